Source: an optimization exercise on an open RTL-to-GDS flow (aim: small area). Production flows keep margins and buffers that such runs may drop. Only simulation tests tie the RTL to the original design; equivalence was not proved. The runs stand in the order in which they began. Some may have run side by side, so a run need not build on the results above it, and the first need not be the original design. Not every run is shown, and edits may drop behaviour that the tests do not exercise. No driver is modelled on the clock port, so clocking that relies on it looks cheaper here than on a real chip.

$ cat flow/design.v
`timescale 1ns/1ps
`default_nettype none
module tap_controller (
    input  logic    tck,
    input  logic    state_test_logic_reset,  
    input  logic    tms,
    input  logic    tdi,
    output logic    tdo,
    output logic    ctrl_insn_jdpacc_select,      
    output logic    ctrl_insn_cdpacc_select,      
    output logic    ctrl_state_test_logic_reset,  
    output logic    ctrl_state_capture_dr,
    output logic    ctrl_state_shift_dr,
    output logic    ctrl_state_update_dr,
    output logic    ctrl_tdi,                     
    input  logic    jdpacc_tdo,              
    input  logic    cdpacc_tdo               
);
    localparam int IR_WIDTH = 4;  
    typedef enum logic [3:0] {
        EXIT2_DR         = 4'h0,
        EXIT1_DR         = 4'h1,
        SHIFT_DR         = 4'h2,
        PAUSE_DR         = 4'h3,
        SELECT_IR_SCAN   = 4'h4,
        UPDATE_DR        = 4'h5,
        CAPTURE_DR       = 4'h6,
        SELECT_DR_SCAN   = 4'h7,
        EXIT2_IR         = 4'h8,
        EXIT1_IR         = 4'h9,
        SHIFT_IR         = 4'hA,
        PAUSE_IR         = 4'hB,
        RUN_TEST_IDLE    = 4'hC,
        UPDATE_IR        = 4'hD,
        CAPTURE_IR       = 4'hE,
        TEST_LOGIC_RESET = 4'hF
    } tap_state_t;
    localparam logic [IR_WIDTH-1:0] IR_JDPACC  = 4'hA;     
    localparam logic [IR_WIDTH-1:0] IR_CDPACC  = 4'hB;     
    localparam logic [IR_WIDTH-1:0] IR_BYPASS  = 4'hF;     
    localparam logic [IR_WIDTH-1:0] IR_CAPTURE = 4'b0001;  
    tap_state_t          tap_state;
    tap_state_t          tap_state_next;
    logic [IR_WIDTH-1:0] ir_shift;  
    logic [IR_WIDTH-1:0] ir;        
    logic                bypass;
    logic                tap_reset;
    assign tap_reset = state_test_logic_reset || (tap_state == TEST_LOGIC_RESET);
    always_comb begin
        case (tap_state)
            TEST_LOGIC_RESET: tap_state_next = tms ? TEST_LOGIC_RESET : RUN_TEST_IDLE;
            RUN_TEST_IDLE:    tap_state_next = tms ? SELECT_DR_SCAN : RUN_TEST_IDLE;
            SELECT_DR_SCAN:   tap_state_next = tms ? SELECT_IR_SCAN : CAPTURE_DR;
            CAPTURE_DR:       tap_state_next = tms ? EXIT1_DR : SHIFT_DR;
            SHIFT_DR:         tap_state_next = tms ? EXIT1_DR : SHIFT_DR;
            EXIT1_DR:         tap_state_next = tms ? UPDATE_DR : PAUSE_DR;
            PAUSE_DR:         tap_state_next = tms ? EXIT2_DR : PAUSE_DR;
            EXIT2_DR:         tap_state_next = tms ? UPDATE_DR : SHIFT_DR;
            UPDATE_DR:        tap_state_next = tms ? SELECT_DR_SCAN : RUN_TEST_IDLE;
            SELECT_IR_SCAN:   tap_state_next = tms ? TEST_LOGIC_RESET : CAPTURE_IR;
            CAPTURE_IR:       tap_state_next = tms ? EXIT1_IR : SHIFT_IR;
            SHIFT_IR:         tap_state_next = tms ? EXIT1_IR : SHIFT_IR;
            EXIT1_IR:         tap_state_next = tms ? UPDATE_IR : PAUSE_IR;
            PAUSE_IR:         tap_state_next = tms ? EXIT2_IR : PAUSE_IR;
            EXIT2_IR:         tap_state_next = tms ? UPDATE_IR : SHIFT_IR;
            UPDATE_IR:        tap_state_next = tms ? SELECT_DR_SCAN : RUN_TEST_IDLE;
            default:          tap_state_next = TEST_LOGIC_RESET;
        endcase
    end
    always_ff @(posedge tck) begin
        if (state_test_logic_reset) begin
            tap_state <= TEST_LOGIC_RESET;  
        end else begin
            tap_state <= tap_state_next;
        end
    end
    always_ff @(posedge tck) begin
        if (tap_state == CAPTURE_IR) begin
            ir_shift <= IR_CAPTURE;
        end else if (tap_state == SHIFT_IR) begin
            ir_shift <= {tdi, ir_shift[IR_WIDTH-1:1]};
        end
    end
    always_ff @(posedge tck) begin
        if (tap_reset) begin
            ir <= IR_JDPACC;  
        end else if (tap_state == UPDATE_IR) begin
            ir <= ir_shift;
        end
    end
    always_ff @(posedge tck) begin
        if (tap_state == CAPTURE_DR) begin
            bypass <= 1'b0;
        end else if (tap_state == SHIFT_DR) begin
            bypass <= tdi;
        end
    end
    assign ctrl_insn_jdpacc_select     = (ir == IR_JDPACC);
    assign ctrl_insn_cdpacc_select     = (ir == IR_CDPACC);
    assign ctrl_state_test_logic_reset = tap_reset;  
    assign ctrl_state_capture_dr       = (tap_state == CAPTURE_DR);
    assign ctrl_state_shift_dr         = (tap_state == SHIFT_DR);
    assign ctrl_state_update_dr        = (tap_state == UPDATE_DR);
    assign ctrl_tdi                    = tdi;
    always_comb begin
        tdo = 1'b0;  
        if (tap_state == SHIFT_IR) begin
            tdo = ir_shift[0];
        end else if (tap_state == SHIFT_DR) begin
            case (ir)
                IR_JDPACC: tdo = jdpacc_tdo;
                IR_CDPACC: tdo = cdpacc_tdo;
                default:   tdo = bypass;  
            endcase
        end
    end
endmodule
`default_nettype wire
`timescale 1ns/1ps
`default_nettype none
module core_dbg_port #(
    parameter int MEMI_NR_SLAVES  = 2,   
    parameter int MEMI_ADDR_WIDTH = 5,   
    parameter int MEMI_DATA_WIDTH = 32
) (
    input  logic     tck,
    input  logic     ctrl_insn_jdpacc_select,
    input  logic     ctrl_insn_cdpacc_select,
    input  logic     ctrl_state_test_logic_reset,
    input  logic     ctrl_state_capture_dr,
    input  logic     ctrl_state_shift_dr,
    input  logic     ctrl_state_update_dr,
    input  logic     ctrl_tdi,
    output logic     jdpacc_tdo,
    output logic     cdpacc_tdo,
    output logic [MEMI_NR_SLAVES-1:0]  memi_sel,    
    output logic [MEMI_ADDR_WIDTH-1:0] memi_addr,   
    output logic                       memi_wr_rd,  
    output logic [MEMI_DATA_WIDTH-1:0] memi_wdata,
    input  logic [MEMI_DATA_WIDTH-1:0] memi_rdata_0,  
    input  logic [MEMI_DATA_WIDTH-1:0] memi_rdata_1,  
    input  logic [MEMI_NR_SLAVES-1:0]  memi_ready     
);
    localparam int DR_WIDTH = 36;  
    localparam logic [DR_WIDTH-1:0] DBG_PORT_ID = 36'h0_1D0C_DB61;  
    localparam logic [2:0] SELECT = 3'd0;  
    localparam logic [2:0] TADDR  = 3'd1;  
    localparam logic [2:0] DTR    = 3'd2;  
    localparam logic [3:0] ACK_OK    = 4'b0010;  
    localparam logic [3:0] ACK_WAIT  = 4'b0001;  
    localparam logic [3:0] ACK_FAULT = 4'b0100;  
    logic [DR_WIDTH-1:0]        jdpacc_reg;
    logic [DR_WIDTH-1:0]        cdpacc_reg;
    logic [MEMI_DATA_WIDTH-1:0] req_data;     
    logic [2:0]                 req_op;
    logic                       req_wr;
    logic [MEMI_DATA_WIDTH-1:0] select_reg;   
    logic [MEMI_DATA_WIDTH-1:0] taddr_reg;    
    logic [MEMI_DATA_WIDTH-1:0] result_reg;   
    logic [3:0]                 ack_reg;
    logic                       busy;         
    logic [MEMI_NR_SLAVES-1:0]  sel_pending;  
    logic [MEMI_NR_SLAVES-1:0]  sel_decode;
    logic                       select_fault;
    logic                       cdp_update;
    logic                       dtr_issue;
    logic [MEMI_DATA_WIDTH-1:0] bus_rdata;
    logic                       bus_ready;
    assign jdpacc_tdo = jdpacc_reg[0];
    assign cdpacc_tdo = cdpacc_reg[0];
    assign req_data   = cdpacc_reg[35:4];
    assign req_op     = cdpacc_reg[3:1];
    assign req_wr     = cdpacc_reg[0];
    assign cdp_update = ctrl_insn_cdpacc_select && ctrl_state_update_dr;
    always_ff @(posedge tck) begin
        if (ctrl_insn_jdpacc_select && ctrl_state_capture_dr) begin
            jdpacc_reg <= DBG_PORT_ID;
        end else if (ctrl_insn_jdpacc_select && ctrl_state_shift_dr) begin
            jdpacc_reg <= {ctrl_tdi, jdpacc_reg[DR_WIDTH-1:1]};
        end
    end
    always_ff @(posedge tck) begin
        if (ctrl_insn_cdpacc_select && ctrl_state_capture_dr) begin
            cdpacc_reg <= {busy ? '0 : result_reg, busy ? ACK_WAIT : ack_reg};
        end else if (ctrl_insn_cdpacc_select && ctrl_state_shift_dr) begin
            cdpacc_reg <= {ctrl_tdi, cdpacc_reg[DR_WIDTH-1:1]};
        end
    end
    always_comb begin
        for (int i = 0; i < MEMI_NR_SLAVES; i++) begin
            sel_decode[i] = (select_reg == MEMI_DATA_WIDTH'(i));
        end
    end
    assign select_fault = (select_reg >= MEMI_DATA_WIDTH'(MEMI_NR_SLAVES));  
    assign dtr_issue    = cdp_update && (req_op == DTR) && !busy && !select_fault;
    always_comb begin
        bus_rdata = '0;
        if (memi_ready[0]) begin
            bus_rdata = memi_rdata_0;
        end
        if (memi_ready[1]) begin
            bus_rdata = memi_rdata_1;
        end
    end
    assign bus_ready = |memi_ready;
    always_ff @(posedge tck) begin
        if (ctrl_state_test_logic_reset) begin
            select_reg  <= '0;
            taddr_reg   <= '0;
            result_reg  <= '0;
            ack_reg     <= ACK_OK;
            busy        <= 1'b0;
            sel_pending <= '0;
        end else begin
            sel_pending <= '0;  
            if (cdp_update) begin
                case (req_op)
                    SELECT: begin
                        if (req_wr) begin
                            select_reg <= req_data;
                        end
                        result_reg <= req_wr ? req_data : select_reg;  
                        ack_reg    <= ACK_OK;
                    end
                    TADDR: begin
                        if (req_wr) begin
                            taddr_reg <= req_data;
                        end
                        result_reg <= req_wr ? req_data : taddr_reg;
                        ack_reg    <= ACK_OK;
                    end
                    DTR: begin
                        if (!busy && select_fault) begin  
                            result_reg <= '0;
                            ack_reg    <= ACK_FAULT;
                        end else if (dtr_issue) begin
                            sel_pending <= sel_decode;
                            busy        <= 1'b1;
                        end
                    end
                    default: begin
                        result_reg <= '0;
                        ack_reg    <= ACK_FAULT;  
                    end
                endcase
            end
            if (busy && bus_ready) begin
                busy       <= 1'b0;
                result_reg <= memi_wr_rd ? memi_wdata : bus_rdata;
                ack_reg    <= ACK_OK;
            end
        end
    end
    always_ff @(posedge tck) begin
        if (ctrl_state_test_logic_reset) begin
            memi_sel <= '0;
        end else begin
            memi_sel <= sel_pending;  
        end
    end
    always_ff @(posedge tck) begin
        if (dtr_issue) begin
            memi_addr  <= taddr_reg[MEMI_ADDR_WIDTH-1:0];
            memi_wr_rd <= req_wr;
            memi_wdata <= req_data;
        end
    end
endmodule
`default_nettype wire
`timescale 1ns/1ps
`default_nettype none
module dbg_reg_bank #(
    parameter int SLAVE_INDEX     = 0,  
    parameter int MEMI_NR_SLAVES  = 2,  
    parameter int MEMI_ADDR_WIDTH = 5,  
    parameter int MEMI_DATA_WIDTH = 32
) (
    input  logic                       tck,
    input  logic                       state_test_logic_reset,
    input  logic [MEMI_NR_SLAVES-1:0]  memi_sel,    
    input  logic [MEMI_ADDR_WIDTH-1:0] memi_addr,   
    input  logic                       memi_wr_rd,  
    input  logic [MEMI_DATA_WIDTH-1:0] memi_wdata,
    output logic [MEMI_DATA_WIDTH-1:0] memi_rdata,  
    output logic                       memi_ready   
);
    logic [MEMI_DATA_WIDTH-1:0] regs [2**MEMI_ADDR_WIDTH];
    logic [MEMI_DATA_WIDTH-1:0] rdata;
    logic                       ready;
    logic                       selected;
    assign selected = memi_sel[SLAVE_INDEX];
    always_ff @(posedge tck) begin
        if (state_test_logic_reset) begin
            for (int i = 0; i < 2**MEMI_ADDR_WIDTH; i++) begin
                regs[i] <= '0;  
            end
            ready <= 1'b0;
        end else begin
            ready <= selected;
            if (selected && memi_wr_rd) begin
                regs[memi_addr] <= memi_wdata;
            end
        end
    end
    always_ff @(posedge tck) begin
        if (selected && !memi_wr_rd) begin
            rdata <= regs[memi_addr];  
        end
    end
    assign memi_ready = ready;
    assign memi_rdata = rdata;
endmodule
`default_nettype wire
`timescale 1ns/1ps
`default_nettype none
module jtag_dbg_top (
    input  logic tck,
    input  logic state_test_logic_reset,
    input  logic tms,
    input  logic tdi,
    output logic tdo
);
    localparam int MEMI_NR_SLAVES  = 2;   
    localparam int MEMI_ADDR_WIDTH = 5;   
    localparam int MEMI_DATA_WIDTH = 32;
    logic jdpacc_tdo;  
    logic cdpacc_tdo;
    logic ctrl_insn_jdpacc_select;
    logic ctrl_insn_cdpacc_select;
    logic ctrl_state_test_logic_reset;
    logic ctrl_state_capture_dr;
    logic ctrl_state_shift_dr;
    logic ctrl_state_update_dr;
    logic ctrl_tdi;
    logic [MEMI_NR_SLAVES-1:0]  memi_sel;
    logic [MEMI_ADDR_WIDTH-1:0] memi_addr;
    logic                       memi_wr_rd;
    logic [MEMI_DATA_WIDTH-1:0] memi_wdata;
    logic [MEMI_DATA_WIDTH-1:0] memi_rdata_0;
    logic [MEMI_DATA_WIDTH-1:0] memi_rdata_1;
    logic [MEMI_NR_SLAVES-1:0]  memi_ready;
    tap_controller tap_controller_i (
        .tck                         (tck),
        .state_test_logic_reset      (state_test_logic_reset),
        .tms                         (tms),
        .tdi                         (tdi),
        .tdo                         (tdo),
        .ctrl_insn_jdpacc_select     (ctrl_insn_jdpacc_select),
        .ctrl_insn_cdpacc_select     (ctrl_insn_cdpacc_select),
        .ctrl_state_test_logic_reset (ctrl_state_test_logic_reset),
        .ctrl_state_capture_dr       (ctrl_state_capture_dr),
        .ctrl_state_shift_dr         (ctrl_state_shift_dr),
        .ctrl_state_update_dr        (ctrl_state_update_dr),
        .ctrl_tdi                    (ctrl_tdi),
        .jdpacc_tdo                  (jdpacc_tdo),
        .cdpacc_tdo                  (cdpacc_tdo)
    );
    core_dbg_port core_dbg_port_i (
        .tck                         (tck),
        .ctrl_insn_jdpacc_select     (ctrl_insn_jdpacc_select),
        .ctrl_insn_cdpacc_select     (ctrl_insn_cdpacc_select),
        .ctrl_state_test_logic_reset (ctrl_state_test_logic_reset),
        .ctrl_state_capture_dr       (ctrl_state_capture_dr),
        .ctrl_state_shift_dr         (ctrl_state_shift_dr),
        .ctrl_state_update_dr        (ctrl_state_update_dr),
        .ctrl_tdi                    (ctrl_tdi),
        .jdpacc_tdo                  (jdpacc_tdo),
        .cdpacc_tdo                  (cdpacc_tdo),
        .memi_sel                    (memi_sel),
        .memi_addr                   (memi_addr),
        .memi_wr_rd                  (memi_wr_rd),
        .memi_wdata                  (memi_wdata),
        .memi_rdata_0                (memi_rdata_0),
        .memi_rdata_1                (memi_rdata_1),
        .memi_ready                  (memi_ready)
    );
    dbg_reg_bank #(.SLAVE_INDEX(0)) dbg_reg_bank_0_i (
        .tck                    (tck),
        .state_test_logic_reset (state_test_logic_reset),
        .memi_sel               (memi_sel),
        .memi_addr              (memi_addr),
        .memi_wr_rd             (memi_wr_rd),
        .memi_wdata             (memi_wdata),
        .memi_rdata             (memi_rdata_0),
        .memi_ready             (memi_ready[0])
    );
    dbg_reg_bank #(.SLAVE_INDEX(1)) dbg_reg_bank_1_i (
        .tck                    (tck),
        .state_test_logic_reset (state_test_logic_reset),
        .memi_sel               (memi_sel),
        .memi_addr              (memi_addr),
        .memi_wr_rd             (memi_wr_rd),
        .memi_wdata             (memi_wdata),
        .memi_rdata             (memi_rdata_1),
        .memi_ready             (memi_ready[1])
    );
endmodule
`default_nettype wire
$ cat flow/run.sh
#!/bin/bash
# synth_recipe.tcl (not shown) runs the flow's synth.tcl, then flattens the netlist and writes it again
# the make line also repeats each setting of config.mk as NAME=value (left out here)
make -C /OpenROAD-flow-scripts/flow DESIGN_CONFIG=/design/flow/config.mk WORK_HOME=/design/flow/orfs CLKGATE_MAP_FILE= SYNTH_SCRIPT=/design/flow/synth_recipe.tcl finish
$ cat flow/config.mk
export PLATFORM = sky130hd
export DESIGN_NAME = jtag_dbg_top
export DESIGN_NICKNAME = jtag_dbg_top
export VERILOG_FILES = /design/flow/design.v
export SDC_FILE = /design/flow/constraint.sdc
export NUM_CORES = 4
export LEC_CHECK = 0
export CAP_MARGIN = 20
export CORE_MARGIN = 2
export CORE_UTILIZATION = 40
export SLEW_MARGIN = 20
$ cat flow/constraint.sdc
create_clock -name core_clock -period 10.0 [get_ports {tck}]
set_input_delay 2.0000 -clock core_clock [delete_from_list [all_inputs] [get_ports {tck}]]
set_output_delay 2.0000 -clock core_clock [all_outputs]
set_load 0.01 [all_outputs]
==> out/metrics.yaml, run 1 <==
outcome: "finished clean"
relSlewSlack: 0.2244
synth_compound_area_frac: 0.03865
synth_comb_area_leader: "simple AND/OR/NAND/NOR gates"
synth_fp_nets: 6813
drt_wl_total_um: 298200
portBuffers: 4
grt_pass1_wl_um: 422500
hold_path.class: "reg -> reg"
grtUsageTotal: 0.2246
path_clk_slew_ps: 60
syn_to_final_growth_pct: 9.794
final_cells: 10090
grt_pass1_vias: 55970
critical_path_class: "reg -> out"
cts_buffer_depth: 3
drv_slew: 0
drt_iter0_drc: 8110
fin_crit_ps: 4889
synth_area_per_cell_um2: 15.23
die-area_um2: 263400
vias: 57050
post_cts_resize_count: 0
detail_route.wl_per_cell_um: 29.56
nFillCells: 22370
dr.pass1.iters: 8
timing.final.hold_violations: 0
dp_hpwl_um: 173900
synth_ff_type: "edfxtp_1"
period_share: 0.4889
drv_cap: 0
rows: 186
grt_overflow: 0
io_pins: 5
postCtsSetupBuffers: 0
start_util: 0.4030
core_region_area_um2: 257400
place_congestion: 0.9295
synth_edf_count: 2186
layout.nets: 6508
yosys-mux-area-fraction: 0.1183
multi_input_area_um2: 32200
antenna_left: 0
grt_max_degree: 121
dp_slack_ps: 4755
synth_area_um2: 103700
setup_ws_ps: 5111
skew_ps: 34.97
rsz0062_at_grt: "no"
setup_viol: 0
max_freq_ghz: 0.2045
die_w_um: 513.2
cts_inserted_buffers: 228
cp.arrival_ps: 2890
clk_latency_ps: 890
yosysSeqAreaShare: 0.6626
drc: 0
placedCellCount: 9657
vias_per_cell: 5.655
synth.distinct_cells: 56
cp.required_ps: 8000
drive_gt1_frac: 0.1823
cpPeakStageDelay_ps: 640
ys.warnings.count: 4
numClockSinks: 2340
antenna_found_initial: 22
cp-start-kind: "register"
async_flop_share: 0
crit_fanout: 7
htreeDepth: 4
seq_area_um2: 68730
hold_buffers: 0
ys_seq_elements: 2340
die_h_um: 513.2
finalSetupTns_ps: 0
synth_xor_area_frac: 0
cts_tree: "done"
root_buffer: "clkbuf_16"
path_cells: "mux2i_1 -> a211oi_1 -> a21oi_1 -> nor4_1 -> clkdlybuf4s50_1"
crit_path_end_kind: "output port"
slowest_stage: "clkdlybuf4s50_1"
yosys.area_share.adder: 0
postSynthCellCount: 6809
tightestPinTransition_ps: 1163
top_regs: "dbg_reg_bank_0_i.regs (1024), dbg_reg_bank_1_i.regs (1024)"
synth-simple-area-share: 0.1510
## area by class of cell
type	count	area share
multi-input combinational	3737	0.2828
inverter	34	0.001121
antenna	6	0.0001318
clock buffer	278	0.05268
clock inverter	146	0.01108
sequential	2340	0.6035
timing repair buffer	163	0.01153
tap	3384	0.03718
## cell families after synthesis
group / count (synthesis)
compound gates: 539
buf+inv: 732
mux: 582
simple gates: 2616
flops: 2340
## worst max-delay path: cells and delay by family, from the launching register on
| family | cells | cell delay [ps] |
|---|---|---|
| compound gates | 2 | 350 |
| buf+inv | 1 | 640 |
| simple gates | 1 | 360 |
| mux | 1 | 150 |
| flops | 1 | 530 |
## cell usage in the layout (no fill, tap or decap), types with 4 or more instances in the layout
master	count
edfxtp_1	2186
and2_1	2051
mux4_2	512
a22oi_1	256
nand2_1	242
clkbuf_16	233
dfxtp_1	154
buf_4	153
a21oi_1	101
nand4_1	67
or2_2	67
nor2_2	62
clkinv_1	55
clkbuf_1	45
o21ai_0	44
clkinv_2	44
mux2i_1	37
inv_1	34
mux2_2	33
o31ai_1	32
nor2b_1	32
a221oi_1	32
o32ai_1	32
a311oi_2	32
nand2b_1	26
bufinv_16	19
clkinvlp_4	15
nor2_1	11
nor4_1	9
diode_2	6
clkinv_8	6
nor2_4	4
nand3b_1	4
nor2b_2	4
nand3_1	4
buf_12	4
## worst paths after layout
path / from / cells past startpoint / slack, ps / to
worst max-delay path: tap_controller_i.ir[0] / 5 / 5110 / tdo
worst min-delay path: core_dbg_port_i.jdpacc_reg[14] / 2 / 440 / core_dbg_port_i.jdpacc_reg[14]
worst max register to register: core_dbg_port_i.memi_addr[0] / 5 / 5300 / dbg_reg_bank_1_i.rdata[8]
worst min register to register: core_dbg_port_i.jdpacc_reg[14] / 2 / 440 / core_dbg_port_i.jdpacc_reg[14]
## routing by layer
metal | wire length, um | vias to the layer above | GRT usage
met5 | 186 | - | 0.004932
met4 | 11390 | 2 | 0.08284
met3 | 28450 | 428 | 0.04696
met2 | 139700 | 2609 | 0.3532
met1 | 118500 | 29530 | 0.3073
li1 | - | 24480 | -
## Yosys cell counts (2+ instances only)
| cell type | number | area (um2) |
|---|---|---|
| buf_2 | 116 | 580.6 |
| o21ai_0 | 44 | 220.2 |
| and3_1 | 4 | 25.02 |
| nand3_1 | 5 | 25.02 |
| mux4_2 | 512 | 11530 |
| or2_2 | 67 | 419.2 |
| nor3b_1 | 4 | 30.03 |
| inv_1 | 34 | 127.6 |
| edfxtp_1 | 2186 | 65640 |
| clkbuf_1 | 544 | 2042 |
| buf_4 | 12 | 90.09 |
| nand3b_1 | 4 | 30.03 |
| a22oi_1 | 256 | 1922 |
| buf_6 | 14 | 157.7 |
| mux2i_1 | 37 | 370.4 |
| nand4_2 | 2 | 25.02 |
| nand2b_1 | 26 | 162.7 |
| nor2b_1 | 35 | 219.0 |
| o32ai_1 | 32 | 280.3 |
| o31ai_1 | 32 | 240.2 |
| nand2_1 | 242 | 908.4 |
| o21ai_1 | 2 | 10.01 |
| nand4_1 | 67 | 419.2 |
| nor2_1 | 77 | 289.0 |
| dfxtp_1 | 154 | 3083 |
| mux2_2 | 33 | 371.6 |
| nor4_1 | 9 | 56.30 |
| nor2b_2 | 2 | 17.52 |
| and2_1 | 2053 | 12840 |
| and3b_1 | 3 | 26.28 |
| a21oi_1 | 101 | 505.5 |
| a221oi_1 | 32 | 280.3 |
| a311oi_2 | 32 | 480.5 |
| buf_1 | 11 | 41.29 |
| or3b_1 | 2 | 17.52 |
| nor3_1 | 3 | 15.01 |
## stage by stage
step                hold slack [ps]  utilization  instance area [um2]
finish                        435.9       0.4424               113900
global route                  451.4       0.4424               113900
CTS                           438.7       0.4423               113800
detailed placement            425.7       0.4141               106600
global placement              419.5       0.4139               106500
floorplan                     405.7            -               103700
Power of run 1 is not shown: the default activity estimate is doubtful for this run.
==> inputs of run 2 (changes only) <==
==> flow/design.v (replaced) <==
`timescale 1ns/1ps
`default_nettype none
module jtag_dbg_top (
    input  logic tck,
    input  logic state_test_logic_reset,
    input  logic tms,
    input  logic tdi,
    output logic tdo
);
    localparam logic [3:0] EXIT2_DR = 4'h0, EXIT1_DR = 4'h1, SHIFT_DR = 4'h2, PAUSE_DR = 4'h3,
                           SEL_IR = 4'h4, UPDATE_DR = 4'h5, CAPTURE_DR = 4'h6, SEL_DR = 4'h7,
                           EXIT2_IR = 4'h8, EXIT1_IR = 4'h9, SHIFT_IR = 4'hA, PAUSE_IR = 4'hB,
                           RTI = 4'hC, UPDATE_IR = 4'hD, CAPTURE_IR = 4'hE, TLR = 4'hF;
    localparam logic [35:0] DBG_PORT_ID = 36'h0_1D0C_DB61;
    logic       rst;
    logic [3:0] st;
    logic [3:0] st_nx;
    logic       tap_rst;
    assign rst     = state_test_logic_reset;
    assign tap_rst = rst || (st == TLR);
    always_comb begin
        case (st)
            TLR:        st_nx = tms ? TLR : RTI;
            RTI:        st_nx = tms ? SEL_DR : RTI;
            SEL_DR:     st_nx = tms ? SEL_IR : CAPTURE_DR;
            CAPTURE_DR: st_nx = tms ? EXIT1_DR : SHIFT_DR;
            SHIFT_DR:   st_nx = tms ? EXIT1_DR : SHIFT_DR;
            EXIT1_DR:   st_nx = tms ? UPDATE_DR : PAUSE_DR;
            PAUSE_DR:   st_nx = tms ? EXIT2_DR : PAUSE_DR;
            EXIT2_DR:   st_nx = tms ? UPDATE_DR : SHIFT_DR;
            UPDATE_DR:  st_nx = tms ? SEL_DR : RTI;
            SEL_IR:     st_nx = tms ? TLR : CAPTURE_IR;
            CAPTURE_IR: st_nx = tms ? EXIT1_IR : SHIFT_IR;
            SHIFT_IR:   st_nx = tms ? EXIT1_IR : SHIFT_IR;
            EXIT1_IR:   st_nx = tms ? UPDATE_IR : PAUSE_IR;
            PAUSE_IR:   st_nx = tms ? EXIT2_IR : PAUSE_IR;
            EXIT2_IR:   st_nx = tms ? UPDATE_IR : SHIFT_IR;
            default:    st_nx = tms ? SEL_DR : RTI;  
        endcase
    end
    always_ff @(posedge tck) begin
        if (rst) st <= TLR;
        else     st <= st_nx;
    end
    logic cap_any, shift_any, cap_ir, shift_ir, shift_dr, upd_dr;
    assign cap_any   = (st[2:0] == 3'b110);  
    assign shift_any = (st[2:0] == 3'b010);  
    assign cap_ir    = (st == CAPTURE_IR);
    assign shift_ir  = (st == SHIFT_IR);
    assign shift_dr  = (st == SHIFT_DR);
    assign upd_dr    = (st == UPDATE_DR);
    logic ir_j;  
    logic ir_c;  
    logic [35:0] sr;  
    always_ff @(posedge tck) begin
        if (tap_rst) begin
            ir_j <= 1'b1;
            ir_c <= 1'b0;
        end else if (st == UPDATE_IR) begin
            ir_j <= (sr[3:0] == 4'b1010);
            ir_c <= (sr[3:0] == 4'b1011);
        end
    end
    logic [31:0] sel_q;    
    logic        sel_z;
    logic [31:0] taddr_q;  
    logic        taddr_z;
    logic [31:0] res_q;    
    logic        res_z;
    logic        fault;    
    logic [1:0]  bcnt;     
    logic        bwr;      
    logic        busy;
    assign busy = (bcnt != 2'd0);
    logic [35:0] cap_v;
    always_comb begin
        if (ir_j) begin
            cap_v = DBG_PORT_ID;
        end else begin
            cap_v[35:4] = (busy || res_z) ? 32'h0 : res_q;
            cap_v[3:0]  = busy ? 4'b0001 : (fault ? 4'b0100 : 4'b0010);
        end
    end
    logic ir_dr;  
    assign ir_dr = ir_j || ir_c;
    always_ff @(posedge tck) begin
        if (cap_any) begin
            sr[35:4] <= cap_v[35:4];
        end else if (shift_any) begin
            sr[35:4] <= {tdi, sr[35:5]};
        end
        if (cap_ir) begin
            sr[3:1] <= 3'b000;
        end else if (cap_any) begin
            sr[3:1] <= cap_v[3:1];
        end else if (shift_ir) begin
            sr[3:1] <= {tdi, sr[3:2]};
        end else if (shift_dr) begin
            sr[3:1] <= sr[4:2];
        end
        if (cap_ir) begin
            sr[0] <= 1'b1;
        end else if (cap_any) begin
            sr[0] <= ir_dr ? cap_v[0] : 1'b0;
        end else if (shift_any) begin
            sr[0] <= (shift_dr && !ir_dr) ? tdi : sr[1];
        end
    end
    assign tdo = shift_any ? sr[0] : 1'b0;
    logic [31:0] rq_data;
    logic [2:0]  rq_op;
    logic        rq_wr;
    logic        cdp_upd;
    logic        sel_fault;
    logic        dtr_go;
    assign rq_data   = sr[35:4];
    assign rq_op     = sr[3:1];
    assign rq_wr     = sr[0];
    assign cdp_upd   = ir_c && upd_dr;
    assign sel_fault = !sel_z && (sel_q[31:1] != 31'h0);
    assign dtr_go    = cdp_upd && (rq_op == 3'd2) && !sel_fault;
    logic [5:0] widx;
    assign widx = {sel_q[0] && !sel_z, taddr_z ? 5'h0 : taddr_q[4:0]};
    logic [5:0]        ph;
    logic [63:0][31:0] ring;
    logic [1:0]        clr_cnt;  
    logic              clr;
    logic              acc_now;  
    logic              acc_wr;
    logic [5:0]        ins_pos;
    logic [5:0]        rd_pos;
    logic [31:0]       wbus;
    logic [31:0]       tap;
    logic [15:0]       ins;
    always_ff @(posedge tck) begin
        ph <= ph + 6'd1;
    end
    assign clr     = rst || (clr_cnt != 2'd0);
    assign acc_now = dtr_go || busy;
    assign acc_wr  = busy ? bwr : rq_wr;
    assign ins_pos = widx + ph + 6'd1;
    assign rd_pos  = widx + ph;
    assign wbus    = clr ? 32'h0 : (busy ? res_q : rq_data);
    assign tap     = ring[{rd_pos[5:2], 2'b00}];
    always_comb begin
        for (int k = 0; k < 16; k++) begin
            ins[k] = clr || (acc_now && acc_wr && ins_pos == 6'(4 * k));
        end
    end
    always_ff @(posedge tck) begin
        for (int p = 0; p < 64; p++) begin
            if (p % 4 == 0 && ins[p / 4]) begin
                ring[p] <= wbus;
            end else begin
                ring[p] <= ring[(p + 63) % 64];
            end
        end
    end
    always_ff @(posedge tck) begin
        if (rst) clr_cnt <= 2'd3;
        else if (clr_cnt != 2'd0) clr_cnt <= clr_cnt - 2'd1;
    end
    always_ff @(posedge tck) begin
        if (cdp_upd && rq_op == 3'd0 && rq_wr) sel_q <= rq_data;
        if (cdp_upd && rq_op == 3'd1 && rq_wr) taddr_q <= rq_data;
    end
    always_ff @(posedge tck) begin
        if (tap_rst) begin
            sel_z   <= 1'b1;
            taddr_z <= 1'b1;
        end else begin
            if (cdp_upd && rq_op == 3'd0 && rq_wr) sel_z <= 1'b0;
            if (cdp_upd && rq_op == 3'd1 && rq_wr) taddr_z <= 1'b0;
        end
    end
    always_ff @(posedge tck) begin
        if (cdp_upd && rq_op[2:1] == 2'b00) begin
            res_q <= rq_wr ? rq_data : (rq_op[0] ? taddr_q : sel_q);
        end else if (dtr_go && rq_wr) begin
            res_q <= rq_data;
        end else if (acc_now && !acc_wr && rd_pos[1:0] == 2'b00) begin
            res_q <= tap;
        end
    end
    always_ff @(posedge tck) begin
        if (tap_rst) begin
            res_z <= 1'b1;
            fault <= 1'b0;
            bcnt  <= 2'd0;
        end else begin
            if (busy) bcnt <= bcnt - 2'd1;
            if (cdp_upd) begin
                case (rq_op)
                    3'd0: begin
                        res_z <= rq_wr ? 1'b0 : sel_z;
                        fault <= 1'b0;
                    end
                    3'd1: begin
                        res_z <= rq_wr ? 1'b0 : taddr_z;
                        fault <= 1'b0;
                    end
                    3'd2: begin
                        if (sel_fault) begin
                            res_z <= 1'b1;
                            fault <= 1'b1;
                        end else begin
                            res_z <= 1'b0;
                            fault <= 1'b0;
                            bcnt  <= 2'd3;
                        end
                    end
                    default: begin
                        res_z <= 1'b1;
                        fault <= 1'b1;
                    end
                endcase
            end
        end
    end
    always_ff @(posedge tck) begin
        if (dtr_go) bwr <= rq_wr;
    end
endmodule
`default_nettype wire
==> out/metrics.yaml, run 2 <==
outcome: "finished clean"
max_freq_ghz: 0.2005
syn_to_final_growth_pct: 14.60
grt_max_degree: 202
regMostFlops: "ring"
vias: 30580
critical_path_class: "reg -> reg"
cp.arrival_ps: 5710
final_common_cell: "dfxtp_1"
synth_area_per_cell_um2: 14.07
hold_buffers: 0
drt_iter0_drc: 2048
drv_cap: 0
nFillCells: 12810
synth.distinct_cells: 58
min_path_cells: 0
hold_path.class: "reg -> reg"
dr.pass1.iters: 5
synth.top_cell.area_share: 0.6945
cts_buffer_depth: 3
clk_latency_ps: 830
ys.warnings.count: 1
grt_overflow: 0
worstHoldStart: "ring[350]"
stdcell_area_um2: 68450
post_cts_resize_count: 0
layout.nets: 4264
io_pins: 5
place_congestion: 0.8307
skew_ps: 46.58
root_buffer: "clkbuf_16"
netlist_top_cells_area: "dfxtp_1, mux2i_1, edfxtp_1"
detail_route.wl_per_cell_um: 20.73
synth_top_area_cell: "dfxtp_1"
async_flop_share: 0
worstReg2RegEnd: "ring[797]"
start_util: 0.4035
synth_ff_type: "dfxtp_1"
dp_hpwl_um: 69580
min_to: "ring[382]"
grt_pass1_vias: 30750
top_regs: "ring (2048), sr (36)"
tightestPinTransition_ps: 1167
postSynthCellCount: 4246
rows: 141
final_cell_mix: "dfxtp_1, nand2_1, mux2i_1, clkbuf_16, nand3_1"
core_region_area_um2: 148000
drv_slew: 0
ys_seq_elements: 2201
crit_family: "buffers and inverters"
portBuffers: 4
synth_area_um2: 59730
cts_tree: "done"
grt_pass1_wl_um: 197800
r2r_start: "taddr_z"
fin_crit_ps: 4986
synth_fp_nets: 4258
rr_worst_depth: 12
yosys.cell_count.top_type: "dfxtp_1"
antenna_left: 0
antenna_found_initial: 1
cts_inserted_buffers: 199
relSlewSlack: 0.2223
path_buf_inv: 2
timing.final.hold_violations: 0
drt_wl_total_um: 131600
rsz0062_at_grt: "no"
cp-start-kind: "register"
crit_path_end_kind: "register"
grtUsageTotal: 0.1722
cp.required_ps: 10720
slowest_stage: "xnor2_2"
period_share: 0.4986
rrSetupSlack_ps: 5010
setup_viol: 0
numClockSinks: 2201
drc: 0
path_clk_slew_ps: 60
path_cells: "nor2b_1 -> ha_1 -> fa_1 -> a21oi_1 -> o21bai_1 -> xnor2_2 -> buf_4 -> nor2_1 -> o2111ai_4 -> buf_4 -> nand3_1 -> o21ai_0"
crit_top_cell: "buf_4"
crit_fanout: 48
finalSetupTns_ps: 0
postCtsSetupBuffers: 0
synth_edf_count: 129
die_w_um: 390.4
vias_per_cell: 4.818
drive_gt1_frac: 0.1265
die-area_um2: 152400
placed_area_um2: 61690
htreeDepth: 4
yosysSeqAreaShare: 0.7593
diodes: 0
largest_reg_flops: 2048
die_h_um: 390.4
synth_common_cells: "dfxtp_1, nand2_1, mux2i_1, nand3_1, clkbuf_1"
cpPeakStageDelay_ps: 910
run 2: cell count changes in the layout (fill, tap and decap cells not counted), moves of 352 or more:
| cell | delta |
|---|---|
| and2_1 | -2049 |
| dfxtp_1 | +1917 |
| edfxtp_1 | -2057 |
| mux2i_1 | +352 |
| mux4_2 | -384 |
| nand2_1 | +368 |
run 2: worst max-delay path by stage:
stage / from / end / slack [ps] / cells after the start
6_report: taddr_z / ring[797] / 5010 / 12
5_1_grt: taddr_z / ring[403] / 4790 / 13
4_1_cts: taddr_z / ring[395] / 5020 / 13
3_5_place_dp: state_test_logic_reset / ring[392] / 4730 / 6
3_3_place_gp: state_test_logic_reset / ring[408] / 4840 / 6
2_1_floorplan: taddr_q[0] / res_q[29] / 6440 / 11
run 2: cell families (layout without fill, tap and decap cells):
| family | count (synthesis) | after routing | share of synthesized area |
|---|---|---|---|
| buf+inv | 261 | 433 | 0.01904 |
| fa+ha+maj | 8 | 8 | 0.001801 |
| mux | 528 | 528 | 0.1155 |
| simple gates | 876 | 876 | 0.06389 |
| compound gates | 359 | 359 | 0.03815 |
| flops | 2201 | 2201 | 0.7593 |
| xor+xnor | 13 | 13 | 0.002262 |
run 2: final cells by class:
cell class | count | area, um2 | share of cell area
Timing Repair Buffer | 54 | 469.2 | 0.006855
Sequential cell | 2201 | 45350 | 0.6626
Clock inverter | 77 | 913.4 | 0.01334
Inverter | 12 | 45.04 | 0.0006581
Clock buffer | 290 | 5837 | 0.08527
Multi-Input combinational cell | 1784 | 13420 | 0.1960
Tap cell | 1930 | 2415 | 0.03528
run 2: routing by layer:
layer	up-vias	wire length [um]	track usage
met3	208	5499	0.02632
met2	638	58140	0.2631
met1	15310	64740	0.2503
met5	-	16	0
met4	2	3205	0.05511
li1	14430	-	-
run 2: stage by stage:
step           setup slack, ps  hold WS (ps)  utilization  instances
6_report                  5014         296.0       0.4624       6348
5_1_grt                   4792         303.4       0.4624       6348
4_1_cts                   5018         297.0       0.4624       6348
3_5_place_dp              4727         312.1       0.4168       5981
3_3_place_gp              4836         309.6       0.4168       5981
2_1_floorplan             6440         309.6            -       4246
Power of run 2 is not shown: the default activity estimate is doubtful for this run.
==> inputs of run 3 (changes only) <==
--- a/flow/design.v
+++ b/flow/design.v
@@ -127,4 +127,5 @@
     logic              clr;
-    logic              acc_now;  
-    logic              acc_wr;
+    logic              wr_now;   
+    logic              rd_now;   
+    logic              rq_dtr_wr;
     logic [5:0]        ins_pos;
@@ -132,4 +133,9 @@
     logic [31:0]       wbus;
+    logic [31:0]       tap_e;    
+    logic [31:0]       tap_o;    
     logic [31:0]       tap;
-    logic [15:0]       ins;
+    logic              rd_hit;
+    logic [15:0]       ins;      
+    logic [15:0]       hold_n;   
+    logic [15:0]       keep;     
     always_ff @(posedge tck) begin
@@ -137,12 +143,15 @@
     end
-    assign clr     = rst || (clr_cnt != 2'd0);
-    assign acc_now = dtr_go || busy;
-    assign acc_wr  = busy ? bwr : rq_wr;
-    assign ins_pos = widx + ph + 6'd1;
-    assign rd_pos  = widx + ph;
-    assign wbus    = clr ? 32'h0 : (busy ? res_q : rq_data);
-    assign tap     = ring[{rd_pos[5:2], 2'b00}];
+    assign clr       = rst || (clr_cnt != 2'd0);
+    assign rq_dtr_wr = ir_c && rq_op == 3'd2 && rq_wr && !sel_fault;
+    assign wr_now    = (rq_dtr_wr && (((st == EXIT1_DR || st == EXIT2_DR) && tms) || st == UPDATE_DR))
+                    || (bwr && bcnt[1]);
+    assign rd_now    = (ir_c && !st[3] && st != SEL_IR && st != SEL_DR) || (busy && !bwr);
+    assign ins_pos   = widx + ph + 6'd1;
+    assign rd_pos    = widx + ph;
+    assign wbus      = rq_data;
     always_comb begin
         for (int k = 0; k < 16; k++) begin
-            ins[k] = clr || (acc_now && acc_wr && ins_pos == 6'(4 * k));
+            ins[k]    = !clr && wr_now && ins_pos == 6'(4 * k);
+            hold_n[k] = ins[k] || clr;
+            keep[k]   = !ins[k] && !clr;
         end
@@ -151,8 +160,24 @@
         for (int p = 0; p < 64; p++) begin
-            if (p % 4 == 0 && ins[p / 4]) begin
-                ring[p] <= wbus;
+            if (p % 8 == 0) begin
+                ring[p] <= ~((ring[(p + 63) % 64] | {32{hold_n[p / 4]}}) & (~wbus | {32{!ins[p / 4]}}));
+            end else if (p % 8 == 4) begin
+                ring[p] <= ~((ring[p - 1] & {32{keep[p / 4]}}) | (wbus & {32{ins[p / 4]}}));
             end else begin
-                ring[p] <= ring[(p + 63) % 64];
+                ring[p] <= ring[p - 1];
             end
         end
+    end
+    always_comb begin
+        tap_e  = '0;
+        tap_o  = '0;
+        rd_hit = 1'b0;
+        for (int p = 0; p < 64; p += 6) begin
+            if (rd_pos == 6'(p)) begin
+                rd_hit = 1'b1;
+                if ((p / 4) % 2 == 0) tap_e = ring[p];
+                else                  tap_o = ring[p];
+            end
+        end
+        tap = (rd_pos == 6'd6 || rd_pos == 6'd12 || rd_pos == 6'd30 || rd_pos == 6'd36 ||
+               rd_pos == 6'd54 || rd_pos == 6'd60) ? ~tap_o : tap_e;
     end
@@ -178,5 +203,5 @@
             res_q <= rq_wr ? rq_data : (rq_op[0] ? taddr_q : sel_q);
-        end else if (dtr_go && rq_wr) begin
+        end else if (cdp_upd && rq_dtr_wr) begin
             res_q <= rq_data;
-        end else if (acc_now && !acc_wr && rd_pos[1:0] == 2'b00) begin
+        end else if (rd_now && rd_hit) begin
             res_q <= tap;
--- a/flow/config.mk
+++ b/flow/config.mk
@@ -10,2 +10,4 @@
 export CORE_UTILIZATION = 40
+export CTS_CLUSTER_DIAMETER = 80
+export CTS_CLUSTER_SIZE = 20
 export SLEW_MARGIN = 20
==> out/metrics.yaml, run 3 <==
synth_top_area_cell: "dfxtp_1"
die_w_um: 382.8
async_flop_share: 0
grt_pass1_vias: 30030
final_cell_mix: "dfxtp_1, nand2_1, a21oi_1, o31ai_1, and3_1"
regMostFlops: "ring"
numClockSinks: 2201
cp-start-kind: "primary input"
start_util: 0.4015
yosys.cell_count.top_type: "dfxtp_1"
grt_max_degree: 89
drt_wl_total_um: 139000
io_pins: 5
clk_latency_ps: 760
grtUsageTotal: 0.1873
final_common_cell: "dfxtp_1"
die_h_um: 382.8
rsz0062_at_grt: "no"
cts_inserted_buffers: 121
top_regs: "ring (2048), sr (36)"
rrSetupSlack_ps: 4940
path_cells: "clkdlybuf4s50_1 -> nor2b_4 -> buf_4 -> nand3_1 -> nor2_2 -> nand2_1 -> nor3b_4 -> buf_4 -> a21oi_1"
drc: 0
synth_ff_type: "dfxtp_1"
critical_path_class: "in -> reg"
min_to: "ring[1901]"
cp.arrival_ps: 6290
largest_reg_flops: 2048
path_clk_slew_ps: 80
period_share: 0.5693
fin_crit_ps: 5693
max_freq_ghz: 0.1757
setup_ws_ps: 4307
worstHoldStart: "ring[1869]"
crit_start: "state_test_logic_reset"
netlist_top_cells_area: "dfxtp_1, edfxtp_1, o31ai_1"
skew_ps: 47.94
dp_hpwl_um: 77000
multi_input_area_um2: 10860
cts_tree: "done"
antenna_found_initial: 14
path_buf_inv: 3
dp_slack_ps: 3625
detail_route.wl_per_cell_um: 22.65
timing.final.hold_violations: 0
crit_top_cell: "buf_4"
synth_area_per_cell_um2: 13.31
drv_cap: 0
post-route-util: 0.4375
crit_fanout: 88
worstReg2RegEnd: "ring[1160]"
rr_worst_depth: 12
vias: 31170
core_region_area_um2: 143000
rows: 139
hold_path.class: "reg -> reg"
slowest_stage: "nor3b_4"
crit_family: "simple AND/OR/NAND/NOR gates"
root_buffer: "clkbuf_16"
drive_gt1_frac: 0.06591
synth_common_cells: "dfxtp_1, nand2_1, a21oi_1, o31ai_1, and3_1"
post_cts_resize_count: 0
hold_slack_ps: 296.0
cp.required_ps: 10600
grt_pass1_wl_um: 203500
drv_slew: 0
outcome: "finished clean"
synth_fp_nets: 4323
min_path_cells: 0
ys.warnings.count: 1
grt_overflow: 0
nFillCells: 12870
portBuffers: 4
antenna_left: 0
cts_buffer_depth: 3
yosysSeqAreaShare: 0.7902
postSynthCellCount: 4311
cpPeakStageDelay_ps: 1000
finalSetupTns_ps: 0
vias_per_cell: 5.079
synth_edf_count: 129
dr.pass1.iters: 5
syn_to_final_growth_pct: 8.975
postCtsSetupBuffers: 0
tightestPinTransition_ps: 1205
crit_path_end_kind: "register"
die-area_um2: 146500
r2r_start: "taddr_z"
setup_viol: 0
synth_area_um2: 57400
seq_area_um2: 45350
synth.top_cell.area_share: 0.7227
layout.nets: 4206
relSlewSlack: 0.1965
hold_buffers: 0
drt_iter0_drc: 3215
ys_seq_elements: 2201
synth.distinct_cells: 74
htreeDepth: 3
place_congestion: 0.8349
## run 3: cells by family (layout without fill, tap and decap cells)
logic type	after synthesis	after routing	share of synthesized area
flip-flops	2201	2201	0.7902
AO/OA/AOI/OAI	905	905	0.1029
AND/OR/NAND/NOR	821	821	0.07231
buffers and inverters	328	250	0.02394
multiplexers	38	38	0.007107
XOR/XNOR	10	10	0.001657
adder cells (fa/ha/maj)	8	8	0.001875
other	0	1	0
## run 3: worst max path at each step
| stage | slack, ps | to | cells past startpoint |
|---|---|---|---|
| global route | 4120 | ring[1666] | 9 |
| floorplan | 5270 | sel_q[0] | 6 |
| global placement | 3760 | ring[1666] | 9 |
| finish | 4310 | ring[1174] | 9 |
| detailed placement | 3620 | ring[1675] | 9 |
| CTS | 4440 | ring[1685] | 9 |
## run 3: area by class of cell
class / count / area share
Tap cell: 1903 / 0.03807
Clock buffer: 153 / 0.05151
Antenna cell: 1 / 0.00004001
Inverter: 16 / 0.0009602
Multi-Input combinational cell: 1782 / 0.1736
Clock inverter: 9 / 0.001740
Timing Repair Buffer: 72 / 0.008922
Sequential cell: 2201 / 0.7251
## run 3: worst register-to-register path, stage by stage (launching register included)
cell and delay, ps:
dfxtp_1 470, nor2b_1 110, ha_1 230, fa_1 490, and3_1 230, o21a_1 240, nor2_1 690, nand3_1 370
mux2i_4 320, nand4_2 900, buf_4 570, and3_1 210, a21oi_1 130
## run 3: routing by layer
metal  global-route usage  share of wire
met4              0.05687          0.025
met3              0.02612          0.055
met2               0.2869           0.44
met5                    0        0.00014
met1               0.2743           0.48
## run 3: stage by stage
step / cell area (um2) / cells
final: 62550 / 6137
after global routing: 62550 / 6136
after CTS: 62530 / 6135
after detailed placement: 59200 / 5973
after global placement: 59190 / 5973
after floorplan: 57400 / 4311
Power of run 3 is not shown: the default activity estimate is doubtful for this run.
==> inputs of run 4 (changes only) <==
==> flow/flow/run.sh (new file) <==
#!/bin/bash
# Own layout flow: the standard layout (standard.sh), with two changes:
#  - synthesis maps logic with flow/abc_area.script, an area-oriented ABC script
#    (the rest of synth_recipe.tcl, flip-flop mapping included, is unchanged);
#  - clock tree synthesis builds larger sink clusters and inserts no dummy loads.
set -euo pipefail
here=$(pwd)
{
  head -n 1 synth_recipe.tcl
  echo "proc abc {args} { set i [lsearch \$args -script]; yosys abc {*}[lreplace \$args \$i [expr {\$i + 1}] -script $here/flow/abc_area.script] }"
  tail -n +2 synth_recipe.tcl
} > own_synth.tcl
export CTS_ARGS="-sink_clustering_enable -repair_clock_nets -sink_clustering_size 30 -sink_clustering_max_diameter 80 -dont_use_dummy_load"
bash standard.sh SYNTH_SCRIPT=$here/own_synth.tcl finish > flow_make.log 2>&1
==> flow/flow/abc_area.script (new file) <==
strash
ifraig
scorr
dc2
strash
&get -n
&dch -f
&nf -R 1000 -p
&put
==> flow/standard.sh (new file) <==
#!/bin/bash
# synth_recipe.tcl (not shown) runs the flow's synth.tcl, then flattens the netlist and writes it again
# the make line also repeats each setting of config.mk as NAME=value (left out here)
make -C /OpenROAD-flow-scripts/flow DESIGN_CONFIG=/design/flow/config.mk WORK_HOME=/design/flow/orfs CLKGATE_MAP_FILE= SYNTH_SCRIPT=/design/flow/synth_recipe.tcl "${@:-finish}"
--- a/flow/config.mk
+++ b/flow/config.mk
@@ -10,4 +10,2 @@
 export CORE_UTILIZATION = 40
-export CTS_CLUSTER_DIAMETER = 80
-export CTS_CLUSTER_SIZE = 20
 export SLEW_MARGIN = 20
removed: flow/run.sh
==> out/metrics.yaml, run 4 <==
async_flop_share: 0
synth_ff_type: "dfxtp_1"
drc: 0
place_congestion: 0.8309
final_cell_mix: "dfxtp_1, o21ai_0, nand2_1, a22oi_1, edfxtp_1"
diodes: 0
post_cts_resize_count: 0
root_buffer: "clkbuf_16"
postCtsSetupBuffers: 0
yosysSeqAreaShare: 0.8391
grt_max_degree: 71
grt_pass1_vias: 27340
cp-start-kind: "register"
timing.final.hold_violations: 0
die_h_um: 371.6
grt_overflow: 0
rrSetupSlack_ps: 4620
min_to: "ring[379]"
detail_route.wl_per_cell_um: 23.43
grtUsageTotal: 0.1900
max_freq_ghz: 0.1858
period_share: 0.5383
ys.warnings.count: 1
antenna_found_initial: 9
grt_pass1_wl_um: 190600
cpPeakStageDelay_ps: 770
htreeDepth: 3
drt_wl_total_um: 132400
cts_tree: "done"
synth.distinct_cells: 46
synth_edf_count: 129
slowest_stage: "nor2_4"
synth_area_um2: 54050
cp.required_ps: 10460
antenna_left: 0
seq_area_um2: 45360
multi_input_area_um2: 9034
vias_per_cell: 5.120
synth_area_per_cell_um2: 14.55
regMostFlops: "ring"
dr.pass1.iters: 6
hold_path.class: "reg -> reg"
numClockSinks: 2201
stdcell_area_um2: 59520
rows: 134
cp.arrival_ps: 5840
path_clk_slew_ps: 110
vias: 28920
crit_fanout: 33
synth_top_area_cell: "dfxtp_1"
postSynthCellCount: 3716
synth_common_cells: "dfxtp_1, o21ai_0, nand2_1, a22oi_1, edfxtp_1"
cts_inserted_buffers: 85
io_pins: 5
netlist_top_cells_area: "dfxtp_1, edfxtp_1, a22oi_1"
top_regs: "ring (2048), sr (36)"
drv_cap: 0
drv_slew: 0
worstHoldStart: "ring[347]"
drt_iter0_drc: 3287
largest_reg_flops: 2048
r2r_start: "taddr_z"
rr_worst_depth: 16
syn_to_final_growth_pct: 10.11
core_region_area_um2: 133800
layout.nets: 3894
min_path_cells: 0
hold_buffers: 0
fin_crit_ps: 5383
rsz0062_at_grt: "no"
synth.top_cell.area_share: 0.7674
final_common_cell: "dfxtp_1"
tightestPinTransition_ps: 1143
synth_fp_nets: 3728
dp_hpwl_um: 79120
drive_gt1_frac: 0.05515
nFillCells: 11860
outcome: "finished clean"
start_util: 0.4040
skew_ps: 101.4
die_w_um: 371.6
cts_buffer_depth: 3
portBuffers: 4
setup_viol: 0
crit_path_end_kind: "register"
post-route-util: 0.4448
clk_latency_ps: 720
critical_path_class: "reg -> reg"
ys_seq_elements: 2201
relSlewSlack: 0.2383
yosys.cell_count.top_type: "dfxtp_1"
worstReg2RegEnd: "res_q[25]"
die-area_um2: 138100
path_cells: "nor2b_1 -> ha_1 -> a21o_1 -> a21oi_1 -> o21bai_1 -> a21oi_1 -> xor2_1 -> nand2_1 -> nor3_2 -> buf_4 -> nor2_4 -> nand3_1 -> nor3_1 -> a31o_1 -> nand3_2 -> buf_12"
placed_area_um2: 57280
crit_top_cell: "a21oi_1"
finalSetupTns_ps: 0
## run 4: cell count changes in the layout (fill, tap and decap cells not counted), moves of 28 or more
cell / before / now
o21ai_0: 25 / 337
o31ai_1: 277 / 0
and3_1: 259 / 2
a22oi_1: 63 / 286
a21oi_1: 322 / 106
a211oi_1: 42 / 0
clkbuf_16: 124 / 85
a222oi_1: 0 / 32
clkbuf_1: 28 / 0
## run 4: worst max-delay path by stage
stage,from,endpoint,slack (ps),cells past startpoint
5_1_grt,taddr_z,res_q[10],4320,16
3_3_place_gp,tms,ring[1664],4090,11
6_report,taddr_z,res_q[25],4620,16
2_1_floorplan,taddr_q[1],res_q[0],3910,14
4_1_cts,taddr_z,res_q[17],4220,15
3_5_place_dp,tms,ring[148],4070,13
## run 4: cells by family after synthesis
family,count (synthesis),share of synthesized area
muxes,34,0.006343
xor gates and xnor gates,16,0.002593
buffers and inverters,10,0.0006945
DFF,2201,0.8391
adders and majority gates,8,0.001991
and+or+nand+nor,525,0.04019
AOI/OAI and AO/OA,922,0.1091
## run 4: critical path: cells and delay by family, from the launching register on
kind,cells,cell delay (ps)
buffers and inverters,2,700
and+or+nand+nor,7,2320
DFF,1,500
AOI/OAI and AO/OA,5,1030
xor gates and xnor gates,1,220
adders and majority gates,1,290
## run 4: cell type report
cell class	instances	share of cell area
tap	1768	0.03717
timing repair buffer	79	0.01261
multi-input combinational	1505	0.1518
inverter	10	0.0006307
clock buffer	85	0.03574
sequential	2201	0.7621
## run 4: layer usage
metal,wire length (um),GRT usage,vias to the layer above
li1,-,-,13330
met3,9310,0.02992,206
met4,3406,0.05490,0
met1,61520,0.2771,14400
met2,58120,0.2914,994
met5,0,0,-
## run 4: through the flow
step	setup WS [ps]	instances	hold slack, ps
floorplan	3907	3716	309.6
global placement	4094	5554	309.6
detailed placement	4067	5558	312.1
CTS	4220	5643	262.6
global route	4315	5648	268.5
finish	4617	5648	257.4
Power of run 4 is not shown: the default activity estimate is doubtful for this run.
==> inputs of run 5 (changes only) <==
--- a/flow/flow/run.sh
+++ b/flow/flow/run.sh
@@ -12,3 +12,3 @@
 } > own_synth.tcl
-export CTS_ARGS="-sink_clustering_enable -repair_clock_nets -sink_clustering_size 30 -sink_clustering_max_diameter 80 -dont_use_dummy_load"
+export CTS_ARGS="-sink_clustering_enable -repair_clock_nets -sink_clustering_size 26 -sink_clustering_max_diameter 70 -dont_use_dummy_load"
 bash standard.sh SYNTH_SCRIPT=$here/own_synth.tcl finish > flow_make.log 2>&1
==> flow/flow/abc_area.script (replaced) <==
strash
ifraig
scorr
dc2
balance
rewrite
refactor
balance
rewrite -z
refactor -z
strash
dch -f
map -a
==> out/metrics.yaml, run 5 <==
outcome: "finished clean"
tightestPinTransition_ps: 1199
grt_max_degree: 64
synth.distinct_cells: 32
drv_cap: 0
portBuffers: 4
drv_slew: 0
die_w_um: 369.9
rows: 134
final_cells: 5545
hold_slack_ps: 287.5
vias: 28840
cts_tree: "done"
synth_common_cells: "dfxtp_1, o22ai_1, a22oi_1, o21ai_0"
synth_edf_count: 129
crit_path_end_kind: "register"
syn_to_final_growth_pct: 10.40
cts_inserted_buffers: 98
finalSetupTns_ps: 0
max_freq_ghz: 0.1420
postSynthCellCount: 3605
synth_area_per_cell_um2: 14.86
hold_path.class: "reg -> reg"
netlist_top_cells_area: "dfxtp_1, edfxtp_1, a22oi_1"
skew_ps: 71.82
cp.required_ps: 10510
final_cell_mix: "dfxtp_1, o22ai_1, a22oi_1, o21ai_0, edfxtp_1"
ys.warnings.count: 1
detail_route.wl_per_cell_um: 24.41
async_flop_share: 0
period_share: 0.7044
synth_area_um2: 53560
synth.top_cell.area_share: 0.7745
grt_pass1_wl_um: 193300
antenna_found_initial: 2
die-area_um2: 136800
largest_reg_flops: 2048
dp_hpwl_um: 77920
cp-start-kind: "primary input"
post-route-util: 0.4441
htreeDepth: 3
layout.nets: 3790
cts_buffer_depth: 3
critical_path_class: "in -> reg"
drc: 0
vias_per_cell: 5.201
post_cts_resize_count: 0
grtUsageTotal: 0.1946
synth_top_area_cell: "dfxtp_1"
postCtsSetupBuffers: 0
dr.pass1.iters: 5
drt_wl_total_um: 135400
setup_viol: 0
yosysSeqAreaShare: 0.8468
top_regs: "ring (2048), sr (36)"
clk_latency_ps: 710
synth_ff_type: "dfxtp_1"
grt_pass1_vias: 27580
io_pins: 5
grt_overflow: 0
root_buffer: "clkbuf_16"
start_util: 0.4023
cp.arrival_ps: 7550
drive_gt1_frac: 0.06382
final_common_cell: "dfxtp_1"
relSlewSlack: 0.1981
regMostFlops: "ring"
hold_buffers: 0
ys_seq_elements: 2201
die_h_um: 369.9
fin_crit_ps: 7044
timing.final.hold_violations: 0
drt_iter0_drc: 2816
yosys.cell_count.top_type: "dfxtp_1"
path_clk_slew_ps: 90
place_congestion: 0.8081
rsz0062_at_grt: "no"
numClockSinks: 2201
core_region_area_um2: 133100
antenna_left: 0
placedCellCount: 5444
synth_fp_nets: 3617
crit_fanout: 33
-- run 5: changes by cell type after synthesis, sizes merged, moves of 16 or more --
cell / delta
o221ai: -16
a22o: -19
clkinv: +104
o22ai: +260
a222oi: -32
a221oi: +27
o21ai: -211
o211ai: -18
nand3: +46
nand2: -186
a22oi: +18
nor3: -22
mux2i: -32
-- run 5: final cells by class --
class	instances	area, um2
repair buffers	73	630.6
inverters	114	427.9
clock buffers	98	2452
diodes	1	2.502
well taps	1768	2212
multi-input cells	1290	8044
flip-flops and latches	2201	45360
fillers	11800	74000
-- run 5: final timing paths --
| check | startpoint | cells after the start | slack [ps] | end |
|---|---|---|---|---|
| setup / recovery | state_test_logic_reset | 9 | 2960 | ring[275] |
| hold / removal | ring[812] | 0 | 290 | ring[844] |
| setup reg to reg | sel_q[10] | 10 | 3730 | ring[275] |
| hold reg to reg | ring[812] | 0 | 290 | ring[844] |
-- run 5: logic make-up after synthesis --
logic type	count (synthesis)	synth area share
AO/OA/AOI/OAI	933	0.1146
XOR/XNOR	6	0.0009812
adder cells (fa/ha/maj)	8	0.002009
buffers and inverters	114	0.007990
flip-flops	2201	0.8468
AND/OR/NAND/NOR	343	0.02757
-- run 5: critical path, cell delays in order --
cell and delay [ps]:
clkdlybuf4s50_1 700, nor2_1 800, clkinv_1 800, nor2_1 600, nand2_1 150, nor2_1 330, nand3_2 850, nand2_2 1130
o22ai_1 170
-- run 5: layer usage --
layer | wire [um] | global-route usage | share of wire | vias up
li1 | - | - | - | 13130
met2 | 60500 | 0.3029 | 0.45 | 905
met5 | 0 | 0 | 0 | -
met3 | 8342 | 0.02705 | 0.062 | 197
met1 | 62830 | 0.2831 | 0.46 | 14610
met4 | 3697 | 0.05441 | 0.027 | 0
-- run 5: stage by stage --
step	area (um2)	setup WS [ps]
3_5_place_dp	56620	2329
4_1_cts	59070	3067
6_report	59130	2956
2_1_floorplan	53560	4169
5_1_grt	59120	2657
3_3_place_gp	56560	2561
Power of run 5 is not shown: the default activity estimate is doubtful for this run.
==> inputs of run 6 (changes only) <==
--- a/flow/design.v
+++ b/flow/design.v
@@ -133,6 +133,2 @@
     logic [31:0]       wbus;
-    logic [31:0]       tap_e;    
-    logic [31:0]       tap_o;    
-    logic [31:0]       tap;
-    logic              rd_hit;
     logic [15:0]       ins;      
@@ -147,3 +143,3 @@
                     || (bwr && bcnt[1]);
-    assign rd_now    = (ir_c && !st[3] && st != SEL_IR && st != SEL_DR) || (busy && !bwr);
+    assign rd_now    = !clr && ((ir_c && !st[3] && st != SEL_IR && st != SEL_DR) || res_z || (busy && !bwr));
     assign ins_pos   = widx + ph + 6'd1;
@@ -169,16 +165,2 @@
     end
-    always_comb begin
-        tap_e  = '0;
-        tap_o  = '0;
-        rd_hit = 1'b0;
-        for (int p = 0; p < 64; p += 6) begin
-            if (rd_pos == 6'(p)) begin
-                rd_hit = 1'b1;
-                if ((p / 4) % 2 == 0) tap_e = ring[p];
-                else                  tap_o = ring[p];
-            end
-        end
-        tap = (rd_pos == 6'd6 || rd_pos == 6'd12 || rd_pos == 6'd30 || rd_pos == 6'd36 ||
-               rd_pos == 6'd54 || rd_pos == 6'd60) ? ~tap_o : tap_e;
-    end
     always_ff @(posedge tck) begin
@@ -200,10 +182,21 @@
     end
-    always_ff @(posedge tck) begin
-        if (cdp_upd && rq_op[2:1] == 2'b00) begin
-            res_q <= rq_wr ? rq_data : (rq_op[0] ? taddr_q : sel_q);
-        end else if (cdp_upd && rq_dtr_wr) begin
-            res_q <= rq_data;
-        end else if (rd_now && rd_hit) begin
-            res_q <= tap;
-        end
+    logic        ld_data, ld_sel, ld_taddr, ld_upd;
+    logic [7:0]  ld_tap;
+    logic [31:0] res_d;
+    assign ld_data  = cdp_upd && ((rq_op[2:1] == 2'b00 && rq_wr) || rq_dtr_wr);
+    assign ld_sel   = cdp_upd && rq_op == 3'd0 && !rq_wr;
+    assign ld_taddr = cdp_upd && rq_op == 3'd1 && !rq_wr;
+    assign ld_upd   = ld_data || ld_sel || ld_taddr;
+    always_comb begin
+        for (int i = 0; i < 8; i++) begin
+            ld_tap[i] = rd_now && !ld_upd && rd_pos == 6'(8 * i);
+        end
+        res_d = ({32{ld_data}} & rq_data) | ({32{ld_sel}} & sel_q) | ({32{ld_taddr}} & taddr_q)
+              | ({32{!ld_upd && !(|ld_tap)}} & res_q);
+        for (int i = 0; i < 8; i++) begin
+            res_d = res_d | ({32{ld_tap[i]}} & ring[8 * i]);
+        end
+    end
+    always_ff @(posedge tck) begin
+        res_q <= res_d;
     end
--- a/flow/flow/run.sh
+++ b/flow/flow/run.sh
@@ -12,3 +12,3 @@
 } > own_synth.tcl
-export CTS_ARGS="-sink_clustering_enable -repair_clock_nets -sink_clustering_size 26 -sink_clustering_max_diameter 70 -dont_use_dummy_load"
+export CTS_ARGS="-sink_clustering_enable -repair_clock_nets -sink_clustering_size 30 -sink_clustering_max_diameter 70 -dont_use_dummy_load"
 bash standard.sh SYNTH_SCRIPT=$here/own_synth.tcl finish > flow_make.log 2>&1
--- a/flow/config.mk
+++ b/flow/config.mk
@@ -9,3 +9,4 @@
 export CORE_MARGIN = 2
-export CORE_UTILIZATION = 40
+export CORE_UTILIZATION = 70
+export PLACE_DENSITY = 0.8
 export SLEW_MARGIN = 20
==> out/metrics.yaml, run 6 <==
outcome: "finished clean"
rr_worst_depth: 11
synth_comb_area_leader: "compound AO/OA/AOI/OAI gates"
netlist_top_cells_area: "dfxtp_1, edfxtp_1, a22oi_1"
cp.required_ps: 10490
drive_gt1_frac: 0.05637
grt_pass1_vias: 28140
yosys-mux-area-fraction: 0
synth_fp_nets: 3372
crit_path_end_kind: "register"
yosys.area_share.adder: 0.002063
yosysSeqAreaShare: 0.8632
drv_cap: 0
grt_overflow: 0
start_util: 0.7043
worstHoldStart: "ring[1879]"
synth_edf_count: 97
dp_hpwl_um: 71880
worstReg2RegEnd: "ring[1296]"
core_region_area_um2: 74070
synth_area_per_cell_um2: 15.53
hold_path.class: "reg -> reg"
rsz0062_at_grt: "no"
postSynthCellCount: 3360
die_w_um: 277.0
min_path_cells: 0
nFillCells: 4090
post_cts_resize_count: 0
die_h_um: 277.0
r2r_start: "sel_q[24]"
detail_route.wl_per_cell_um: 28.22
vias: 28350
drt_wl_total_um: 126100
cp-start-kind: "primary input"
place_congestion: 0.8815
io_pins: 5
dr.pass1.iters: 6
grt_pass1_wl_um: 182700
clk_latency_ps: 690
antenna_left: 0
synth.top_cell.area_share: 0.8074
rows: 100
grtUsageTotal: 0.3253
path_clk_slew_ps: 110
ys.warnings.count: 1
top_regs: "ring (2048), sr (36)"
skew_ps: 59.32
synth-simple-area-share: 0.02278
antenna_found_initial: 5
grt_max_degree: 39
setup_viol: 0
drt_iter0_drc: 3619
drv_slew: 0
yosys.cell_count.top_type: "dfxtp_1"
fin_crit_ps: 6378
timing.final.hold_violations: 0
max_freq_ghz: 0.1568
tightestPinTransition_ps: 1226
synth.distinct_cells: 31
async_flop_share: 0
postCtsSetupBuffers: 0
regMostFlops: "ring"
period_share: 0.6378
drc: 0
numClockSinks: 2201
synth_area_um2: 52170
portBuffers: 4
cts_inserted_buffers: 84
ys_seq_elements: 2201
synth_compound_area_frac: 0.1041
synth_common_cells: "dfxtp_1, a22oi_1, o22ai_1, edfxtp_1, nand2_1"
relSlewSlack: 0.1801
final_cell_mix: "dfxtp_1, a22oi_1, o22ai_1, edfxtp_1, clkinv_1"
htreeDepth: 3
cp.arrival_ps: 6870
hold_buffers: 0
vias_per_cell: 6.346
synth_top_area_cell: "dfxtp_1"
root_buffer: "clkbuf_16"
synth_xor_area_frac: 0.001175
syn_to_final_growth_pct: 8.186
cts_tree: "done"
critical_path_class: "in -> reg"
rrSetupSlack_ps: 3660
layout.nets: 3509
crit_fanout: 33
cts_buffer_depth: 3
synth_ff_type: "dfxtp_1"
finalSetupTns_ps: 0
die-area_um2: 76730
final_common_cell: "dfxtp_1"
min_to: "ring[1911]"
largest_reg_flops: 2048
==> run 6: changes by cell type in the layout (fill, tap and decap cells not counted), sizes merged, moves of 22 or more <==
| cell | before | now |
|---|---|---|
| buf | 69 | 47 |
| a21oi | 94 | 31 |
| a22oi | 304 | 369 |
| dfxtp | 2072 | 2104 |
| nand4 | 5 | 28 |
| o22ai | 305 | 258 |
| nand2 | 129 | 93 |
| o21ai | 134 | 59 |
| nor2 | 116 | 77 |
| edfxtp | 129 | 97 |
==> run 6: routing by layer <==
| metal | vias up | GRT usage | part of all wire |
|---|---|---|---|
| met3 | 385 | 0.06142 | 0.099 |
| met4 | 2 | 0.1410 | 0.048 |
| li1 | 12130 | - | - |
| met2 | 1749 | 0.5101 | 0.46 |
| met1 | 14080 | 0.4491 | 0.40 |
| met5 | - | 0 | 0.00010 |
==> run 6: area by class of cell <==
| class | instances | area [um2] | share of cell area |
|---|---|---|---|
| flip-flops and latches | 2201 | 45030 | 0.7979 |
| well taps | 969 | 1212 | 0.02148 |
| repair buffers | 51 | 643.1 | 0.01139 |
| inverters | 92 | 345.3 | 0.006119 |
| diodes | 3 | 7.507 | 0.0001330 |
| clock buffers | 84 | 2102 | 0.03724 |
| multi-input cells | 1067 | 7096 | 0.1257 |
==> run 6: cell families after synthesis <==
kind of cell / count (synthesis)
and+or+nand+nor: 268
buffers and inverters: 92
DFF: 2201
xor gates and xnor gates: 7
adders and majority gates: 8
AOI/OAI and AO/OA: 784
==> run 6: worst max-delay path by stage <==
stage / from / to / slack, ps
finish: state_test_logic_reset / ring[1296] / 3620
global route: state_test_logic_reset / ring[1693] / 3620
CTS: state_test_logic_reset / ring[257] / 3580
detailed placement: state_test_logic_reset / ring[285] / 2980
global placement: state_test_logic_reset / ring[671] / 3290
floorplan: state_test_logic_reset / ring[128] / 4740
==> run 6: through the flow <==
step                area (um2)  utilization  setup WS (ps)  cells  hold slack [ps]
finish                   56440       0.7620           3622   4467            293.9
global route             56430       0.7619           3624   4464            300.9
CTS                      56390       0.7613           3575   4463            298.3
detailed placement       54290       0.7329           2976   4379            312.1
global placement         53950       0.7283           3288   4365            309.6
floorplan                52170            -           4739   3360            309.6
==> run 6: worst max-delay path: stages <==
cell             delay, ps
clkdlybuf4s50_1        460
nor2_1                 200
buf_4                  250
clkinv_1               610
nor2_1                 750
and3_2                 430
nand2_2                690
nand2_2               1240
o22ai_1                170
Power of run 6 is not shown: the default activity estimate is doubtful for this run.
==> inputs of run 7 (changes only) <==
--- a/flow/design.v
+++ b/flow/design.v
@@ -85,8 +85,11 @@
     assign ir_dr = ir_j || ir_c;
-    always_ff @(posedge tck) begin
-        if (cap_any) begin
-            sr[35:4] <= cap_v[35:4];
-        end else if (shift_any) begin
-            sr[35:4] <= {tdi, sr[35:5]};
-        end
+    logic        sr_sh;
+    logic        sr_hd;
+    logic [31:0] sr_hi_d;
+    assign sr_sh   = shift_any && !cap_any;
+    assign sr_hd   = !shift_any && !cap_any;
+    assign sr_hi_d = ({32{cap_any}} & cap_v[35:4]) | ({32{sr_sh}} & {tdi, sr[35:5]})
+                   | ({32{sr_hd}} & sr[35:4]);
+    always_ff @(posedge tck) begin
+        sr[35:4] <= sr_hi_d;
         if (cap_ir) begin
@@ -133,2 +136,3 @@
     logic [31:0]       wbus;
+    logic [31:0]       wbus_c;   
     logic [15:0]       ins;      
@@ -147,2 +151,3 @@
     assign wbus      = rq_data;
+    assign wbus_c    = clr ? 32'h0 : rq_data;
     always_comb begin
@@ -159,3 +164,3 @@
             end else if (p % 8 == 4) begin
-                ring[p] <= ~((ring[p - 1] & {32{keep[p / 4]}}) | (wbus & {32{ins[p / 4]}}));
+                ring[p] <= ~((ring[p - 1] | {32{ins[p / 4]}}) & (wbus_c | {32{keep[p / 4]}}));
             end else begin
==> out/metrics.yaml, run 7 <==
outcome: "finished clean"
post_cts_resize_count: 0
largest_reg_flops: 2048
core_region_area_um2: 73080
grt_pass1_wl_um: 191500
root_buffer: "clkbuf_16"
placedCellCount: 4444
drc: 0
crit_fanout: 22
layout.nets: 3584
die_h_um: 276.1
synth_area_um2: 51830
hold_buffers: 0
drv_slew: 0
start_util: 0.7092
cts_buffer_depth: 3
post-route-util: 0.7644
synth.distinct_cells: 28
rr_worst_depth: 11
cp.required_ps: 8000
synth_top_area_cell: "dfxtp_1"
setup_viol: 0
yosys.cell_count.top_type: "dfxtp_1"
die-area_um2: 76230
io_pins: 5
synth.top_cell.area_share: 0.8250
synth_edf_count: 65
antenna_left: 0
rows: 99
dp_hpwl_um: 72550
dr.pass1.iters: 8
regMostFlops: "ring"
final_cells: 4530
ys_seq_elements: 2201
synth_common_cells: "dfxtp_1, o22ai_1, nand2_1, nor2_1, a22oi_1"
cp.arrival_ps: 4380
postSynthCellCount: 3433
period_share: 0.6376
vias: 29130
yosysSeqAreaShare: 0.8627
final_common_cell: "dfxtp_1"
cts_tree: "done"
syn_to_final_growth_pct: 7.780
timing.final.hold_violations: 0
max_freq_ghz: 0.1568
finalSetupTns_ps: 0
fin_crit_ps: 6376
path_clk_slew_ps: 110
drt_wl_total_um: 132900
grt_max_degree: 35
top_regs: "ring (2048), sr (36)"
netlist_top_cells_area: "dfxtp_1, o22ai_1, edfxtp_1"
detail_route.wl_per_cell_um: 29.34
portBuffers: 4
relSlewSlack: 0.1646
htreeDepth: 3
ys.warnings.count: 1
synth_ff_type: "dfxtp_1"
grtUsageTotal: 0.3434
drv_cap: 0
place_congestion: 0.9556
synth_area_per_cell_um2: 15.10
cts_inserted_buffers: 83
crit_path_end_kind: "output port"
min_path_cells: 0
synth_fp_nets: 3445
grt_overflow: 0
rsz0062_at_grt: "no"
grt_pass1_vias: 29020
cp-start-kind: "register"
async_flop_share: 0
antenna_found_initial: 2
drt_iter0_drc: 3790
drive_gt1_frac: 0.05322
vias_per_cell: 6.429
postCtsSetupBuffers: 0
die_w_um: 276.1
hold_path.class: "reg -> reg"
numClockSinks: 2201
tightestPinTransition_ps: 1249
skew_ps: 52.16
critical_path_class: "reg -> out"
hold_slack_ps: 306.9
clk_latency_ps: 680
final_cell_mix: "dfxtp_1, o22ai_1, a22oi_1, nand2_1, clkinv_1"
==> run 7: worst paths after layout <==
| check | slack (ps) | start | to |
|---|---|---|---|
| hold reg to reg | 310 | ring[1241] | ring[1273] |
| hold / removal | 310 | ring[1241] | ring[1273] |
| setup / recovery | 3620 | st[1] | tdo |
| setup reg to reg | 4460 | sel_q[17] | res_q[27] |
==> run 7: through the flow <==
step | worst slack (ps) | instance area [um2]
6_report | 3624 | 55860
3_5_place_dp | 3579 | 53760
4_1_cts | 3895 | 55830
2_1_floorplan | 4255 | 51830
5_1_grt | 3585 | 55860
3_3_place_gp | 3812 | 53670
==> run 7: per-layer routing <==
layer / up-vias / track usage / routed length [um]
met3: 460 / 0.08307 / 14300
met2: 1881 / 0.5243 / 58950
met5: - / 0 / 0
met4: 0 / 0.1778 / 7793
met1: 14420 / 0.4618 / 51860
li1: 12360 / - / -
==> run 7: cell type report <==
class,count,area [um2]
Sequential cell,2201,44710
Fill cell,4099,17220
Multi-Input combinational cell,1132,7007
Clock buffer,83,2077
Tap cell,959,1200
Timing Repair Buffer,54,488.0
Inverter,100,375.4
Antenna cell,1,2.502
==> run 7: logic make-up after synthesis <==
kind of cell	count (synthesis)	synth area share
AO/OA/AOI/OAI	801	0.1007
XOR/XNOR	6	0.001014
adder cells (fa/ha/maj)	8	0.002076
buffers and inverters	100	0.007242
flip-flops	2201	0.8627
AND/OR/NAND/NOR	317	0.02631
==> run 7: worst max-delay path, stage by stage (launching register included) <==
cell             delay, ps
dfxtp_1                450
clkinv_1               130
nor2_2                  90
buf_4                  360
clkinv_1               850
nor2_1                 470
clkinv_1               170
nor2_1                 530
clkdlybuf4s50_1        660
Power of run 7 is not shown: the default activity estimate is doubtful for this run.
==> inputs of run 8 (changes only) <==
--- a/flow/design.v
+++ b/flow/design.v
@@ -141,3 +141,4 @@
     always_ff @(posedge tck) begin
-        ph <= ph + 6'd1;
+        if (rst) ph <= 6'd0;
+        else     ph <= ph + 6'd1;
     end
==> flow/run.sh (new file) <==
#!/bin/bash
# synth_recipe.tcl (not shown) runs the flow's synth.tcl, then flattens the netlist and writes it again
# the make line also repeats each setting of config.mk as NAME=value (left out here)
make -C /OpenROAD-flow-scripts/flow DESIGN_CONFIG=/design/flow/config.mk WORK_HOME=/design/flow/orfs CLKGATE_MAP_FILE= SYNTH_SCRIPT=/design/flow/synth_recipe.tcl finish
--- a/flow/config.mk
+++ b/flow/config.mk
@@ -9,4 +9,5 @@
 export CORE_MARGIN = 2
-export CORE_UTILIZATION = 70
-export PLACE_DENSITY = 0.8
+export CORE_UTILIZATION = 40
+export CTS_CLUSTER_DIAMETER = 80
+export CTS_CLUSTER_SIZE = 20
 export SLEW_MARGIN = 20
removed: flow/flow/run.sh
removed: flow/flow/abc_area.script
removed: flow/standard.sh
==> out/metrics.yaml, run 8 <==
yosys.cell_count.top_type: "dfxtp_1"
die-area_um2: 145800
portBuffers: 4
drv_slew: 0
synth_ff_type: "dfxtp_1"
netlist_top_cells_area: "dfxtp_1, nand2_1, edfxtp_1"
min_to: "ring[758]"
grt_pass1_wl_um: 181900
grt_overflow: 0
layout.nets: 4072
postCtsSetupBuffers: 0
final_common_cell: "dfxtp_1"
rr_worst_depth: 11
min_path_cells: 0
dr.pass1.iters: 9
dp_hpwl_um: 70470
critical_path_class: "in -> reg"
synth_fp_nets: 4159
tightestPinTransition_ps: 1169
htreeDepth: 3
crit_path_end_kind: "register"
skew_ps: 44.77
outcome: "finished clean"
detail_route.wl_per_cell_um: 20.33
vias: 28740
synth_edf_count: 65
relSlewSlack: 0.2197
regMostFlops: "ring"
grtUsageTotal: 0.1645
drive_gt1_frac: 0.09951
hold_buffers: 0
ys.warnings.count: 1
cp.arrival_ps: 5970
antenna_left: 0
syn_to_final_growth_pct: 9.108
cts_tree: "done"
grt_max_degree: 155
drt_iter0_drc: 2379
synth.distinct_cells: 79
clk_latency_ps: 750
finalSetupTns_ps: 0
crit_fanout: 64
hold_path.class: "reg -> reg"
core_region_area_um2: 141600
synth_common_cells: "dfxtp_1, nand2_1, o31ai_1, clkbuf_1, mux2_2"
worstReg2RegEnd: "ring[405]"
period_share: 0.5288
die_w_um: 381.8
cp.required_ps: 10680
largest_reg_flops: 2048
postSynthCellCount: 4147
fin_crit_ps: 5288
worstHoldStart: "ring[726]"
numClockSinks: 2201
vias_per_cell: 4.811
antenna_found_initial: 2
rows: 138
start_util: 0.4032
ys_seq_elements: 2201
rrSetupSlack_ps: 4890
async_flop_share: 0
rsz0062_at_grt: "no"
synth_area_per_cell_um2: 13.77
setup_viol: 0
drv_cap: 0
cts_buffer_depth: 3
drc: 0
synth_top_area_cell: "dfxtp_1"
top_regs: "ring (2048), sr (36)"
path_clk_slew_ps: 80
place_congestion: 0.8310
timing.final.hold_violations: 0
root_buffer: "clkbuf_16"
drt_wl_total_um: 121500
synth_area_um2: 57090
grt_pass1_vias: 27990
die_h_um: 381.8
max_freq_ghz: 0.1891
final_cell_mix: "dfxtp_1, nand2_1, o31ai_1, mux2_2, clkbuf_16"
yosysSeqAreaShare: 0.7832
r2r_start: "taddr_z"
post_cts_resize_count: 0
cts_inserted_buffers: 121
io_pins: 5
synth.top_cell.area_share: 0.7490
cp-start-kind: "primary input"
[run 8: cell types whose count changed in the layout (fill, tap and decap cells not counted), sizes merged, moves of 52 or more]
cell    previous run  this run
nor2             110        43
o31ai              0       257
clkinv            99         0
a22oi            108        29
nand2            116       579
clkbuf            83       135
o22ai            519         1
mux2               0       274
[run 8: layer usage]
layer | vias to the layer above | GRT usage | routed length, um
met5 | - | 0 | 0
met4 | 0 | 0.04710 | 3449
met3 | 190 | 0.02239 | 4850
met2 | 543 | 0.2563 | 53940
met1 | 14170 | 0.2384 | 59260
li1 | 13840 | - | -
[run 8: kinds of logic (layout without fill, tap and decap cells)]
group	Yosys count	after routing	share of synthesized area
AO/OA/AOI/OAI	541	541	0.07245
XOR/XNOR	8	8	0.001359
adder cells (fa/ha/maj)	8	8	0.001885
buffers and inverters	288	221	0.02016
flip-flops	2201	2201	0.7832
multiplexers	291	291	0.05746
other	0	5	0
AND/OR/NAND/NOR	810	810	0.06353
[run 8: how the worst max path moves through the flow]
| stage | startpoint | end | slack, ps | depth (start not counted) |
|---|---|---|---|---|
| floorplan | state_test_logic_reset | res_q[18] | 5920 | 10 |
| global placement | state_test_logic_reset | res_q[24] | 3870 | 10 |
| detailed placement | state_test_logic_reset | res_q[29] | 3900 | 10 |
| CTS | state_test_logic_reset | res_q[29] | 4690 | 10 |
| global route | state_test_logic_reset | res_q[29] | 4500 | 10 |
| finish | state_test_logic_reset | res_q[29] | 4710 | 10 |
[run 8: worst max-delay path, cell delays in order]
cell	delay, ps
clkdlybuf4s50_1	410
buf_4	220
nand2b_4	570
or4_1	690
a2111oi_0	310
o211ai_1	140
buf_4	300
nor2_1	850
a222oi_1	290
nand4_1	150
[run 8: cell type report]
type                       count  area, um2
fill                       12660      79290
sequential                  2201      44710
multi-input combinational   1658      11400
clock buffer                 135       3123
tap                         1890       2365
timing repair buffer          60      480.5
clock inverter                 8      132.6
inverter                      18      67.56
antenna                        5      12.51
[run 8: stage by stage]
step / cell area (um2) / utilization / hold slack, ps / setup WS (ps) / std cells
5_1_grt: 62280 / 0.4399 / 316.6 / 4496 / 5970
2_1_floorplan: 57090 / - / 309.6 / 5921 / 4147
4_1_cts: 62260 / 0.4397 / 300.9 / 4693 / 5969
6_report: 62290 / 0.4400 / 295.2 / 4712 / 5975
3_3_place_gp: 59000 / 0.4167 / 309.7 / 3866 / 5826
3_5_place_dp: 59010 / 0.4167 / 312.1 / 3898 / 5826
Power of run 8 is not shown: the default activity estimate is doubtful for this run.
==> inputs of run 9 (changes only) <==
==> flow/flow/run.sh (new file) <==
#!/bin/bash
# Own layout flow: the standard layout (standard.sh), with two changes:
#  - synthesis maps logic with flow/abc_area.script, an area-oriented ABC script
#    (the rest of synth_recipe.tcl, flip-flop mapping included, is unchanged);
#  - clock tree synthesis builds larger sink clusters and inserts no dummy loads.
set -euo pipefail
here=$(pwd)
{
  head -n 1 synth_recipe.tcl
  echo "proc abc {args} { set i [lsearch \$args -script]; yosys abc {*}[lreplace \$args \$i [expr {\$i + 1}] -script $here/flow/abc_area.script] }"
  tail -n +2 synth_recipe.tcl
} > own_synth.tcl
export CTS_ARGS="-sink_clustering_enable -repair_clock_nets -sink_clustering_size 30 -sink_clustering_max_diameter 70 -dont_use_dummy_load"
bash standard.sh SYNTH_SCRIPT=$here/own_synth.tcl finish > flow_make.log 2>&1
==> flow/flow/abc_area.script (new file) <==
strash
ifraig
scorr
dc2
balance
rewrite
refactor
balance
rewrite -z
refactor -z
strash
dch -f
map -a
==> flow/standard.sh (new file) <==
#!/bin/bash
# synth_recipe.tcl (not shown) runs the flow's synth.tcl, then flattens the netlist and writes it again
# the make line also repeats each setting of config.mk as NAME=value (left out here)
make -C /OpenROAD-flow-scripts/flow DESIGN_CONFIG=/design/flow/config.mk WORK_HOME=/design/flow/orfs CLKGATE_MAP_FILE= SYNTH_SCRIPT=/design/flow/synth_recipe.tcl "${@:-finish}"
--- a/flow/config.mk
+++ b/flow/config.mk
@@ -9,5 +9,4 @@
 export CORE_MARGIN = 2
-export CORE_UTILIZATION = 40
-export CTS_CLUSTER_DIAMETER = 80
-export CTS_CLUSTER_SIZE = 20
+export CORE_UTILIZATION = 70
+export PLACE_DENSITY = 0.8
 export SLEW_MARGIN = 20
removed: flow/run.sh
==> out/metrics.yaml, run 9 <==
fin_crit_ps: 6807
final_common_cell: "dfxtp_1"
layout.nets: 3581
die_w_um: 276.3
relSlewSlack: 0.1917
dp_hpwl_um: 74060
regMostFlops: "ring"
rrSetupSlack_ps: 4310
htreeDepth: 3
largest_reg_flops: 2048
die-area_um2: 76330
critical_path_class: "reg -> out"
netlist_top_cells_area: "dfxtp_1, o22ai_1, edfxtp_1"
yosys.cell_count.top_type: "dfxtp_1"
cp-start-kind: "register"
io_pins: 5
drv_cap: 0
antenna_left: 0
hold_path.class: "reg -> reg"
synth_ff_type: "dfxtp_1"
grt_pass1_wl_um: 185500
drv_slew: 0
place_congestion: 0.8847
skew_ps: 52.48
grt_pass1_vias: 28620
yosysSeqAreaShare: 0.8616
grt_use_met1: 0.4514
vias_per_cell: 6.334
antenna_found_initial: 8
drt_wl_total_um: 127900
synth_common_cells: "dfxtp_1, o22ai_1, nor2_1, a22oi_1, clkinv_1"
final_cell_mix: "dfxtp_1, o22ai_1, a22oi_1, clkinv_1, nor2_1"
grt_max_degree: 41
stdcell_area_um2: 56130
min_to: "ring[1361]"
synth_top_area_cell: "dfxtp_1"
grt_overflow: 0
top_regs: "ring (2048), sr (36)"
post_cts_resize_count: 0
max_freq_ghz: 0.1469
start_util: 0.7089
busiest_layer: "met2"
root_buffer: "clkbuf_16"
finalSetupTns_ps: 0
synth_area_per_cell_um2: 15.13
grtUsageTotal: 0.3305
postCtsSetupBuffers: 0
globalRouteMet3Util: 0.08095
worstHoldStart: "ring[1329]"
clk_latency_ps: 670
die_h_um: 276.3
min_path_cells: 0
synth.distinct_cells: 28
syn_to_final_growth_pct: 8.157
placed_area_um2: 53920
crit_fanout: 34
core_region_area_um2: 73210
async_flop_share: 0
tightestPinTransition_ps: 1211
dr.pass1.iters: 5
detail_route.wl_per_cell_um: 28.26
cp.required_ps: 8000
cp.arrival_ps: 4810
synth_area_um2: 51890
ys.warnings.count: 1
cts_buffer_depth: 3
crit_start: "st[1]"
drt_iter0_drc: 3410
setup_viol: 0
rows: 99
synth_fp_nets: 3442
worstReg2RegEnd: "ring[396]"
synth.top_cell.area_share: 0.8240
crit_path_end_kind: "output port"
period_share: 0.6807
path_clk_slew_ps: 100
synth_edf_count: 65
cts_tree: "done"
drc: 0
grt_use_met2: 0.5025
ys_seq_elements: 2201
drive_gt1_frac: 0.05635
postSynthCellCount: 3430
outcome: "finished clean"
cts_inserted_buffers: 84
numClockSinks: 2201
vias: 28670
hold_buffers: 0
rr_worst_depth: 14
rsz0062_at_grt: "no"
portBuffers: 4
r2r_start: "sel_q[17]"
timing.final.hold_violations: 0
-- run 9: worst max-delay path, cell delays in order, from the launching register on --
cell and delay [ps]:
dfxtp_1 370, clkinv_1 140, nor2_2 110, buf_4 380
clkinv_1 860, nor2_1 590, clkinv_1 120, buf_4 280
nor2_1 620, clkdlybuf4s50_1 670
-- run 9: kinds of logic after synthesis --
kind of cell	Yosys count	synth area share
flip-flops	2201	0.8616
AO/OA/AOI/OAI	807	0.1024
AND/OR/NAND/NOR	305	0.02573
buffers and inverters	106	0.007667
adder cells (fa/ha/maj)	8	0.002073
XOR/XNOR	3	0.0005064
-- run 9: routing by layer --
metal,wire (um),up-vias
met1,51840,14170
met3,13290,394
met5,23,-
li1,-,12390
met4,5735,4
met2,57040,1721
-- run 9: worst max-delay path by stage --
| stage | end | slack, ps | depth (start not counted) |
|---|---|---|---|
| after global placement | ring[657] | 3720 | 8 |
| after floorplan | ring[1152] | 4130 | 7 |
| after detailed placement | ring[410] | 3370 | 10 |
| after CTS | tdo | 3340 | 9 |
| final | tdo | 3190 | 9 |
| after global routing | tdo | 3100 | 9 |
-- run 9: per-stage QoR --
step	std cells	util	hold slack, ps	setup slack [ps]
final	4527	0.7667	297.7	3193
after CTS	4522	0.7653	297.6	3338
after floorplan	3430	-	309.6	4134
after global placement	4428	0.7329	309.6	3724
after global routing	4526	0.7667	302.8	3096
after detailed placement	4438	0.7365	312.1	3372
-- run 9: cell type report --
type | instances | area [um2]
Clock buffer | 84 | 2102
Multi-Input combinational cell | 1123 | 7051
Fill cell | 4024 | 17080
Inverter | 106 | 397.9
Sequential cell | 2201 | 44710
Timing Repair Buffer | 53 | 660.6
Antenna cell | 1 | 2.502
Tap cell | 959 | 1200
Power of run 9 is not shown: the default activity estimate is doubtful for this run.

-- port drivers added, routing unchanged --
In the flow no input, the clock included, has a driving cell. The finished layouts below were timed again as built, in two steps. Step 1, drivers: a clkbuf_16 drives tck and a buf_2 each remaining input, both assumed. Step 2 adds t to the input delays and takes it off the output delays; t is the mean of the earliest and latest rising clock arrival at the registers after step 1. Input paths then give back, and output paths get back, about the clock's delay inside the block. a / b / c = ideal ports / drivers / drivers and shift; a / b = the first two.
| run | t, ns | setup slack, ns | worst setup path at the end | latest minus earliest clock arrival (ns) |
|---|---|---|---|---|
| run 1 | 0.965 | 5.111 / 5.020 / 4.720 | input to register | 0.039 / 0.040 |
| run 2 | 0.881 | 5.014 / 4.955 / 4.565 | input to register | 0.049 / 0.049 |
| run 3 | 0.812 | 4.307 / 4.359 / 3.547 | input to register | 0.049 / 0.048 |
| run 4 | 0.744 | 4.617 / 4.617 / 3.981 | input to register | 0.101 / 0.101 |
| run 5 | 0.744 | 2.956 / 3.003 / 2.259 | input to register | 0.075 / 0.075 |
| run 6 | 0.718 | 3.622 / 3.660 / 2.942 | input to register | 0.061 / 0.061 |
| run 7 | 0.733 | 3.624 / 3.548 / 3.687 | input to register | 0.052 / 0.052 |
| run 8 | 0.805 | 4.712 / 4.767 / 3.961 | input to register | 0.046 / 0.045 |
| run 9 | 0.720 | 3.193 / 3.121 / 3.427 | input to register | 0.053 / 0.053 |
After both steps every run listed still meets setup and hold. The setup slack of run 3, which loses most, moves by +0.052 ns with the drivers and by -0.760 ns with both steps.
